Source: an optimization exercise on an open RTL-to-GDS flow (aim: small area). Production flows keep margins and buffers that such runs may drop. At most, simulation tests tie the RTL to the original design; equivalence was not proved. The runs stand in the order in which they began. Some may have run side by side, so a run need not build on the results above it, and the first need not be the original design. Not every run is shown, and edits may drop behaviour that the tests do not exercise. For runs 2 to 4, only the layout was checked, not whether the RTL still works. The clock port is modelled as an ideal driver; clocking choices that lean on that would not hold on a real chip. Power figures rest on the tool's default switching activity, not on a simulated workload.

==> design/flow/run.sh <==
#!/bin/bash
# synth_recipe.tcl (not shown) runs the flow's synth.tcl, then flattens the netlist and writes it again
# the make line also repeats each setting of config.mk as NAME=value (left out here)
make -C /OpenROAD-flow-scripts/flow DESIGN_CONFIG=/design/flow/config.mk WORK_HOME=/design/flow/orfs CLKGATE_MAP_FILE= SYNTH_SCRIPT=/design/flow/synth_recipe.tcl finish
==> design/flow/config.mk <==
export PLATFORM = sky130hd
export DESIGN_NAME = register_file
export DESIGN_NICKNAME = register_file
export VERILOG_FILES = /design/flow/design.v
export SDC_FILE = /design/flow/constraint.sdc
export NUM_CORES = 4
export LEC_CHECK = 0
export CAP_MARGIN = 20
export CORE_MARGIN = 2
export CORE_UTILIZATION = 30
export SLEW_MARGIN = 20
==> design/flow/constraint.sdc <==
create_clock -name core_clock -period 6.0 [get_ports {clk_cpu}]
set_input_delay 1.2000 -clock core_clock [delete_from_list [all_inputs] [get_ports {clk_cpu}]]
set_output_delay 1.2000 -clock core_clock [all_outputs]
set_load 0.01 [all_outputs]
==> design/flow/design.v <==
package register_file_pkg;
  localparam int RF_N_REGS = 32;
  localparam int RF_DATA_W = 32;
  localparam int RF_ADRS_W = (RF_N_REGS > 1) ? $clog2(RF_N_REGS) : 1;
  localparam int RF_HCYCL = 5;
endpackage
module register_file_rd_port
#(
  parameter int N_REGS = register_file_pkg::RF_N_REGS,
  parameter int DATA_W = register_file_pkg::RF_DATA_W,
  parameter int ADRS_W = register_file_pkg::RF_ADRS_W
) (
  input  logic [ADRS_W-1:0]        rd_adrs,
  input  logic [N_REGS*DATA_W-1:0] regs_flat,
  output logic [DATA_W-1:0]        q
);
  logic [N_REGS-1:0] w_hit;
  logic [DATA_W-1:0] w_q;
  genvar gi;
  generate
    for (gi = 0; gi < N_REGS; gi++) begin : g_hit
      assign w_hit[gi] = (rd_adrs == ADRS_W'(gi));
    end
  endgenerate
  always_comb begin
    w_q = '0;
    for (int i = 0; i < N_REGS; i++) begin
      w_q = w_q | ({DATA_W{w_hit[i]}} & regs_flat[i*DATA_W +: DATA_W]);
    end
  end
  assign q = w_q;
endmodule
module register_file
#(
  parameter int N_REGS = register_file_pkg::RF_N_REGS,
  parameter int DATA_W = register_file_pkg::RF_DATA_W,
  parameter int ADRS_W = register_file_pkg::RF_ADRS_W
) (
  input  logic              clk_cpu,
  input  logic              reset,
  input  logic [ADRS_W-1:0] rd_adrs_a,
  input  logic [ADRS_W-1:0] rd_adrs_b,
  input  logic [ADRS_W-1:0] wr_adrs,
  input  logic [DATA_W-1:0] wr_data,
  input  logic              wr_en,
  output logic [DATA_W-1:0] q_a,
  output logic [DATA_W-1:0] q_b
);
  logic [DATA_W-1:0]        r_regs [N_REGS];
  logic [N_REGS*DATA_W-1:0] w_regs_flat;
  always_ff @(posedge clk_cpu or posedge reset) begin
    if (reset) begin
      for (int i = 0; i < N_REGS; i++) begin
        r_regs[i] <= '0;
      end
    end else if (wr_en) begin
      for (int i = 0; i < N_REGS; i++) begin
        if (wr_adrs == ADRS_W'(i)) begin
          r_regs[i] <= wr_data;
        end
      end
    end
  end
  genvar gi;
  generate
    for (gi = 0; gi < N_REGS; gi++) begin : g_flat
      assign w_regs_flat[gi*DATA_W +: DATA_W] = r_regs[gi];
    end
  endgenerate
  register_file_rd_port #(
    .N_REGS (N_REGS),
    .DATA_W (DATA_W),
    .ADRS_W (ADRS_W)
  ) u_rd_port_a (
    .rd_adrs   (rd_adrs_a),
    .regs_flat (w_regs_flat),
    .q         (q_a)
  );
  register_file_rd_port #(
    .N_REGS (N_REGS),
    .DATA_W (DATA_W),
    .ADRS_W (ADRS_W)
  ) u_rd_port_b (
    .rd_adrs   (rd_adrs_b),
    .regs_flat (w_regs_flat),
    .q         (q_b)
  );
endmodule
==> reports/metrics.yaml, run 1 <==
clock_network:
  clk_root_buffer_cell: "clkbuf_16"
  clockBufferDepth: 3
  cts_setup_buffers: 0
  insertion_delay_ns: 0.74
  tritoncts: "built"
  cts.htree.levels: 3
  cts_hold_repair.buffers: 0
  cts_sinks: 1024
  cts_buffers: 113
  cts_resized: 0
  clkTransAtPathRegs_ns: 0.06
power_and_ir_drop:
  p_int_mw: 14.2
  switching_share: 0.294
  comb_power_share: 0.151
  power_frac_seq: 0.476
  powerDensity_nw_per_um2: 328
  leakagePower_nw: 26.9
  peakVddDrop_uv: 245
  p_clk_frac: 0.373
  power.total_mw: 20.1
  p_switching_mw: 5.91
cells_and_area:
  top_register: "r_regs"
  final_cells: 6915
  layout_commonest_cell: "mux2_2"
  seq_area_sq_um: 25600
  largestRegisters: "r_regs x1024"
  nFillCells: 17198
  design_area_sq_um: 61500
  final_util: 0.354
  multiInputGateArea_sq_um: 25200
  drive_gt1_frac: 0.356
  finalNetCount: 4528
  area_growth_pct: 17.2
  final_cell_mix: "mux2_2, dfrtp_1, a22oi_1, nand3_1, and3_1"
  largest_register_ffs: 1024
place:
  dp_slack_ns: 0.163
  gp_congestion: 0.990
  hpwl_mm: 155
  port-buffer-count: 113
  post-place-cells: 6687
  placed_cell_area_sq_um: 57500
synth:
  ys_warn_count: 3
  synth_seq_cells: 1024
  synth_flop_cell: "dfrtp_1"
  synth_edf_count: 0
  synth_adder_area_share: 0
  syn-num-nets: 4530
  syn-cell-area_sq_um: 52500
  async_flop_share: 1.00
  syn_area_per_cell_sq_um: 11.7
  synthMuxAreaShare: 0.238
  synth_comb_area_leader: "multiplexers"
  synthSimpleGateAreaFrac: 0.121
  ys_seq_area_frac: 0.488
  ys_types: 62
  syn_inst: 4480
  synth_compound_area_frac: 0.114
  synth_xor_area_frac: 0
global_route:
  overflow: 0
  antenna_found_initial: 21
  grt_pass1_wl_mm: 340
  grt.total_usage: 0.266
  grt_pass1_vias: 43325
  grt_start_max_net_pins: 115
routing:
  detail-route-antenna-nets: 0
  detail_route.vias_per_cell: 6.49
  first_pass_iters: 9
  drtIter0Drc: 7224
  totalWireLength_mm: 245
  num_vias: 44856
  route.detailed.drc: 0
  wl_per_cell_microns: 35.4
critical_path:
  path_class: "primary input to output port"
  required_ns: 4.80
  start_kind: "primary input"
  critPathMaxFanout: 28
  cp-end-kind: "output port"
  cp.arrival_ns: 4.70
sta:
  setup_viol: 0
  worst_pin_slew_ns: 1.18
  fin_crit_ns: 5.90
  slew_viol_final: 0
  setup_slack_ns: 0.102
  finalCritPeriodShare: 0.983
  rsz0062_at_grt: "false"
  hold_viol: 0
  fmax_ghz: 0.170
  setup_tns_ns: 0
  slew_headroom: 0.212
  hold_ws_ns: 0.522
  fin_worst_skew_ns: 0
floorplanning:
  rows: 153
  fp.dieW_microns: 422
  die_y_microns: 422
  dieArea_sq_um: 178000
  start_util: 0.302
  coreArea_sq_um: 174000
  pin_count: 114
worst_hold_path:
  hold_path.class: "register to register"
flow_run:
  cap_violations: 0
status:
  status: "no timing/DRC/antenna violations"
[synth_stat cells (all sizes together), types with 15 or more instances]
cell type / instances / area (sq um)
mux2: 1048 / 11800
dfrtp: 1024 / 25600
a22oi: 503 / 3780
nand3: 457 / 2290
clkbuf: 344 / 1290
and3: 209 / 1320
nand4: 162 / 1010
buf: 146 / 719
a2111oi: 68 / 855
mux2i: 67 / 671
and2: 50 / 318
nand2: 50 / 188
or4: 41 / 308
a222oi: 32 / 320
o22ai: 30 / 188
a22o: 28 / 245
nor4: 25 / 156
and4: 24 / 210
nor2: 22 / 82.6
a211oi: 21 / 158
a32oi: 15 / 131
[cell type report]
cell class / instances / share of cell area
Inverter: 9 / 0.000610
Clock inverter: 53 / 0.0114
Sequential cell: 1024 / 0.417
Tap cell: 2325 / 0.0473
Multi-Input combinational cell: 2957 / 0.410
Antenna cell: 17 / 0.000692
Clock buffer: 157 / 0.0529
Timing Repair Buffer: 373 / 0.0601
[final timing paths]
path                                             from                          to  slack [ns]  cells after the start
max                                      rd_adrs_b[2]                      q_b[3]        0.10                     10
min                        r_regs[18][12]$_DFFE_PP0P_  r_regs[18][12]$_DFFE_PP0P_        0.52                      1
max reg2reg                r_regs[10][30]$_DFFE_PP0P_  r_regs[10][30]$_DFFE_PP0P_        5.11                      1
min reg2reg                r_regs[18][12]$_DFFE_PP0P_  r_regs[18][12]$_DFFE_PP0P_        0.52                      1
max in group asynchronous                       reset  r_regs[27][16]$_DFFE_PP0P_        3.63                      4
min in group asynchronous                       reset  r_regs[13][29]$_DFFE_PP0P_        1.02                      2
[cell families (layout without fill, tap and decap cells)]
logic type | after synthesis | count (layout)
multiplexers | 1115 | 1115
other | 0 | 17
AND/OR/NAND/NOR | 1106 | 1106
flip-flops | 1024 | 1024
AO/OA/AOI/OAI | 736 | 736
buffers and inverters | 499 | 592
[power by group through the flow]
| stage | logic (mW) | clock network, mW | registers, mW |
|---|---|---|---|
| detailed placement | 3.03 | 0 | 9.59 |
| global route | 3.24 | 7.83 | 9.68 |
| floorplan | 2.00 | 0 | 9.12 |
| CTS | 3.04 | 7.54 | 9.49 |
| finish | 3.05 | 7.51 | 9.58 |
| global placement | 2.95 | 0 | 9.57 |
[critical path, stage by stage]
cell             delay, ns
clkdlybuf4s50_1       0.51
buf_12                0.19
nand3b_1              0.22
buf_4                 0.17
nor2b_4               0.16
buf_12                0.23
a2111oi_0             0.85
nand3_1               0.13
or4_1                 0.46
clkdlybuf4s50_1       0.50
[metal layers]
metal	share of wire	up-vias	global-route usage
met4	0.077	6	0.179
met5	0.00015	-	0
met2	0.42	3628	0.381
li1	-	17285	-
met1	0.38	23023	0.342
met3	0.12	914	0.0822
==> inputs of run 2 (changes only) <==
--- a/design/flow/design.v
+++ b/design/flow/design.v
@@ -11,24 +11,86 @@
   parameter int ADRS_W = register_file_pkg::RF_ADRS_W
 ) (
   input  logic [ADRS_W-1:0]        rd_adrs,
+  input  logic [N_REGS-1:0]        valid,
   input  logic [N_REGS*DATA_W-1:0] regs_flat,
   output logic [DATA_W-1:0]        q
 );
-  logic [N_REGS-1:0] w_hit;
-  logic [DATA_W-1:0] w_q;
+  logic [N_REGS-1:0] w_sel;
+  genvar gi, gb;
+  generate
+    for (gi = 0; gi < N_REGS; gi++) begin : g_sel
+      assign w_sel[gi] = (rd_adrs == ADRS_W'(gi)) & valid[gi];
+    end
+    for (gb = 0; gb < DATA_W; gb++) begin : g_bit
+      logic [N_REGS-1:0] w_d;
+      for (gi = 0; gi < N_REGS; gi++) begin : g_d
+        assign w_d[gi] = regs_flat[gi*DATA_W + gb];
+      end
+      register_file_mux32 u_mux (
+        .sel (w_sel),
+        .d   (w_d),
+        .q   (q[gb])
+      );
+    end
+  endgenerate
+endmodule
+module register_file_mux32 (
+  input  logic [31:0] sel,
+  input  logic [31:0] d,
+  output logic        q
+);
+  logic [10:0] w_n;
+  logic [2:0]  w_o;
   genvar gi;
   generate
-    for (gi = 0; gi < N_REGS; gi++) begin : g_hit
-      assign w_hit[gi] = (rd_adrs == ADRS_W'(gi));
+    for (gi = 0; gi < 10; gi++) begin : g_aoi
+      register_file_aoi222 u_aoi (
+        .a1 (sel[3*gi]),   .a2 (d[3*gi]),
+        .b1 (sel[3*gi+1]), .b2 (d[3*gi+1]),
+        .c1 (sel[3*gi+2]), .c2 (d[3*gi+2]),
+        .y  (w_n[gi])
+      );
     end
   endgenerate
-  always_comb begin
-    w_q = '0;
-    for (int i = 0; i < N_REGS; i++) begin
-      w_q = w_q | ({DATA_W{w_hit[i]}} & regs_flat[i*DATA_W +: DATA_W]);
-    end
-  end
-  assign q = w_q;
+  register_file_aoi22 u_aoi_last (
+    .a1 (sel[30]), .a2 (d[30]),
+    .b1 (sel[31]), .b2 (d[31]),
+    .y  (w_n[10])
+  );
+  register_file_nand4 u_nand_0 (.a (w_n[0]), .b (w_n[1]), .c (w_n[2]), .d (w_n[3]), .y (w_o[0]));
+  register_file_nand4 u_nand_1 (.a (w_n[4]), .b (w_n[5]), .c (w_n[6]), .d (w_n[7]), .y (w_o[1]));
+  register_file_nand3 u_nand_2 (.a (w_n[8]), .b (w_n[9]), .c (w_n[10]), .y (w_o[2]));
+  register_file_or3   u_or     (.a (w_o[0]), .b (w_o[1]), .c (w_o[2]), .y (q));
+endmodule
+module register_file_aoi222 (
+  input  logic a1, a2, b1, b2, c1, c2,
+  output logic y
+);
+  assign y = ~((a1 & a2) | (b1 & b2) | (c1 & c2));
+endmodule
+module register_file_aoi22 (
+  input  logic a1, a2, b1, b2,
+  output logic y
+);
+  assign y = ~((a1 & a2) | (b1 & b2));
+endmodule
+module register_file_nand4 (
+  input  logic a, b, c, d,
+  output logic y
+);
+  assign y = ~(a & b & c & d);
+endmodule
+module register_file_nand3 (
+  input  logic a, b, c,
+  output logic y
+);
+  assign y = ~(a & b & c);
+endmodule
+module register_file_or3 (
+  input  logic a, b, c,
+  output logic y
+);
+  assign y = a | b | c;
 endmodule
 module register_file
 #(
@@ -47,21 +109,29 @@
   output logic [DATA_W-1:0] q_b
 );
   logic [DATA_W-1:0]        r_regs [N_REGS];
+  logic [N_REGS-1:0]        r_valid;
+  logic [N_REGS-1:0]        w_we;
   logic [N_REGS*DATA_W-1:0] w_regs_flat;
-  always_ff @(posedge clk_cpu or posedge reset) begin
-    if (reset) begin
-      for (int i = 0; i < N_REGS; i++) begin
-        r_regs[i] <= '0;
-      end
-    end else if (wr_en) begin
-      for (int i = 0; i < N_REGS; i++) begin
-        if (wr_adrs == ADRS_W'(i)) begin
-          r_regs[i] <= wr_data;
-        end
+  genvar gi;
+  generate
+    for (gi = 0; gi < N_REGS; gi++) begin : g_we
+      assign w_we[gi] = wr_en & (wr_adrs == ADRS_W'(gi));
+    end
+  endgenerate
+  always_ff @(posedge clk_cpu) begin
+    for (int i = 0; i < N_REGS; i++) begin
+      if (w_we[i]) begin
+        r_regs[i] <= wr_data;
       end
     end
   end
-  genvar gi;
+  always_ff @(posedge clk_cpu or posedge reset) begin
+    if (reset) begin
+      r_valid <= '0;
+    end else begin
+      r_valid <= r_valid | w_we;
+    end
+  end
   generate
     for (gi = 0; gi < N_REGS; gi++) begin : g_flat
       assign w_regs_flat[gi*DATA_W +: DATA_W] = r_regs[gi];
@@ -73,6 +143,7 @@
     .ADRS_W (ADRS_W)
   ) u_rd_port_a (
     .rd_adrs   (rd_adrs_a),
+    .valid     (r_valid),
     .regs_flat (w_regs_flat),
     .q         (q_a)
   );
@@ -82,6 +153,7 @@
     .ADRS_W (ADRS_W)
   ) u_rd_port_b (
     .rd_adrs   (rd_adrs_b),
+    .valid     (r_valid),
     .regs_flat (w_regs_flat),
     .q         (q_b)
   );
--- a/design/flow/config.mk
+++ b/design/flow/config.mk
@@ -7,5 +7,8 @@
 export LEC_CHECK = 0
 export CAP_MARGIN = 20
 export CORE_MARGIN = 2
-export CORE_UTILIZATION = 30
+export CORE_UTILIZATION = 60
+export PLACE_DENSITY = 0.7
 export SLEW_MARGIN = 20
+export SYNTH_HIERARCHICAL = 1
+export SYNTH_MINIMUM_KEEP_SIZE = 0
==> run 2 against run 1 <==
Fmax about the same. Register-to-register slack improved by 0.14 ns. Final cell count fell by 50%. Largest cell class unchanged. Clock skew stayed put.
==> reports/metrics.yaml, run 2 <==
clock_network:
  cts_resized: 0
  insertion_delay_ns: 0.65
  clockBufferDepth: 3
  cts_buffers: 104
  clk_root_buffer_cell: "clkbuf_16"
  cts_hold_repair.buffers: 0
  tritoncts: "built"
  clkTransAtPathRegs_ns: 0.06
  cts_setup_buffers: 0
  cts.htree.levels: 3
  cts_sinks: 1056
critical_path:
  r2r-start: "r_valid[29]$_DFF_PP0_"
  max_stage_delay_ns: 1.06
  reg2reg_to: "r_valid[29]$_DFF_PP0_"
  critPathMaxFanout: 32
  required_ns: 4.80
  cp-end-kind: "output port"
  start_kind: "primary input"
  cp-startpoint: "rd_adrs_a[0]"
  ff2ff_setup_slack_ns: 5.25
  path_common_cell: "clkdlybuf4s50_1"
  cp.arrival_ns: 4.69
  r2r_cells: 1
  cp_cell_sequence: "clkdlybuf4s50_1 -> nor2b_1 -> and3_2 -> a222oi_1 -> nand4_1 -> or3_1 -> clkdlybuf4s50_1"
  crit_slowest_cell: "and3_2"
  path_class: "primary input to output port"
floorplanning:
  die_y_microns: 267
  start_util: 0.606
  dieArea_sq_um: 71300
  coreArea_sq_um: 68500
  fp.dieW_microns: 267
  rows: 96
  pin_count: 114
power_and_ir_drop:
  power.total_mw: 15.8
  powerDensity_nw_per_um2: 327
  peakVddDrop_uv: 303
  leakagePower_nw: 15.2
place:
  hpwl_mm: 89.4
  placed_cell_area_sq_um: 45000
  gp_congestion: 1.04
  port-buffer-count: 113
  post-place-cells: 3292
  dp_slack_ns: 0.349
worst_hold_path:
  hold_start: "r_valid[15]$_DFF_PP0_"
  worstHoldEndpoint: "r_valid[15]$_DFF_PP0_"
  hold_path.class: "register to register"
  worstHoldPathCells: 1
synth:
  ys_top_cells_by_area: "edfxtp_1, a222oi_1, nand4_1"
  yosysTopAreaCellShare: 0.741
  syn_area_per_cell_sq_um: 18.8
  ys_warn_count: 8
  synth_flop_cell: "edfxtp_1"
  synth_top_area_cell: "edfxtp_1"
  synth_edf_count: 1024
  ys_types: 30
  syn-num-nets: 2254
  synth.most_common_cell: "edfxtp_1"
  syn-cell-area_sq_um: 41500
  synth_common_cells: "edfxtp_1, a222oi_1, nand4_1"
  ys_seq_area_frac: 0.761
  async_flop_share: 0.0303
  syn_inst: 2204
  synth_seq_cells: 1056
cells_and_area:
  largest_register_ffs: 1024
  drive_gt1_frac: 0.163
  design_area_sq_um: 48400
  finalNetCount: 2566
  layout_commonest_cell: "edfxtp_1"
  largestRegisters: "r_regs x1024, r_valid x32"
  final_util: 0.706
  top_register: "r_regs"
  final_cell_mix: "edfxtp_1, a222oi_1, nand4_1, clkbuf_16, clkdlybuf4s50_1"
  final_cells: 3487
  area_growth_pct: 16.6
  nFillCells: 4318
routing:
  route.detailed.drc: 0
  drtIter0Drc: 9377
  detail-route-antenna-nets: 0
  totalWireLength_mm: 156
  num_vias: 31245
  detail_route.vias_per_cell: 8.96
  wl_per_cell_microns: 44.7
  first_pass_iters: 15
global_route:
  grt_pass1_wl_mm: 214
  grt_start_max_net_pins: 33
  grt.total_usage: 0.431
  antenna_found_initial: 10
  overflow: 0
  grt_pass1_vias: 30175
sta:
  hold_viol: 0
  finalCritPeriodShare: 0.982
  fin_crit_ns: 5.89
  slew_viol_final: 0
  fin_worst_skew_ns: 0
  fmax_ghz: 0.170
  setup_slack_ns: 0.107
  hold_ws_ns: 0.493
  setup_tns_ns: 0
  slew_headroom: 0.124
  worst_pin_slew_ns: 1.31
  setup_viol: 0
  rsz0062_at_grt: "false"
status:
  status: "no timing/DRC/antenna violations"
flow_run:
  cap_violations: 0
-- run 2: cell types whose count changed after synthesis, sizes merged, moves of 393 or more --
cell / delta
a222oi: +608
a22oi: -439
dfrtp: -992
mux2: -1048
edfxtp: +1024
nand3: -393
-- run 2: area by class of cell --
class	instances	area, sq um	area share
multi-input combinational	1132	10200	0.210
sequential	1056	31600	0.652
timing repair buffer	221	2170	0.0449
clock inverter	54	592	0.0122
antenna	3	7.51	0.000155
tap	882	1100	0.0228
inverter	1	3.75	0.0000776
clock buffer	138	2780	0.0575
-- run 2: critical path, delay by kind of cell --
kind,cells,cell delay (ns)
AO/OA/AOI/OAI,1,0.27
buffers and inverters,2,1.24
AND/OR/NAND/NOR,4,1.97
-- run 2: layer usage --
| metal | part of all wire | track usage |
|---|---|---|
| met1 | 0.31 | 0.556 |
| met2 | 0.42 | 0.609 |
| met3 | 0.20 | 0.204 |
| met4 | 0.063 | 0.222 |
| met5 | 0.0011 | 0.0173 |
-- run 2: worst max-delay path by stage --
stage | to | slack [ns]
finish | q_a[30] | 0.11
global route | q_a[12] | 0.17
CTS | q_a[31] | 0.34
detailed placement | q_a[8] | 0.35
global placement | q_a[14] | 0.41
floorplan | q_a[0] | 1.83
-- run 2: modules after synthesis (local to each module, per instance), excerpt --
module	area [sq um]	flops+latches
register_file_aoi222	10.0	0
register_file_or3	6.26	0
register_file_nand3	5.00	0
register_file_nand4	6.26	0
register_file_aoi22	12.5	0
register_file	32100	1056
-- run 2: where the power goes --
part,switching (mW),internal (mW),total (mW)
clock network,2.76,3.74,6.49
registers,0.0816,8.23,8.31
logic,0.617,0.371,0.988
total,3.45,12.3,15.8
-- run 2: logic make-up (layout without fill, tap and decap cells) --
| kind of cell | Yosys count | count (layout) | share of synthesized area |
|---|---|---|---|
| compound gates | 736 | 736 | 0.180 |
| buf+inv | 16 | 414 | 0.00187 |
| flops | 1056 | 1056 | 0.761 |
| other cells | 0 | 3 | 0 |
| simple gates | 396 | 396 | 0.0576 |
==> inputs of run 3 (changes only) <==
==> design/flow/flow/run.sh (new file) <==
#!/bin/bash
# Own layout flow: the standard ORFS flow (standard.sh, unchanged synthesis), with
#  - the smallest buffer on the ports (every port still gets one),
#  - CTS with small leaf buffers and no dummy loads.
# Each make run writes its full output to a log file in the work folder; ORFS's own
# per-step logs stay under orfs/logs/.
set -euo pipefail
cd "$(dirname "$0")/.."
bash standard.sh synth > flow_synth.log 2>&1
bash standard.sh \
  BUFFER_PORTS_ARGS="-buffer_cell sky130_fd_sc_hd__buf_1" \
  CTS_ARGS="-sink_clustering_enable -repair_clock_nets -dont_use_dummy_load -buf_list sky130_fd_sc_hd__clkbuf_8 -sink_clustering_size 16" \
  finish > flow_layout.log 2>&1
==> design/flow/standard.sh (new file) <==
#!/bin/bash
# synth_recipe.tcl (not shown) runs the flow's synth.tcl, then flattens the netlist and writes it again
# the make line also repeats each setting of config.mk as NAME=value (left out here)
make -C /OpenROAD-flow-scripts/flow DESIGN_CONFIG=/design/flow/config.mk WORK_HOME=/design/flow/orfs CLKGATE_MAP_FILE= SYNTH_SCRIPT=/design/flow/synth_recipe.tcl "${@:-finish}"
--- a/design/flow/config.mk
+++ b/design/flow/config.mk
@@ -7,8 +7,8 @@
 export LEC_CHECK = 0
 export CAP_MARGIN = 20
 export CORE_MARGIN = 2
-export CORE_UTILIZATION = 60
-export PLACE_DENSITY = 0.7
+export CORE_UTILIZATION = 50
+export PLACE_DENSITY = 0.65
 export SLEW_MARGIN = 20
 export SYNTH_HIERARCHICAL = 1
 export SYNTH_MINIMUM_KEEP_SIZE = 0
removed: design/flow/run.sh
==> run 3 against run 2 <==
Still clean on timing, DRC and antenna. Clock power is 26% lower. Via count decreased by 2.3%. Synthesized cell count unchanged. Power shrank 12%. Utilization decreased by 14 points. Sequential share of layout area rose by 3.0 points. Highest routed layer unchanged.
==> reports/metrics.yaml, run 3 <==
sta:
  slew_viol_final: 0
  setup_viol: 0
  rsz0062_at_grt: "false"
  hold_viol: 0
  worst_pin_slew_ns: 1.33
  slew_headroom: 0.114
  setup_tns_ns: 0
  fmax_ghz: 0.195
  fin_worst_skew_ns: 0
  finalCritPeriodShare: 0.854
  fin_crit_ns: 5.13
cells_and_area:
  layout_commonest_cell: "edfxtp_1"
  largestRegisters: "r_regs x1024, r_valid x32"
  drive_gt1_frac: 0.170
  final_cells: 3601
  top_register: "r_regs"
  largest_register_ffs: 1024
  area_growth_pct: 11.6
  finalNetCount: 2577
  final_cell_mix: "edfxtp_1, a222oi_1, clkbuf_8, nand4_1, buf_1"
place:
  gp_congestion: 0.975
  post-place-cells: 3431
  port-buffer-count: 113
  hpwl_mm: 88.4
routing:
  route.detailed.drc: 0
  num_vias: 30511
  detail-route-antenna-nets: 0
  first_pass_iters: 13
  wl_per_cell_microns: 42.5
  drtIter0Drc: 8197
  totalWireLength_mm: 153
  detail_route.vias_per_cell: 8.47
power_and_ir_drop:
  leakagePower_nw: 14.2
  peakVddDrop_uv: 225
  powerDensity_nw_per_um2: 302
synth:
  synth_comb_area_leader: "compound AO/OA/AOI/OAI gates"
  synth_flop_cell: "edfxtp_1"
  synth_seq_cells: 1056
  syn-cell-area_sq_um: 41500
  ys_top_cells_by_area: "edfxtp_1, a222oi_1, nand4_1"
  synth_compound_area_frac: 0.180
  syn_inst: 2204
  async_flop_share: 0.0303
  ys_seq_area_frac: 0.761
  synthSimpleGateAreaFrac: 0.0576
  syn_area_per_cell_sq_um: 18.8
  synth_xor_area_frac: 0
  syn-num-nets: 2254
  ys_types: 30
  synth.most_common_cell: "edfxtp_1"
  synthMuxAreaShare: 0
  ys_warn_count: 8
  synth_edf_count: 1024
  yosysTopAreaCellShare: 0.741
  synth_common_cells: "edfxtp_1, a222oi_1, nand4_1"
  synth_adder_area_share: 0
  synth_top_area_cell: "edfxtp_1"
global_route:
  grt_start_max_net_pins: 33
  grt_pass1_wl_mm: 212
  overflow: 0
  antenna_found_initial: 14
  grt.total_usage: 0.351
  grt_pass1_vias: 30435
clock_network:
  insertion_delay_ns: 0.76
  cts.htree.levels: 4
  clockBufferDepth: 3
  cts_sinks: 1056
  clkTransAtPathRegs_ns: 0.06
  cts_buffers: 161
  cts_hold_repair.buffers: 0
  tritoncts: "built"
  cts_setup_buffers: 0
  cts_resized: 0
  clk_root_buffer_cell: "clkbuf_8"
floorplanning:
  start_util: 0.505
  rows: 105
  pin_count: 114
  die_y_microns: 292
  dieArea_sq_um: 85300
  coreArea_sq_um: 82100
  fp.dieW_microns: 292
critical_path:
  cp-end-kind: "output port"
  ff2ff_setup_slack_ns: 5.23
  required_ns: 4.80
  path_class: "primary input to output port"
  critPathMaxFanout: 32
  start_kind: "primary input"
  cp.arrival_ns: 3.93
status:
  status: "no timing/DRC/antenna violations"
flow_run:
  cap_violations: 0
worst_hold_path:
  hold_path.class: "primary input to async pin"
## run 3: area by class of cell
type	instances	area, sq um
multi-input combinational	1132	10200
tap	1070	1340
sequential	1056	31600
fill	6122	35800
clock buffer	161	2220
antenna	6	15.0
inverter	1	3.75
timing repair buffer	175	976
## run 3: modules after synthesis (local to each module, per instance), excerpt
module / cells / area [sq um] / flip-flops and latches / times used
register_file: 1148 / 32100 / 1056 / 1
register_file_aoi22: 1 / 12.5 / 0 / 64
register_file_aoi222: 1 / 10.0 / 0 / 640
register_file_nand4: 1 / 6.26 / 0 / 128
register_file_or3: 1 / 6.26 / 0 / 64
register_file_nand3: 1 / 5.00 / 0 / 64
## run 3: path summary, 6_finish.rpt
path,startpoint,end,depth (start not counted)
hold / removal,reset,r_valid[18]$_DFF_PP0_,3
min in group core_clock,r_valid[23]$_DFF_PP0_,r_valid[23]$_DFF_PP0_,1
setup reg to reg,r_valid[25]$_DFF_PP0_,r_valid[25]$_DFF_PP0_,1
setup / recovery,rd_adrs_b[0],q_b[27],7
max in group asynchronous,reset,r_valid[3]$_DFF_PP0_,3
hold reg to reg,r_valid[23]$_DFF_PP0_,r_valid[23]$_DFF_PP0_,1
## run 3: where the power goes
part	leakage (nW)	total (mW)	switching (mW)	internal, mW
sequential	9.59	8.32	0.0880	8.23
combinational	3.47	0.844	0.603	0.241
clock	1.16	4.81	2.45	2.36
total	14.2	14.0	3.14	10.8
## run 3: critical path, cell delays in order
cell and delay [ns]:
buf_1 0.29, and3b_2 0.28, and3_2 0.57, a222oi_1 0.53
nand4_1 0.38, or3_1 0.51, buf_1 0.15
## run 3: routing by layer
metal | up-vias | routed length (microns) | track usage
li1 | 11515 | - | -
met1 | 15078 | 49700 | 0.427
met2 | 3208 | 69300 | 0.542
met3 | 702 | 24600 | 0.131
met4 | 8 | 9100 | 0.198
met5 | - | 196 | 0.0170
## run 3: kinds of logic (layout without fill, tap and decap cells)
logic type,after synthesis,after routing
and+or+nand+nor,396,396
AOI/OAI and AO/OA,736,736
DFF,1056,1056
other,0,6
buffers and inverters,16,337
## run 3: metrics by stage
stage | hold slack (ns) | area, sq um | total power [mW] | setup WS [ns] | utilization
2_1_floorplan | 0.448 | 41500 | 8.80 | 1.83 | -
3_3_place_gp | 0.480 | 43900 | 9.25 | 1.10 | 0.535
3_5_place_dp | 0.470 | 43900 | 9.27 | 1.05 | 0.535
4_1_cts | 0.437 | 46200 | 14.0 | 1.05 | 0.562
5_1_grt | 0.479 | 46300 | 14.3 | 0.875 | 0.563
6_report | 0.482 | 46300 | 14.0 | 0.873 | 0.564
==> inputs of run 4 (changes only) <==
--- a/design/flow/flow/run.sh
+++ b/design/flow/flow/run.sh
@@ -9,5 +9,5 @@
 bash standard.sh synth > flow_synth.log 2>&1
 bash standard.sh \
   BUFFER_PORTS_ARGS="-buffer_cell sky130_fd_sc_hd__buf_1" \
-  CTS_ARGS="-sink_clustering_enable -repair_clock_nets -dont_use_dummy_load -buf_list sky130_fd_sc_hd__clkbuf_8 -sink_clustering_size 16" \
+  CTS_ARGS="-sink_clustering_enable -repair_clock_nets -dont_use_dummy_load -buf_list sky130_fd_sc_hd__clkbuf_4 -sink_clustering_size 10 -sink_clustering_max_diameter 50" \
   finish > flow_layout.log 2>&1
--- a/design/flow/config.mk
+++ b/design/flow/config.mk
@@ -7,8 +7,7 @@
 export LEC_CHECK = 0
 export CAP_MARGIN = 20
 export CORE_MARGIN = 2
-export CORE_UTILIZATION = 50
-export PLACE_DENSITY = 0.65
+export CORE_UTILIZATION = 35
 export SLEW_MARGIN = 20
 export SYNTH_HIERARCHICAL = 1
 export SYNTH_MINIMUM_KEEP_SIZE = 0
==> run 4 against run 3 <==
Hold slack worse by 0.25 ns. Clock-buffer cell count is 42 lower. Power is 12% lower. Highest routed layer unchanged. Die area is 42% higher. Clock skew stayed put.
==> reports/metrics.yaml, run 4 <==
status:
  status: "no timing/DRC/antenna violations"
sta:
  rsz0062_at_grt: "false"
  hold_viol: 0
  finalCritPeriodShare: 0.871
  slew_headroom: 0.121
  fin_worst_skew_ns: 0
  slew_viol_final: 0
  fmax_ghz: 0.191
  worst_pin_slew_ns: 1.32
  setup_viol: 0
  hold_ws_ns: 0.228
  fin_crit_ns: 5.22
  setup_tns_ns: 0
global_route:
  grt_pass1_wl_mm: 226
  grt_pass1_vias: 30152
  overflow: 0
  antenna_found_initial: 7
  grt.total_usage: 0.264
  grt_start_max_net_pins: 33
clock_network:
  clkTransAtPathRegs_ns: 0.11
  clockBufferDepth: 3
  cts_setup_buffers: 0
  cts.htree.levels: 3
  cts_buffers: 119
  tritoncts: "built"
  insertion_delay_ns: 1.03
  cts_resized: 0
  cts_hold_repair.buffers: 0
  clk_root_buffer_cell: "clkbuf_4"
  cts_sinks: 1056
place:
  port-buffer-count: 113
  gp_congestion: 0.947
  hpwl_mm: 96.0
critical_path:
  reg2reg_to: "r_valid[28]$_DFF_PP0_"
  path_class: "primary input to output port"
  crit_slowest_cell: "and3_2"
  max_stage_delay_ns: 0.51
  required_ns: 4.80
  crit_buf_inv: 3
  cp-end-kind: "output port"
  start_kind: "primary input"
  cp_cell_sequence: "buf_1 -> nor2_1 -> and3_2 -> buf_12 -> a222oi_1 -> nand4_1 -> or3_1 -> buf_1"
  ff2ff_setup_slack_ns: 5.23
  path_delay_family: "simple AND/OR/NAND/NOR gates"
  r2r_cells: 1
  r2r-start: "r_valid[28]$_DFF_PP0_"
  path_common_cell: "buf_1"
  critPathMaxFanout: 18
  cp.arrival_ns: 4.02
synth:
  ys_types: 30
  syn_inst: 2204
  synth_edf_count: 1024
  synth_common_cells: "edfxtp_1, a222oi_1, nand4_1"
  syn-cell-area_sq_um: 41500
  syn-num-nets: 2254
  ys_seq_area_frac: 0.761
  synth_top_area_cell: "edfxtp_1"
  synth.most_common_cell: "edfxtp_1"
  synth_flop_cell: "edfxtp_1"
  async_flop_share: 0.0303
  synth_seq_cells: 1056
  syn_area_per_cell_sq_um: 18.8
  ys_top_cells_by_area: "edfxtp_1, a222oi_1, nand4_1"
  ys_warn_count: 8
  yosysTopAreaCellShare: 0.741
cells_and_area:
  final_cell_mix: "edfxtp_1, a222oi_1, nand4_1, clkbuf_4, buf_1"
  largest_register_ffs: 1024
  largestRegisters: "r_regs x1024, r_valid x32"
  area_growth_pct: 10.8
  top_register: "r_regs"
  layout_commonest_cell: "edfxtp_1"
  drive_gt1_frac: 0.165
  final_util: 0.390
  finalNetCount: 2573
floorplanning:
  fp.dieW_microns: 348
  pin_count: 114
  die_y_microns: 348
  dieArea_sq_um: 121000
  rows: 126
  start_util: 0.352
  coreArea_sq_um: 118000
routing:
  detail-route-antenna-nets: 0
  wl_per_cell_microns: 41.1
  route.detailed.drc: 0
  totalWireLength_mm: 167
  detail_route.vias_per_cell: 7.63
  num_vias: 31000
  drtIter0Drc: 8161
  first_pass_iters: 14
power_and_ir_drop:
  switching_share: 0.239
  leakagePower_nw: 13.8
  power_frac_seq: 0.674
  p_switching_mw: 2.95
  comb_power_share: 0.072
  powerDensity_nw_per_um2: 268
  p_clk_frac: 0.255
  p_int_mw: 9.37
  peakVddDrop_uv: 185
flow_run:
  cap_violations: 0
worst_hold_path:
  hold_path.class: "primary input to async pin"
[run 4: cell count changes in the layout (fill, tap and decap cells not counted), moves of 8 or more]
cell      delta
and3_2       -8
buf_12       +9
buf_4       +27
clkbuf_2    -13
clkbuf_4   +119
clkbuf_8   -161
[run 4: layout make-up]
cell class                 instances  area (sq um)
tap                             1536          1920
clock buffer                     119           893
timing repair buffer             213          1390
fill                           10541         71800
antenna                            5          12.5
sequential                      1056         31600
inverter                           1          3.75
multi-input combinational       1132         10200
[run 4: metrics by stage]
stage          instance area, sq um  worst slack (ns)  std cells  power (mW)
3_5_place_dp                  44900             0.841       3934        9.31
2_1_floorplan                 41500              1.83       2204        8.80
4_1_cts                       45800             0.833       4053        12.3
3_3_place_gp                  44900             0.903       3933        9.29
6_report                      46000             0.775       4062        12.3
5_1_grt                       46000             0.751       4059        12.7
[run 4: power by group through the flow]
stage | Combinational (mW) | Clock [mW] | Sequential, mW
2_1_floorplan | 0.374 | 0 | 8.43
3_3_place_gp | 0.834 | 0 | 8.45
3_5_place_dp | 0.853 | 0 | 8.46
4_1_cts | 0.857 | 3.17 | 8.29
5_1_grt | 0.908 | 3.44 | 8.31
6_report | 0.881 | 3.13 | 8.30
[run 4: Yosys stat by module, one instance, submodules excluded, a selection]
module	area, sq um	flip-flops and latches	copies in the design
register_file_nand3	5.00	0	64
register_file_nand4	6.26	0	128
register_file_aoi22	12.5	0	64
register_file_aoi222	10.0	0	640
register_file_or3	6.26	0	64
register_file	32100	1056	1
[run 4: cells by family after synthesis]
group	count (synthesis)	share of synthesized area
and+or+nand+nor	396	0.0576
DFF	1056	0.761
buffers and inverters	16	0.00187
AOI/OAI and AO/OA	736	0.180
[run 4: worst max path at each step]
stage	from	endpoint	slack, ns	cells after the start
detailed placement	rd_adrs_b[2]	q_b[27]	0.84	8
CTS	rd_adrs_b[2]	q_b[27]	0.83	8
floorplan	rd_adrs_a[0]	q_a[0]	1.83	5
finish	rd_adrs_a[1]	q_a[5]	0.78	8
global placement	rd_adrs_b[0]	q_b[27]	0.90	8
global route	rd_adrs_b[2]	q_b[27]	0.75	8
[run 4: routing by layer]
| metal | up-vias | GRT usage | part of all wire |
|---|---|---|---|
| li1 | 11549 | - | - |
| met1 | 15554 | 0.334 | 0.34 |
| met2 | 3232 | 0.397 | 0.43 |
| met3 | 653 | 0.0899 | 0.16 |
| met4 | 12 | 0.144 | 0.064 |
| met5 | - | 0.00480 | 0.00084 |
==> inputs of run 5 (changes only) <==
--- a/design/flow/design.v
+++ b/design/flow/design.v
@@ -39,8 +39,9 @@
   input  logic [31:0] d,
   output logic        q
 );
-  logic [10:0] w_n;
-  logic [2:0]  w_o;
+  logic [9:0] w_n;
+  logic [2:0] w_o;
+  logic       w_or;
   genvar gi;
   generate
     for (gi = 0; gi < 10; gi++) begin : g_aoi
@@ -52,15 +53,16 @@
       );
     end
   endgenerate
-  register_file_aoi22 u_aoi_last (
+  register_file_nand4 u_nand_0 (.a (w_n[0]), .b (w_n[1]), .c (w_n[2]), .d (w_n[3]), .y (w_o[0]));
+  register_file_nand4 u_nand_1 (.a (w_n[4]), .b (w_n[5]), .c (w_n[6]), .d (w_n[7]), .y (w_o[1]));
+  register_file_nand2 u_nand_2 (.a (w_n[8]), .b (w_n[9]), .y (w_o[2]));
+  register_file_or3   u_or     (.a (w_o[0]), .b (w_o[1]), .c (w_o[2]), .y (w_or));
+  register_file_ao221 u_ao (
     .a1 (sel[30]), .a2 (d[30]),
     .b1 (sel[31]), .b2 (d[31]),
-    .y  (w_n[10])
+    .c  (w_or),
+    .y  (q)
   );
-  register_file_nand4 u_nand_0 (.a (w_n[0]), .b (w_n[1]), .c (w_n[2]), .d (w_n[3]), .y (w_o[0]));
-  register_file_nand4 u_nand_1 (.a (w_n[4]), .b (w_n[5]), .c (w_n[6]), .d (w_n[7]), .y (w_o[1]));
-  register_file_nand3 u_nand_2 (.a (w_n[8]), .b (w_n[9]), .c (w_n[10]), .y (w_o[2]));
-  register_file_or3   u_or     (.a (w_o[0]), .b (w_o[1]), .c (w_o[2]), .y (q));
 endmodule
 module register_file_aoi222 (
   input  logic a1, a2, b1, b2, c1, c2,
@@ -68,11 +70,11 @@
 );
   assign y = ~((a1 & a2) | (b1 & b2) | (c1 & c2));
 endmodule
-module register_file_aoi22 (
-  input  logic a1, a2, b1, b2,
+module register_file_ao221 (
+  input  logic a1, a2, b1, b2, c,
   output logic y
 );
-  assign y = ~((a1 & a2) | (b1 & b2));
+  assign y = (a1 & a2) | (b1 & b2) | c;
 endmodule
 module register_file_nand4 (
   input  logic a, b, c, d,
@@ -80,11 +82,11 @@
 );
   assign y = ~(a & b & c & d);
 endmodule
-module register_file_nand3 (
-  input  logic a, b, c,
+module register_file_nand2 (
+  input  logic a, b,
   output logic y
 );
-  assign y = ~(a & b & c);
+  assign y = ~(a & b);
 endmodule
 module register_file_or3 (
   input  logic a, b, c,
--- a/design/flow/config.mk
+++ b/design/flow/config.mk
@@ -7,7 +7,8 @@
 export LEC_CHECK = 0
 export CAP_MARGIN = 20
 export CORE_MARGIN = 2
-export CORE_UTILIZATION = 35
+export CORE_UTILIZATION = 40
+export PLACE_DENSITY = 0.5
 export SLEW_MARGIN = 20
 export SYNTH_HIERARCHICAL = 1
 export SYNTH_MINIMUM_KEEP_SIZE = 0
==> run 5 against run 4 <==
Sequential share of layout area up 0.71 points. Still clean on timing, DRC and antenna. Routed wire length down 5.7%. Clock-buffer cell count up 14. Global-route usage up 2.5 points. Flip-flop and latch count unchanged.
==> reports/metrics.yaml, run 5 <==
cells_and_area:
  largestRegisters: "r_regs x1024, r_valid x32"
  final_cells: 3928
  largest_register_ffs: 1024
  area_growth_pct: 10.3
  drive_gt1_frac: 0.135
  final_util: 0.446
  finalNetCount: 2599
  top_register: "r_regs"
  final_cell_mix: "edfxtp_1, a222oi_1, clkbuf_4, nand4_1, buf_1"
  layout_commonest_cell: "edfxtp_1"
  nFillCells: 8910
critical_path:
  start_kind: "primary input"
  cp.arrival_ns: 4.31
  cp-end-kind: "output port"
  path_class: "primary input to output port"
  required_ns: 4.80
  critPathMaxFanout: 32
place:
  post-place-cells: 3781
  gp_congestion: 0.910
  port-buffer-count: 113
  hpwl_mm: 91.0
synth:
  ys_warn_count: 8
  yosysTopAreaCellShare: 0.746
  synth_adder_area_share: 0
  synth_seq_cells: 1056
  synth_comb_area_leader: "compound AO/OA/AOI/OAI gates"
  syn-num-nets: 2254
  syn-cell-area_sq_um: 41200
  synth_top_area_cell: "edfxtp_1"
  synth_common_cells: "edfxtp_1, a222oi_1, nand4_1"
  synth_compound_area_frac: 0.177
  synthMuxAreaShare: 0
  ys_top_cells_by_area: "edfxtp_1, a222oi_1, nand4_1"
  ys_types: 29
  syn_area_per_cell_sq_um: 18.7
  synth_flop_cell: "edfxtp_1"
  synth_xor_area_frac: 0
  async_flop_share: 0.0303
  synthSimpleGateAreaFrac: 0.0560
  syn_inst: 2204
  synth.most_common_cell: "edfxtp_1"
  ys_seq_area_frac: 0.765
  synth_edf_count: 1024
sta:
  slew_viol_final: 0
  rsz0062_at_grt: "false"
  finalCritPeriodShare: 0.918
  worst_pin_slew_ns: 1.27
  fmax_ghz: 0.182
  setup_tns_ns: 0
  fin_crit_ns: 5.51
  setup_viol: 0
  hold_viol: 0
  fin_worst_skew_ns: 0
  slew_headroom: 0.151
floorplanning:
  pin_count: 114
  rows: 117
  fp.dieW_microns: 325
  start_util: 0.404
  coreArea_sq_um: 102000
  dieArea_sq_um: 106000
  die_y_microns: 325
global_route:
  antenna_found_initial: 6
  grt.total_usage: 0.289
  grt_start_max_net_pins: 33
  grt_pass1_wl_mm: 216
  overflow: 0
  grt_pass1_vias: 28860
clock_network:
  cts_sinks: 1056
  cts_resized: 0
  cts.htree.levels: 4
  insertion_delay_ns: 1.10
  clockBufferDepth: 3
  cts_buffers: 133
  clkTransAtPathRegs_ns: 0.11
  tritoncts: "built"
  cts_hold_repair.buffers: 0
  clk_root_buffer_cell: "clkbuf_4"
  cts_setup_buffers: 0
routing:
  first_pass_iters: 13
  wl_per_cell_microns: 40.1
  detail_route.vias_per_cell: 7.51
  num_vias: 29494
  drtIter0Drc: 6604
  route.detailed.drc: 0
  detail-route-antenna-nets: 0
  totalWireLength_mm: 157
power_and_ir_drop:
  peakVddDrop_uv: 175
  p_switching_mw: 3.11
  powerDensity_nw_per_um2: 278
  leakagePower_nw: 14.1
  power.total_mw: 12.6
  switching_share: 0.246
  p_int_mw: 9.53
  comb_power_share: 0.080
  p_clk_frac: 0.265
  power_frac_seq: 0.655
worst_hold_path:
  hold_path.class: "primary input to async pin"
status:
  status: "no timing/DRC/antenna violations"
flow_run:
  cap_violations: 0
run 5: cell count changes in the layout (fill, tap and decap cells not counted), sizes merged:
cell | previous run | this run
clkbuf | 132 | 133
a221o | 0 | 64
nand3 | 64 | 0
a22oi | 64 | 0
buf | 200 | 225
nand2 | 1 | 65
diode | 5 | 13
run 5: cells by family after synthesis:
family | Yosys count
AOI/OAI and AO/OA | 736
and+or+nand+nor | 396
DFF | 1056
buffers and inverters | 16
run 5: stage by stage:
stage / setup WS, ns / hold WS, ns / area, sq um
floorplan: 1.82 / 0.448 / 41200
CTS: 0.578 / 0.0661 / 45400
finish: 0.494 / 0.152 / 45500
global placement: 0.551 / 0.465 / 44400
global route: 0.472 / 0.0869 / 45500
detailed placement: 0.584 / 0.470 / 44400
run 5: worst paths after layout:
kind / endpoint / cells after the start / start / slack [ns]
min in group core_clock: r_valid[30]$_DFF_PP0_ / 1 / r_valid[30]$_DFF_PP0_ / 0.49
setup / recovery: q_a[18] / 8 / rd_adrs_a[1] / 0.49
hold reg to reg: r_valid[30]$_DFF_PP0_ / 1 / r_valid[30]$_DFF_PP0_ / 0.49
setup reg to reg: r_valid[21]$_DFF_PP0_ / 1 / r_valid[21]$_DFF_PP0_ / 5.23
max in group asynchronous: r_valid[26]$_DFF_PP0_ / 3 / reset / 5.50
hold / removal: r_valid[31]$_DFF_PP0_ / 3 / reset / 0.15
run 5: power groups by stage:
stage                     sequential [mW]  combinational (mW)  clock [mW]
after global routing                 8.30                1.04        3.70
after global placement               8.44               0.974           0
after floorplan                      8.43               0.431           0
after detailed placement             8.45               0.983           0
final                                8.28                1.01        3.35
after CTS                            8.28               0.988        3.41
run 5: metal layers:
layer / track usage / wire [microns] / share of wire / up-vias
li1: - / - / - / 11627
met1: 0.402 / 60400 / 0.38 / 15084
met2: 0.434 / 69900 / 0.44 / 2419
met3: 0.0651 / 20100 / 0.13 / 362
met4: 0.127 / 6910 / 0.044 / 2
met5: 0 / 13 / 0.000083 / -
run 5: layout make-up:
cell class,instances,area [sq um],area share
Sequential cell,1056,31600,0.693
Multi-Input combinational cell,1132,9920,0.218
Tap cell,1368,1710,0.0376
Timing Repair Buffer,225,1290,0.0283
Clock buffer,133,998,0.0219
Antenna cell,13,32.5,0.000715
Inverter,1,3.75,0.0000825
run 5: critical path, cell delays in order:
cell      delay (ns)
buf_1           0.24
and3b_2         0.27
and3_2          0.60
a222oi_1        0.54
nand4_1         0.34
or3_1           0.48
a221o_1         0.40
buf_1           0.18
run 5: per-module statistics from Yosys (local to each module, per instance), excerpt:
module	cell area, sq um	cells	copies in the design
register_file	32100	1148	1
register_file_ao221	10.0	1	64
register_file_nand2	3.75	1	64
register_file_aoi222	10.0	1	640
register_file_nand4	6.26	1	128
register_file_or3	6.26	1	64
==> inputs of run 6 (changes only) <==
--- a/design/flow/config.mk
+++ b/design/flow/config.mk
@@ -7,8 +7,8 @@
 export LEC_CHECK = 0
 export CAP_MARGIN = 20
 export CORE_MARGIN = 2
-export CORE_UTILIZATION = 40
-export PLACE_DENSITY = 0.5
+export CORE_UTILIZATION = 50
+export PLACE_DENSITY = 0.65
 export SLEW_MARGIN = 20
 export SYNTH_HIERARCHICAL = 1
 export SYNTH_MINIMUM_KEEP_SIZE = 0
==> run 6 against run 5 <==
Via count rose by 1.7%. Utilization increased by 11 points. First-iteration DRC count up 21%. Final cell count is 7.5% lower. Non-clock buffer count rose by 19. Power shrank 2.0%. Critical path depth is 1 higher. Still clean. Largest cell class unchanged. Sequential share of layout area increased by 0.39 points. Synthesized cell count is the same. Register-to-register slack improved by 0.03 ns. Flip-flop and latch count did not move. Global-route usage grew 4.0 points.
==> reports/metrics.yaml, run 6 <==
synth:
  yosysTopAreaCellShare: 0.746
  syn_inst: 2204
  syn-num-nets: 2254
  syn-cell-area_sq_um: 41200
  synth_top_area_cell: "edfxtp_1"
  synth_flop_cell: "edfxtp_1"
  async_flop_share: 0.0303
  ys_types: 29
  ys_top_cells_by_area: "edfxtp_1, a222oi_1, nand4_1"
  ys_warn_count: 8
  synth_seq_cells: 1056
  synth.most_common_cell: "edfxtp_1"
  synth_common_cells: "edfxtp_1, a222oi_1, nand4_1"
  syn_area_per_cell_sq_um: 18.7
  ys_seq_area_frac: 0.765
  synth_edf_count: 1024
clock_network:
  cts_resized: 0
  clockBufferDepth: 3
  cts_buffers: 121
  cts.htree.levels: 3
  cts_sinks: 1056
  cts_hold_repair.buffers: 0
  cts_setup_buffers: 0
  clk_root_buffer_cell: "clkbuf_4"
  insertion_delay_ns: 0.98
  clkTransAtPathRegs_ns: 0.11
  tritoncts: "built"
power_and_ir_drop:
  power_frac_seq: 0.668
  p_clk_frac: 0.253
  p_switching_mw: 2.97
  p_int_mw: 9.43
  leakagePower_nw: 14.2
  comb_power_share: 0.079
  powerDensity_nw_per_um2: 274
  peakVddDrop_uv: 162
  switching_share: 0.239
critical_path:
  cp.arrival_ns: 4.37
  start_kind: "primary input"
  cp-end-kind: "output port"
  critPathMaxFanout: 20
  required_ns: 4.80
  path_class: "primary input to output port"
global_route:
  overflow: 0
  grt_pass1_vias: 28968
  grt_pass1_wl_mm: 202
  grt_use_met2: 0.486
  top_usage_layer: "met2"
  grt_start_max_net_pins: 33
  grt.total_usage: 0.329
  antenna_found_initial: 6
  grtUsageMet1: 0.458
  grt_use_met3: 0.0843
cells_and_area:
  seq_area_sq_um: 31600
  largestRegisters: "r_regs x1024, r_valid x32"
  top_register: "r_regs"
  nFillCells: 6430
  final_cell_mix: "edfxtp_1, a222oi_1, nand4_1, buf_4, clkbuf_4"
  largest_register_ffs: 1024
  layout_commonest_cell: "edfxtp_1"
  finalNetCount: 2606
  multiInputGateArea_sq_um: 9870
  area_growth_pct: 9.71
  drive_gt1_frac: 0.126
sta:
  finalCritPeriodShare: 0.929
  rsz0062_at_grt: "false"
  fin_crit_ns: 5.57
  setup_viol: 0
  hold_viol: 0
  slew_viol_final: 0
  worst_pin_slew_ns: 1.23
  fin_worst_skew_ns: 0
  setup_slack_ns: 0.427
  setup_tns_ns: 0
  slew_headroom: 0.179
  fmax_ghz: 0.179
place:
  gp_congestion: 1.03
  dp_slack_ns: 0.492
  port-buffer-count: 113
  hpwl_mm: 83.1
floorplanning:
  die_y_microns: 291
  dieArea_sq_um: 84800
  pin_count: 114
  fp.dieW_microns: 291
  start_util: 0.504
  rows: 105
  coreArea_sq_um: 81800
routing:
  detail_route.vias_per_cell: 8.26
  route.detailed.drc: 0
  num_vias: 30000
  totalWireLength_mm: 143
  drtIter0Drc: 7992
  wl_per_cell_microns: 39.4
  detail-route-antenna-nets: 0
  first_pass_iters: 14
status:
  status: "no timing/DRC/antenna violations"
worst_hold_path:
  hold_path.class: "primary input to async pin"
flow_run:
  cap_violations: 0
-- run 6: cell counts after synthesis --
Identical to the previous run, type by type.
-- run 6: metal layers --
| metal | vias up | wire length, microns |
|---|---|---|
| met3 | 443 | 22200 |
| met4 | 2 | 8210 |
| met2 | 3034 | 62500 |
| li1 | 11611 | - |
| met5 | - | 40 |
| met1 | 14910 | 50400 |
-- run 6: final cells by class --
cell class | count | share of cell area
antenna | 10 | 0.000553
clock buffer | 121 | 0.0201
inverter | 1 | 0.0000830
multi-input combinational | 1132 | 0.218
sequential | 1056 | 0.697
tap | 1070 | 0.0296
timing repair buffer | 244 | 0.0343
-- run 6: final timing paths --
path | depth (start not counted) | slack [ns] | to | start
setup / recovery | 9 | 0.43 | q_b[2] | rd_adrs_b[2]
hold / removal | 3 | 0.23 | r_valid[29]$_DFF_PP0_ | reset
setup reg to reg | 1 | 5.26 | r_valid[3]$_DFF_PP0_ | r_valid[3]$_DFF_PP0_
hold reg to reg | 1 | 0.50 | r_valid[10]$_DFF_PP0_ | r_valid[10]$_DFF_PP0_
max in group asynchronous | 3 | 5.38 | r_valid[26]$_DFF_PP0_ | reset
min in group core_clock | 1 | 0.50 | r_valid[10]$_DFF_PP0_ | r_valid[10]$_DFF_PP0_
-- run 6: kinds of logic after synthesis --
| family | after synthesis | synth area share |
|---|---|---|
| compound gates | 736 | 0.177 |
| simple gates | 396 | 0.0560 |
| buf+inv | 16 | 0.00188 |
| flops | 1056 | 0.765 |
-- run 6: modules after synthesis, one instance, submodules excluded, a selection --
module                cells inside  copies in the design  cell area (sq um)
register_file_ao221              1                    64               10.0
register_file_aoi222             1                   640               10.0
register_file_nand4              1                   128               6.26
register_file_or3                1                    64               6.26
register_file                 1148                     1              32100
register_file_nand2              1                    64               3.75
-- run 6: power by group through the flow --
stage | Combinational [mW] | Clock (mW) | Sequential, mW
2_1_floorplan | 0.431 | 0 | 8.43
3_3_place_gp | 0.922 | 0 | 8.44
3_5_place_dp | 0.942 | 0 | 8.45
4_1_cts | 0.945 | 3.17 | 8.28
5_1_grt | 0.999 | 3.44 | 8.30
6_report | 0.975 | 3.14 | 8.29
-- run 6: metrics by stage --
| stage | area (sq um) | std cells | power [mW] | utilization | hold WS [ns] |
|---|---|---|---|---|---|
| after floorplan | 41200 | 2204 | 8.86 | - | 0.448 |
| after global placement | 44100 | 3495 | 9.36 | 0.539 | 0.462 |
| after detailed placement | 44300 | 3502 | 9.39 | 0.541 | 0.466 |
| after CTS | 45200 | 3623 | 12.4 | 0.552 | 0.246 |
| after global routing | 45200 | 3630 | 12.7 | 0.553 | 0.268 |
| final | 45200 | 3634 | 12.4 | 0.553 | 0.234 |
-- run 6: critical path: stages --
cell and delay [ns]:
buf_1 0.17, and3_2 0.30, and3_1 0.54, buf_4 0.40
a222oi_1 0.50, nand4_1 0.35, or3_1 0.49, a221o_1 0.27
buf_1 0.13
==> inputs of run 7 (changes only) <==
==> design/flow/flow/run.sh (replaced) <==
#!/bin/bash
# Own layout flow: the standard ORFS flow (standard.sh, unchanged synthesis), with
#  - a small (buf_2) buffer on every port (every port still gets one),
#  - CTS with small leaf buffers and no dummy loads.
# Each make run writes its full output to a log file in the work folder; ORFS's own
# per-step logs stay under orfs/logs/.
set -euo pipefail
cd "$(dirname "$0")/.."
bash standard.sh synth > flow_synth.log 2>&1
bash standard.sh \
  BUFFER_PORTS_ARGS="-buffer_cell sky130_fd_sc_hd__buf_2" \
  CTS_ARGS="-sink_clustering_enable -repair_clock_nets -dont_use_dummy_load -buf_list sky130_fd_sc_hd__clkbuf_4 -sink_clustering_size 10 -sink_clustering_max_diameter 50" \
  finish > flow_layout.log 2>&1
==> run 7 against run 6 <==
Still clean. Final cell count decreased by 0.91%. Clock-buffer cell count decreased by 2. Design area decreased by 0.39%. Worst setup slack improved by 0.11 ns. Utilization decreased by 0.21 points. Via count increased by 1.0%. Power about the same. Register-to-register slack about the same. First-iteration DRC count increased by 7.3%. Flip-flop and latch count unchanged. Clock power about the same. Synthesized area unchanged. Critical endpoint is now q_b[19].
==> reports/metrics.yaml, run 7 <==
status:
  status: "no timing/DRC/antenna violations"
clock_network:
  cts_buffers: 119
  cts.htree.levels: 3
  clkTransAtPathRegs_ns: 0.11
  cts_sinks: 1056
  insertion_delay_ns: 0.99
  clk_root_buffer_cell: "clkbuf_4"
  cts_setup_buffers: 0
  tritoncts: "built"
  cts_resized: 0
  clockBufferDepth: 3
  cts_hold_repair.buffers: 0
sta:
  fin_crit_ns: 5.46
  setup_tns_ns: 0
  slew_viol_final: 0
  slew_headroom: 0.152
  fin_worst_skew_ns: 0
  worst_pin_slew_ns: 1.27
  fmax_ghz: 0.183
  setup_viol: 0
  finalCritPeriodShare: 0.910
  hold_viol: 0
  rsz0062_at_grt: "false"
critical_path:
  critPathMaxFanout: 13
  cp-end-kind: "output port"
  start_kind: "primary input"
  required_ns: 4.80
  path_class: "primary input to output port"
  cp.arrival_ns: 4.26
routing:
  detail-route-antenna-nets: 0
  detail_route.vias_per_cell: 8.42
  num_vias: 30304
  route.detailed.drc: 0
  drtIter0Drc: 8577
  totalWireLength_mm: 149
  wl_per_cell_microns: 41.5
  first_pass_iters: 14
synth:
  ys_types: 29
  synth_common_cells: "edfxtp_1, a222oi_1, nand4_1"
  synth_top_area_cell: "edfxtp_1"
  yosysTopAreaCellShare: 0.746
  synth.most_common_cell: "edfxtp_1"
  synth_seq_cells: 1056
  syn-cell-area_sq_um: 41200
  syn-num-nets: 2254
  ys_warn_count: 8
  synth_flop_cell: "edfxtp_1"
  ys_seq_area_frac: 0.765
  syn_inst: 2204
  ys_top_cells_by_area: "edfxtp_1, a222oi_1, nand4_1"
  syn_area_per_cell_sq_um: 18.7
  synth_edf_count: 1024
  async_flop_share: 0.0303
place:
  gp_congestion: 0.954
  port-buffer-count: 113
  hpwl_mm: 84.6
cells_and_area:
  drive_gt1_frac: 0.155
  finalNetCount: 2574
  nFillCells: 6333
  seq_area_sq_um: 31600
  top_register: "r_regs"
  area_growth_pct: 9.29
  multiInputGateArea_sq_um: 9860
  largest_register_ffs: 1024
  final_cell_mix: "edfxtp_1, a222oi_1, nand4_1, clkbuf_4, buf_2"
  layout_commonest_cell: "edfxtp_1"
  largestRegisters: "r_regs x1024, r_valid x32"
power_and_ir_drop:
  power.total_mw: 12.4
  powerDensity_nw_per_um2: 275
  leakagePower_nw: 14.4
  peakVddDrop_uv: 190
floorplanning:
  start_util: 0.504
  fp.dieW_microns: 291
  coreArea_sq_um: 81800
  die_y_microns: 291
  dieArea_sq_um: 84800
  pin_count: 114
  rows: 105
global_route:
  grt_use_met2: 0.490
  antenna_found_initial: 7
  grt.total_usage: 0.339
  overflow: 0
  grt_pass1_vias: 29207
  grtUsageMet1: 0.460
  grt_use_met3: 0.103
  grt_pass1_wl_mm: 205
  top_usage_layer: "met2"
  grt_start_max_net_pins: 33
flow_run:
  cap_violations: 0
worst_hold_path:
  hold_path.class: "primary input to async pin"
==> run 7: per-module statistics from Yosys (local to each module, per instance), excerpt <==
| module | flip-flops and latches | area (sq um) | cells inside | copies in the design |
|---|---|---|---|---|
| register_file | 1056 | 32100 | 1148 | 1 |
| register_file_ao221 | 0 | 10.0 | 1 | 64 |
| register_file_aoi222 | 0 | 10.0 | 1 | 640 |
| register_file_nand2 | 0 | 3.75 | 1 | 64 |
| register_file_nand4 | 0 | 6.26 | 1 | 128 |
| register_file_or3 | 0 | 6.26 | 1 | 64 |
==> run 7: report_power, final <==
part           leakage (nW)  internal, mW  switching [mW]  total [mW]
clock                 0.548         0.903            2.22        3.12
combinational          4.23         0.315           0.682       0.996
sequential             9.59          8.21          0.0735        8.29
total                  14.4          9.43            2.98        12.4
==> run 7: metrics by stage <==
stage | util | worst slack (ns) | hold slack [ns] | std cells | instance area, sq um
2_1_floorplan | - | 1.82 | 0.448 | 2204 | 41200
3_3_place_gp | 0.538 | 0.748 | 0.465 | 3468 | 44000
3_5_place_dp | 0.538 | 0.718 | 0.470 | 3468 | 44000
4_1_cts | 0.549 | 0.709 | 0.288 | 3587 | 44900
5_1_grt | 0.551 | 0.575 | 0.290 | 3598 | 45100
6_report | 0.551 | 0.539 | 0.306 | 3601 | 45100
==> run 7: kinds of logic (layout without fill, tap and decap cells) <==
family,count (synthesis),count (layout),synth area share
flip-flops,1056,1056,0.765
AO/OA/AOI/OAI,736,736,0.177
AND/OR/NAND/NOR,396,396,0.0560
buffers and inverters,16,334,0.00188
other,0,9,0
==> run 7: final timing paths <==
check / cells past startpoint / slack [ns] / to / from
min: 3 / 0.31 / r_valid[0]$_DFF_PP0_ / reset
max reg2reg: 1 / 5.27 / r_valid[0]$_DFF_PP0_ / r_valid[0]$_DFF_PP0_
min reg2reg: 1 / 0.50 / r_valid[18]$_DFF_PP0_ / r_valid[18]$_DFF_PP0_
max: 9 / 0.54 / q_b[19] / rd_adrs_b[1]
min in group core_clock: 1 / 0.50 / r_valid[18]$_DFF_PP0_ / r_valid[18]$_DFF_PP0_
max in group asynchronous: 3 / 5.32 / r_valid[20]$_DFF_PP0_ / reset
==> run 7: area by class of cell <==
cell class	count	area share
Sequential cell	1056	0.700
Multi-Input combinational cell	1132	0.219
Timing Repair Buffer	214	0.0310
Tap cell	1070	0.0297
Clock buffer	119	0.0198
Antenna cell	9	0.000500
Inverter	1	0.0000833
==> run 7: per-layer routing <==
metal | part of all wire | routed length, microns
met3 | 0.17 | 25900
met5 | 0.00013 | 19
met1 | 0.33 | 49900
met4 | 0.066 | 9850
met2 | 0.43 | 63600
==> run 7: critical path, cell delays in order <==
cell,delay (ns)
buf_2,0.15
and3b_2,0.27
and3_1,0.57
buf_4,0.37
a222oi_1,0.43
nand4_1,0.39
or3_1,0.47
a221o_1,0.26
buf_2,0.14
==> inputs of run 8 (changes only) <==
==> design/flow/flow/run.sh (replaced) <==
#!/bin/bash
# Own layout flow: the standard ORFS flow (standard.sh, unchanged synthesis), with
#  - a buf_2 buffer on every input port and a buf_1 buffer on every output port
#    (the outputs are buffered right after global placement, see post_gpl.tcl),
#  - CTS with small leaf buffers and no dummy loads.
# Each make run writes its full output to a log file in the work folder; ORFS's own
# per-step logs stay under orfs/logs/.
set -euo pipefail
cd "$(dirname "$0")/.."
bash standard.sh synth > flow_synth.log 2>&1
bash standard.sh \
  BUFFER_PORTS_ARGS="-inputs -buffer_cell sky130_fd_sc_hd__buf_2" \
  POST_GLOBAL_PLACE_TCL="$PWD/flow/post_gpl.tcl" \
  CTS_ARGS="-sink_clustering_enable -repair_clock_nets -dont_use_dummy_load -buf_list sky130_fd_sc_hd__clkbuf_4 -sink_clustering_size 10 -sink_clustering_max_diameter 50" \
  finish > flow_layout.log 2>&1
==> design/flow/flow/post_gpl.tcl (new file) <==
# Buffer every output port with the smallest buffer once global placement is done
# (the inputs were buffered before placement, by buffer_ports -inputs).
buffer_ports -outputs -buffer_cell sky130_fd_sc_hd__buf_1
==> run 8 against run 7 <==
Final cell count fell by 0.14%. Flip-flop and latch count did not move. Critical endpoint is now q_b[25]. Via count rose by 0.26%. Clock-buffer cell count rose by 2. Hold slack got worse by 0.0025 ns. First-iteration DRC count fell by 3.3%. Clock skew did not move. Still clean on timing, DRC and antenna. Synthesized area did not move. Non-clock buffer count fell by 9. Worst setup slack improved by 0.094 ns. Sequential power barely moved.
==> reports/metrics.yaml, run 8 <==
power_and_ir_drop:
  power.total_mw: 12.4
  leakagePower_nw: 14.1
  peakVddDrop_uv: 166
  powerDensity_nw_per_um2: 277
floorplanning:
  rows: 105
  pin_count: 114
  start_util: 0.504
  die_y_microns: 291
  fp.dieW_microns: 291
  coreArea_sq_um: 81800
  dieArea_sq_um: 84800
clock_network:
  tritoncts: "built"
  cts_sinks: 1056
  insertion_delay_ns: 0.98
  cts_resized: 0
  cts_hold_repair.buffers: 0
  cts_setup_buffers: 0
  clk_root_buffer_cell: "clkbuf_4"
  clockBufferDepth: 3
  clkTransAtPathRegs_ns: 0.12
  cts.htree.levels: 3
  cts_buffers: 121
cells_and_area:
  final_cell_mix: "edfxtp_1, a222oi_1, nand4_1, clkbuf_4, buf_4"
  largest_register_ffs: 1024
  largestRegisters: "r_regs x1024, r_valid x32"
  layout_commonest_cell: "edfxtp_1"
  nFillCells: 6460
  area_growth_pct: 8.86
  seq_area_sq_um: 31600
  multiInputGateArea_sq_um: 9870
  top_register: "r_regs"
  drive_gt1_frac: 0.129
  final_util: 0.549
  final_cells: 3596
  finalNetCount: 2567
critical_path:
  start_kind: "primary input"
  ff2ff_setup_slack_ns: 5.28
  cp-startpoint: "rd_adrs_b[3]"
  cp_cell_sequence: "buf_2 -> nor3b_2 -> and3_1 -> buf_4 -> a222oi_1 -> nand4_1 -> or3_1 -> a221o_1 -> buf_1"
  required_ns: 4.80
  r2r-start: "r_valid[2]$_DFF_PP0_"
  reg2reg_to: "r_valid[2]$_DFF_PP0_"
  r2r_cells: 1
  max_stage_delay_ns: 0.62
  critPathMaxFanout: 17
  crit_slowest_cell: "and3_1"
  cp-end-kind: "output port"
  path_class: "primary input to output port"
  cp.arrival_ns: 4.17
routing:
  detail-route-antenna-nets: 0
  totalWireLength_mm: 153
  drtIter0Drc: 8290
  first_pass_iters: 17
  detail_route.vias_per_cell: 8.45
  route.detailed.drc: 0
  num_vias: 30384
  wl_per_cell_microns: 42.4
global_route:
  grt_pass1_wl_mm: 210
  grt_pass1_vias: 29131
  antenna_found_initial: 10
  grt.total_usage: 0.348
  overflow: 0
  grt_start_max_net_pins: 33
place:
  port-buffer-count: 113
  hpwl_mm: 86.6
  post-place-cells: 3462
synth:
  ys_types: 29
  ys_seq_area_frac: 0.765
  synth_flop_cell: "edfxtp_1"
  synth_common_cells: "edfxtp_1, a222oi_1, nand4_1"
  syn-num-nets: 2254
  synth.most_common_cell: "edfxtp_1"
  synth_top_area_cell: "edfxtp_1"
  syn_inst: 2204
  syn_area_per_cell_sq_um: 18.7
  syn-cell-area_sq_um: 41200
  yosysTopAreaCellShare: 0.746
  async_flop_share: 0.0303
  synth_edf_count: 1024
  ys_top_cells_by_area: "edfxtp_1, a222oi_1, nand4_1"
  ys_warn_count: 8
  synth_seq_cells: 1056
sta:
  fmax_ghz: 0.186
  worst_pin_slew_ns: 1.30
  slew_headroom: 0.133
  slew_viol_final: 0
  hold_viol: 0
  setup_viol: 0
  finalCritPeriodShare: 0.895
  rsz0062_at_grt: "false"
  fin_worst_skew_ns: 0
  fin_crit_ns: 5.37
  setup_tns_ns: 0
worst_hold_path:
  hold_path.class: "primary input to async pin"
flow_run:
  cap_violations: 0
status:
  status: "no timing/DRC/antenna violations"
-- run 8: cell counts after synthesis --
Identical to the previous run, type by type.
-- run 8: worst max path at each step --
| stage | end | slack [ns] | depth (start not counted) |
|---|---|---|---|
| 2_1_floorplan | q_a[0] | 1.82 | 6 |
| 3_5_place_dp | q_a[5] | 0.75 | 8 |
| 5_1_grt | q_b[2] | 0.65 | 8 |
| 3_3_place_gp | q_a[5] | 0.88 | 7 |
| 4_1_cts | q_a[5] | 0.75 | 8 |
| 6_report | q_b[25] | 0.63 | 9 |
-- run 8: area by class of cell --
cell class,count,share of cell area
multi-input combinational,1132,0.220
tap,1070,0.0298
timing repair buffer,205,0.0268
antenna,11,0.000613
clock buffer,121,0.0202
inverter,1,0.0000836
sequential,1056,0.703
-- run 8: cells by family (layout without fill, tap and decap cells) --
family          Yosys count  after routing  synth area share
flops                  1056           1056             0.765
other cells               0             11                 0
compound gates          736            736             0.177
simple gates            396            396            0.0560
buf+inv                  16            327           0.00188
-- run 8: power by group --
group	internal (mW)	leakage (nW)	switching, mW	total [mW]
logic	0.291	3.93	0.687	0.977
registers	8.21	9.59	0.0732	8.29
clock network	0.918	0.557	2.24	3.16
total	9.42	14.1	3.00	12.4
-- run 8: through the flow --
step                setup slack, ns  instance area, sq um  hold WS, ns
floorplan                      1.82                 41200        0.448
global placement              0.883                 43700        0.465
detailed placement            0.753                 43900        0.468
CTS                           0.752                 44800        0.273
global route                  0.651                 44900        0.281
finish                        0.632                 44900        0.304
-- run 8: routing by layer --
metal	GRT usage	routed length [microns]
met1	0.461	49800
met2	0.516	66500
met3	0.109	26300
met4	0.184	9940
met5	0.00170	49
-- run 8: critical path, delay by kind of cell --
kind	cells	cell delay [ns]
buf+inv	3	0.73
simple gates	4	1.39
compound gates	2	0.84
-- run 8: Yosys stat by module, one instance, submodules excluded, a selection --
module	flip-flops and latches	cells	cell area (sq um)	times used
register_file_ao221	0	1	10.0	64
register_file_or3	0	1	6.26	64
register_file_nand2	0	1	3.75	64
register_file_aoi222	0	1	10.0	640
register_file	1056	1148	32100	1
register_file_nand4	0	1	6.26	128
==> inputs of run 9 (changes only) <==
==> design/flow/flow/run.sh (replaced) <==
#!/bin/bash
# Own layout flow: the standard ORFS flow (standard.sh, unchanged synthesis), with
#  - a buf_2 buffer on every input port and a buf_1 buffer on every output port
#    (the outputs are buffered right after global placement, see post_gpl.tcl),
#  - CTS with small leaf buffers and no dummy loads, then the few leaf buffers whose
#    flip-flop clock pins have the slowest slews upsized (see post_cts.tcl).
# Each make run writes its full output to a log file in the work folder; ORFS's own
# per-step logs stay under orfs/logs/.
set -euo pipefail
cd "$(dirname "$0")/.."
bash standard.sh synth > flow_synth.log 2>&1
bash standard.sh \
  BUFFER_PORTS_ARGS="-inputs -buffer_cell sky130_fd_sc_hd__buf_2" \
  POST_GLOBAL_PLACE_TCL="$PWD/flow/post_gpl.tcl" \
  CTS_ARGS="-sink_clustering_enable -repair_clock_nets -dont_use_dummy_load -buf_list sky130_fd_sc_hd__clkbuf_4 -sink_clustering_size 10 -sink_clustering_max_diameter 50" \
  POST_CTS_TCL="$PWD/flow/post_cts.tcl" \
  finish > flow_layout.log 2>&1
==> design/flow/flow/post_cts.tcl (new file) <==
estimate_parasitics -placement
set slow {}
foreach pin [get_pins -hierarchical */CLK] {
  if {[get_property $pin slew_max] > 0.110} {
    foreach d [get_pins -of_objects [get_nets -of_objects $pin] -filter "direction==output"] {
      dict set slow [get_full_name [get_cells -of_objects $d]] 1
    }
  }
}
set n 0
foreach name [dict keys $slow] {
  set inst [[ord::get_db_block] findInst $name]
  if {$inst != "NULL" && [[$inst getMaster] getName] == "sky130_fd_sc_hd__clkbuf_4"} {
    replace_cell $name sky130_fd_sc_hd__clkbuf_8
    incr n
  }
}
puts "Upsized $n clock buffers"
detailed_placement
check_placement -verbose
estimate_parasitics -placement
==> run 9 against run 8 <==
Hold slack gained 0.012 ns. Worst setup slack better by 0.0064 ns. Final cell count about the same. Register-to-register slack hardly changed. Critical path depth did not move. Critical endpoint unchanged. Routed wire length hardly changed. Power rose by 0.42%. Die area did not move. Global-route usage about the same.
==> reports/metrics.yaml, run 9 <==
status:
  status: "no timing/DRC/antenna violations"
clock_network:
  cts_sinks: 1056
  insertion_delay_ns: 0.95
  clkTransAtPathRegs_ns: 0.10
  tritoncts: "built"
routing:
  wl_per_cell_microns: 42.4
  met3_length_mm: 26.2
  detail_route.vias_per_cell: 8.44
  first_pass_iters: 14
  totalWireLength_mm: 153
  met1_length_mm: 49.8
  route.detailed.drc: 0
  num_vias: 30333
  detail-route-antenna-nets: 0
  top_layer: "met5"
  wl_met2_mm: 66.9
  drtIter0Drc: 7905
place:
  hpwl_mm: 86.6
  port-buffer-count: 113
  post-place-cells: 3462
global_route:
  antenna_found_initial: 10
  grt_start_max_net_pins: 33
  overflow: 0
  grt_pass1_wl_mm: 210
  grt_pass1_vias: 29079
  grt.total_usage: 0.348
critical_path:
  path_class: "primary input to output port"
  start_kind: "primary input"
  cp-end-kind: "output port"
  cp.arrival_ns: 4.16
  required_ns: 4.80
  critPathMaxFanout: 17
cells_and_area:
  finalNetCount: 2567
  largestRegisters: "r_regs x1024, r_valid x32"
  drive_gt1_frac: 0.129
  final_cells: 3595
  largest_register_ffs: 1024
  layout_commonest_cell: "edfxtp_1"
  final_util: 0.549
  top_register: "r_regs"
  area_growth_pct: 8.95
  final_cell_mix: "edfxtp_1, a222oi_1, nand4_1, clkbuf_4, buf_4"
sta:
  slew_viol_final: 0
  fin_crit_ns: 5.36
  fmax_ghz: 0.187
  rsz0062_at_grt: "false"
  finalCritPeriodShare: 0.894
  slew_headroom: 0.130
  hold_ws_ns: 0.315
  hold_viol: 0
  setup_tns_ns: 0
  worst_pin_slew_ns: 1.31
  setup_viol: 0
  fin_worst_skew_ns: 0
synth:
  synth_seq_cells: 1056
  synth_flop_cell: "edfxtp_1"
  synth_edf_count: 1024
  synth_top_area_cell: "edfxtp_1"
  yosysTopAreaCellShare: 0.746
  ys_top_cells_by_area: "edfxtp_1, a222oi_1, nand4_1"
  synth.most_common_cell: "edfxtp_1"
  ys_warn_count: 8
  syn_area_per_cell_sq_um: 18.7
  syn-num-nets: 2254
  ys_types: 29
  syn_inst: 2204
  syn-cell-area_sq_um: 41200
  async_flop_share: 0.0303
  ys_seq_area_frac: 0.765
  synth_common_cells: "edfxtp_1, a222oi_1, nand4_1"
worst_hold_path:
  hold_path.class: "primary input to async pin"
floorplanning:
  pin_count: 114
  die_y_microns: 291
  fp.dieW_microns: 291
  rows: 105
  start_util: 0.504
  dieArea_sq_um: 84800
  coreArea_sq_um: 81800
power_and_ir_drop:
  leakagePower_nw: 14.1
  powerDensity_nw_per_um2: 278
  power.total_mw: 12.5
  peakVddDrop_uv: 165
flow_run:
  cap_violations: 0
run 9: kinds of logic after synthesis:
logic type | Yosys count | synth area share
compound gates | 736 | 0.177
buf+inv | 16 | 0.00188
flops | 1056 | 0.765
simple gates | 396 | 0.0560
run 9: area by class of cell:
cell class	instances	area, sq um
fillers	6451	36900
flip-flops and latches	1056	31600
multi-input cells	1132	9870
well taps	1070	1340
repair buffers	205	1200
clock buffers	121	946
diodes	10	25.0
inverters	1	3.75
run 9: Yosys stat by module (local to each module, per instance), excerpt:
module,area [sq um],cells inside
register_file,32100,1148
register_file_ao221,10.0,1
register_file_aoi222,10.0,1
register_file_nand4,6.26,1
register_file_or3,6.26,1
register_file_nand2,3.75,1
run 9: metal layers:
metal / vias to the layer above / global-route usage
met1: 15022 / 0.460
met3: 538 / 0.109
met2: 3218 / 0.518
met5: - / 0.00170
li1: 11547 / -
met4: 8 / 0.183
run 9: power breakdown:
part	switching, mW	internal, mW
combinational	0.688	0.291
sequential	0.0725	8.21
clock	2.25	0.959
run 9: stage by stage:
step | area (sq um) | worst slack, ns
after floorplan | 41200 | 1.82
after global placement | 43700 | 0.883
after detailed placement | 43900 | 0.753
after global routing | 44900 | 0.651
final | 44900 | 0.639
run 9: final timing paths:
check	slack [ns]	cells past startpoint	from	end
hold / removal	0.32	3	reset	r_valid[24]$_DFF_PP0_
hold reg to reg	0.50	1	r_valid[15]$_DFF_PP0_	r_valid[15]$_DFF_PP0_
min in group core_clock	0.50	1	r_valid[15]$_DFF_PP0_	r_valid[15]$_DFF_PP0_
setup reg to reg	5.28	1	r_valid[1]$_DFF_PP0_	r_valid[1]$_DFF_PP0_
setup / recovery	0.64	9	rd_adrs_b[3]	q_b[25]
max in group asynchronous	5.28	3	reset	r_valid[15]$_DFF_PP0_
run 9: worst max-delay path, stage by stage:
cell and delay (ns):
buf_2 0.16, nor3b_2 0.18, and3_1 0.59, buf_4 0.43
a222oi_1 0.57, nand4_1 0.14, or3_1 0.45, a221o_1 0.29
buf_1 0.13

[port drivers added, routing unchanged]
No port has a modelled driver above. Below, the same layouts with a new extraction and two added sets of constraints.
Step 1 (the two cells are an assumption about what drives the block):
set clk [get_ports {clk_cpu}]
set_driving_cell -lib_cell sky130_fd_sc_hd__clkbuf_16 $clk
set_driving_cell -lib_cell sky130_fd_sc_hd__buf_2 [delete_from_list [all_inputs] $clk]
Step 2 also shifts input and output timing later by t, the mid clock arrival at the registers, as if the neighbouring blocks saw the same clock.
Three values: ideal ports, drivers, drivers and shift; two values: the first two.
run | t (ns) | setup WS [ns] | hold slack, ns | slew at the worst register clock pin (ns) | worst data-port slew with drivers (ns)
run 1 | 0.835 | 0.102 / 0.048 / 0.048 | 0.522 / 0.522 / 0.522 | 0.07 / 0.07 | 0.18
run 2 | 0.730 | 0.107 / 0.075 / 0.075 | 0.493 / 0.493 / 0.493 | 0.07 / 0.07 | 0.22
run 3 | 0.849 | 0.873 / 0.826 / 0.826 | 0.482 / 0.442 / 0.499 | 0.07 / 0.07 | 0.15
run 4 | 1.020 | 0.775 / 0.678 / 0.678 | 0.228 / 0.186 / 0.505 | 0.12 / 0.12 | 0.11
run 5 | 1.137 | 0.494 / 0.451 / 0.451 | 0.152 / 0.109 / 0.494 | 0.12 / 0.12 | 0.06
run 6 | 1.052 | 0.427 / 0.398 / 0.398 | 0.234 / 0.192 / 0.497 | 0.12 / 0.12 | 0.07
run 7 | 1.018 | 0.539 / 0.516 / 0.516 | 0.306 / 0.261 / 0.500 | 0.12 / 0.12 | 0.10
run 8 | 1.023 | 0.632 / 0.610 / 0.610 | 0.304 / 0.255 / 0.497 | 0.12 / 0.12 | 0.12
run 9 | 1.028 | 0.639 / 0.617 / 0.617 | 0.315 / 0.269 / 0.496 | 0.12 / 0.12 | 0.11
After both steps every run listed still meets setup and hold. For run 4, which loses most, drivers alone change the setup slack by -0.097 ns; drivers and shift together by -0.097 ns.
